From an optimization exercise on the open Yosys and OpenROAD flow, aimed at small area; shortcuts taken in it are not production practice.
Only simulation tests tie the RTL to the original design; equivalence was not proved.
The runs stand in the order in which they began. Some may have run side by side, so a run need not build on the results above it, and the first need not be the original design.
Some runs may be left out. An edit can pass the tests and still lose a function that they never use.
Power is estimated from default activity; no workload was simulated.

==> design.v <==
package regfile_pkg;
    localparam int RF_DWIDTH    = 32;
    localparam int RF_DEPTH     = 32;
    localparam int RF_NRD       = 2;
    localparam int RF_ZERO_ADDR = 0;
    function automatic int rf_addr_width(input int depth);
        if (depth > 1) rf_addr_width = $clog2(depth);
        else           rf_addr_width = 1;
    endfunction
endpackage
module regfile_scoreboard
#(
    parameter int DEPTH = regfile_pkg::RF_DEPTH,
    parameter int NRD   = regfile_pkg::RF_NRD,
    localparam int AW   = regfile_pkg::rf_addr_width(DEPTH)
) (
    input  logic            clk,
    input  logic            rst,
    input  logic            rsv_en,
    input  logic [AW-1:0]   rsv_addr,
    input  logic            clr0_en,
    input  logic [AW-1:0]   clr0_addr,
    input  logic            clr1_en,
    input  logic [AW-1:0]   clr1_addr,
    input  logic [NRD*AW-1:0] ra,
    output logic [NRD-1:0]  busy
);
    logic [DEPTH-1:0] pending_r;
    logic [DEPTH-1:0] pending_nxt_s;
    always_comb begin
        pending_nxt_s = pending_r;
        for (int i = 0; i < DEPTH; i++) begin
            if (i == regfile_pkg::RF_ZERO_ADDR) begin
                pending_nxt_s[i] = 1'b0;
            end else begin
                pending_nxt_s[i] = (rsv_en && (rsv_addr == AW'(i))) ||
                                   (pending_r[i] &&
                                    !(clr0_en && (clr0_addr == AW'(i))) &&
                                    !(clr1_en && (clr1_addr == AW'(i))));
            end
        end
    end
    always_ff @(posedge clk) begin
        if (rst) begin
            pending_r <= {DEPTH{1'b0}};
        end else begin
            pending_r <= pending_nxt_s;
        end
    end
    always_comb begin
        busy = {NRD{1'b0}};
        for (int i = 0; i < NRD; i++) begin
            busy[i] = pending_r[ra[i*AW +: AW]];
        end
    end
endmodule
module regfile_mp
#(
    parameter int DWIDTH = regfile_pkg::RF_DWIDTH,
    parameter int DEPTH  = regfile_pkg::RF_DEPTH,
    parameter int NRD    = regfile_pkg::RF_NRD,
    localparam int AW    = regfile_pkg::rf_addr_width(DEPTH)
) (
    input  logic                  clk,
    input  logic                  rst,
    input  logic [NRD*AW-1:0]     ra,
    output logic [NRD*DWIDTH-1:0] rd,
    output logic [NRD-1:0]        rd_busy,
    input  logic                  we0,
    input  logic [AW-1:0]         wa0,
    input  logic [DWIDTH-1:0]     wd0,
    input  logic                  we1,
    input  logic [AW-1:0]         wa1,
    input  logic [DWIDTH-1:0]     wd1,
    input  logic                  rsv_en,
    input  logic [AW-1:0]         rsv_addr
);
    localparam logic [AW-1:0] ZERO_A = AW'(regfile_pkg::RF_ZERO_ADDR);
    (* ram_style = "distributed" *) logic [DWIDTH-1:0] regs_r [DEPTH];
    logic           wr0_s;
    logic           wr1_s;
    logic           rsv_s;
    logic [NRD-1:0] sb_busy_s;
    assign wr0_s = we0 && (wa0 != ZERO_A);
    assign wr1_s = we1 && (wa1 != ZERO_A);
    assign rsv_s = rsv_en && (rsv_addr != ZERO_A);
    always_ff @(posedge clk) begin
        if (rst) begin
            for (int i = 0; i < DEPTH; i++) begin
                regs_r[i] <= {DWIDTH{1'b0}};
            end
        end else begin
            if (wr0_s) begin
                regs_r[wa0] <= wd0;
            end
            if (wr1_s) begin
                regs_r[wa1] <= wd1;
            end
        end
    end
    regfile_scoreboard #(
        .DEPTH (DEPTH),
        .NRD   (NRD)
    ) u_scoreboard (
        .clk       (clk),
        .rst       (rst),
        .rsv_en    (rsv_s),
        .rsv_addr  (rsv_addr),
        .clr0_en   (wr0_s),
        .clr0_addr (wa0),
        .clr1_en   (wr1_s),
        .clr1_addr (wa1),
        .ra        (ra),
        .busy      (sb_busy_s)
    );
    always_comb begin
        rd      = {(NRD*DWIDTH){1'b0}};
        rd_busy = sb_busy_s;
        for (int i = 0; i < NRD; i++) begin
            if (ra[i*AW +: AW] == ZERO_A) begin
                rd[i*DWIDTH +: DWIDTH] = {DWIDTH{1'b0}};
            end
            else begin
                rd[i*DWIDTH +: DWIDTH] = regs_r[ra[i*AW +: AW]];
            end
        end
    end
endmodule
==> constraint.sdc <==
create_clock -name core_clock -period 6.0 [get_ports {clk}]
set_input_delay 1.2000 -clock core_clock [delete_from_list [all_inputs] [get_ports {clk}]]
set_output_delay 1.2000 -clock core_clock [all_outputs]
set_load 0.01 [all_outputs]
==> run.sh <==
#!/bin/bash
# synth_recipe.tcl (not shown) runs the flow's synth.tcl, then flattens the netlist and writes it again
# the make line also repeats each setting of config.mk as NAME=value (left out here)
make -C /OpenROAD-flow-scripts/flow DESIGN_CONFIG=/design/flow/config.mk WORK_HOME=/design/flow/orfs CLKGATE_MAP_FILE= SYNTH_SCRIPT=/design/flow/synth_recipe.tcl finish
==> config.mk <==
export PLATFORM = sky130hd
export DESIGN_NAME = regfile_mp
export DESIGN_NICKNAME = regfile_mp
export VERILOG_FILES = /design/flow/design.v
export SDC_FILE = /design/flow/constraint.sdc
export NUM_CORES = 4
export LEC_CHECK = 0
export CAP_MARGIN = 20
export CORE_MARGIN = 2
export CORE_UTILIZATION = 40
export SLEW_MARGIN = 20
==> impl_results.html, run 1 <==
<table>
<tr><th>Metric</th><th>Value</th></tr>
<tr><th colspan="2">Synth</th></tr>
<tr><td>Mean area per synthesized cell</td><td>14.05 µm²</td></tr>
<tr><td>Main flop type after synthesis</td><td>sky130_fd_sc_hd__edfxtp_1</td></tr>
<tr><td>Share of synthesized area spent on multiplexers</td><td>22.24%</td></tr>
<tr><td>Mapped cell area</td><td>0.06052 mm²</td></tr>
<tr><td>Count of cell types in the netlist</td><td>43</td></tr>
<tr><td>Area fraction in compound gates after synthesis</td><td>18.11%</td></tr>
<tr><td>Number of warnings issued by yosys</td><td>2</td></tr>
<tr><td>Most area-hungry cell type in the Yosys netlist</td><td>sky130_fd_sc_hd__edfxtp_1</td></tr>
<tr><td>Main combinational cell family by area after synthesis</td><td>multiplexers</td></tr>
<tr><td>Xor/xnor cell area share of the yosys netlist</td><td>0%</td></tr>
<tr><td>Register bit count reported by yosys</td><td>1055</td></tr>
<tr><td>Share of async-settable or async-resettable flops after synthesis</td><td>0%</td></tr>
<tr><td>Sequential-to-total area share from yosys stat</td><td>51.84%</td></tr>
<tr><td>Cells taking the most area after synthesis</td><td>sky130_fd_sc_hd__edfxtp_1 51%, sky130_fd_sc_hd__a22o_1 14%, sky130_fd_sc_hd__mux4_2 14%</td></tr>
<tr><td>Number of enable-type register cells in the synthesized netlist</td><td>1024</td></tr>
<tr><td>Share of synthesized cell area in full adder, half adder and majority cells</td><td>0%</td></tr>
<tr><td>Yosys top cell area share</td><td>50.81%</td></tr>
<tr><td>Basic-gate share of the synthesized area counting and, or, nand and nor cells</td><td>3.463%</td></tr>
<tr><td>Instance count of the mapped netlist</td><td>4308</td></tr>
<tr><th colspan="2">Critical path</th></tr>
<tr><td>Number of cells on the worst reg-to-reg path</td><td>2</td></tr>
<tr><td>Kind of launch point of the worst setup path</td><td>input pin</td></tr>
<tr><td>Crit Path Max Fanout</td><td>35</td></tr>
<tr><td>Critical Path Sink Type</td><td>output pin</td></tr>
<tr><td>CP arrival</td><td>4610 ps</td></tr>
<tr><td>Worst EP required</td><td>4800 ps</td></tr>
<tr><td>Critical Setup Path Class</td><td>in2out</td></tr>
<tr><th colspan="2">Power and ir drop</th></tr>
<tr><td>Fraction of power consumed by sequential logic</td><td>47.2%</td></tr>
<tr><td>Clock share of power</td><td>37.7%</td></tr>
<tr><td>Combinational Power Share</td><td>15.1%</td></tr>
<tr><td>Power density of the placed cells</td><td>269.4 mW/mm²</td></tr>
<tr><td>Proportion of total power due to net switching</td><td>27.37%</td></tr>
<tr><td>Net Sw Power</td><td>0.005096 W</td></tr>
<tr><td>Cell-internal power</td><td>0.01352 W</td></tr>
<tr><td>Peak supply drop</td><td>0.2660 mV</td></tr>
<tr><td>Total power</td><td>0.01862 W</td></tr>
<tr><td>Leakage Power</td><td>23.61 nW</td></tr>
<tr><th colspan="2">Route</th></tr>
<tr><td>Routed wire length</td><td>269800 µm</td></tr>
<tr><td>Drt wl/cell</td><td>42.43 µm</td></tr>
<tr><td>Length of the first detailed-routing pass in iterations</td><td>8</td></tr>
<tr><td>Vias</td><td>47465</td></tr>
<tr><td>DRT iter0 DRCs</td><td>7920</td></tr>
<tr><td>DR DRC count</td><td>0</td></tr>
<tr><td>Number of nets still failing antenna checks after routing</td><td>0</td></tr>
<tr><td>Routed via count divided by cell count</td><td>7.465</td></tr>
<tr><th colspan="2">GRT</th></tr>
<tr><td>Peak-usage layer in the global routing report</td><td>met2</td></tr>
<tr><td>Met2 routing resource usage after global routing</td><td>49.70%</td></tr>
<tr><td>Overall overflow remaining after global route</td><td>0</td></tr>
<tr><td>Vias in the first global route</td><td>45599</td></tr>
<tr><td>Number of antenna violations at the first check in global routing</td><td>15</td></tr>
<tr><td>Fraction of met3 tracks used by global routing</td><td>11.92%</td></tr>
<tr><td>Overall fraction of global-route tracks in use</td><td>34.28%</td></tr>
<tr><td>Global-route wire length before repair</td><td>365200 µm</td></tr>
<tr><td>Maximum number of pins on one net before global-route repair</td><td>89</td></tr>
<tr><td>Grt met1 use</td><td>44.19%</td></tr>
<tr><th colspan="2">CTS</th></tr>
<tr><td>Worst-case clock buffer depth</td><td>3</td></tr>
<tr><td>CTS clock-pin slew for the worst setup and hold paths</td><td>60 ps</td></tr>
<tr><td>Cts bufs inserted</td><td>114</td></tr>
<tr><td># clock sinks</td><td>1055</td></tr>
<tr><td>Insertion delay of the later-clocked pin in the worst-skew pair</td><td>760 ps</td></tr>
<tr><td>Number of H-tree levels</td><td>3</td></tr>
<tr><td>CTS Hold Bufs</td><td>0</td></tr>
<tr><td>Clock tree root driver cell</td><td>sky130_fd_sc_hd__clkbuf_16</td></tr>
<tr><td>CTS tree</td><td>built</td></tr>
<tr><td>Count of buffers added by post-CTS timing repair for setup</td><td>0</td></tr>
<tr><td>Cells resized by post-CTS repair</td><td>0</td></tr>
<tr><th colspan="2">Die</th></tr>
<tr><td>Number of ports placed on the die boundary</td><td>160</td></tr>
<tr><td>Number of placement rows</td><td>142</td></tr>
<tr><td>Starting density of the core</td><td>40.36%</td></tr>
<tr><td>Floorplan die area</td><td>0.1544 mm²</td></tr>
<tr><td>Y dimension of the die</td><td>393.0 µm</td></tr>
<tr><td>CORE AREA</td><td>0.1500 mm²</td></tr>
<tr><td>Die Wd</td><td>393.0 µm</td></tr>
<tr><th colspan="2">Finish</th></tr>
<tr><td>Leading cell type in the layout, fill and taps excluded</td><td>sky130_fd_sc_hd__edfxtp_1</td></tr>
<tr><td>Layout Cells excl Fill</td><td>6358</td></tr>
<tr><td>Fraction of layout instances using a drive strength above 1</td><td>24.80%</td></tr>
<tr><td>Nets</td><td>4328</td></tr>
<tr><td>Area growth syn-to-layout</td><td>14.20%</td></tr>
<tr><td>Commonest non-fill, non-tap cells in the layout</td><td>1024 x sky130_fd_sc_hd__edfxtp_1, 996 x sky130_fd_sc_hd__a22o_1, 387 x sky130_fd_sc_hd__mux2i_1</td></tr>
<tr><th colspan="2">STA</th></tr>
<tr><td>Final hold violation count</td><td>0</td></tr>
<tr><td>Worst rel slew slack</td><td>16.56%</td></tr>
<tr><td>Max Freq</td><td>172.1 MHz</td></tr>
<tr><td>Final critical-path required period</td><td>5811 ps</td></tr>
<tr><td>RSZ-0062 raised after global routing</td><td>no</td></tr>
<tr><td>Post-route setup slack</td><td>188.8 ps</td></tr>
<tr><td>Maximum clock skew at final layout</td><td>0 ps</td></tr>
<tr><td>Least-Margin Pin Slew</td><td>1249 ps</td></tr>
<tr><td>Accumulated negative setup slack</td><td>0 ps</td></tr>
<tr><td>Final Slew Violations</td><td>0</td></tr>
<tr><td>Setup-violating endpoint count in the final report</td><td>0</td></tr>
<tr><td>Final worst-path cycle share</td><td>96.85%</td></tr>
<tr><th colspan="2">Placement</th></tr>
<tr><td>Routability congestion estimate from global placement</td><td>0.9154</td></tr>
<tr><td>Instance count after placement with tap cells included</td><td>6134</td></tr>
<tr><td>Final HPWL from detailed placement</td><td>154600 µm</td></tr>
<tr><td>Buffers on Ports</td><td>159</td></tr>
<tr><td>Minimum setup slack after placement</td><td>222.8 ps</td></tr>
<tr><th colspan="2">Min path</th></tr>
<tr><td>Path class of the lowest-slack min-delay path</td><td>reg2reg</td></tr>
<tr><td>Hold Crit Depth</td><td>2</td></tr>
<tr><th colspan="2">Run status</th></tr>
<tr><td>Run status</td><td>no timing/DRC/antenna violations</td></tr>
<tr><th colspan="2">Flow run</th></tr>
<tr><td># Max-Cap Violations</td><td>0</td></tr>
</table>
routing by layer:
layer  wire length (µm)  share of wire, %
met3              38910                14
met1              96540                36
met2             115600                43
met5                135             0.050
met4              18590               6.9
metrics by stage:
step | area [µm²] | hold slack (ps) | util [%]
detailed placement | 65570 | 463.6 | 43.73
finish | 69110 | 480.3 | 46.09
global placement | 65600 | 450.0 | 43.75
CTS | 69180 | 471.9 | 46.13
floorplan | 60630 | 439.1 | -
global route | 69100 | 495.6 | 46.08
worst max-delay path, stage by stage:
cell and delay, ps:
sky130_fd_sc_hd__buf_8 380, sky130_fd_sc_hd__buf_12 340, sky130_fd_sc_hd__buf_4 290, sky130_fd_sc_hd__mux2i_1 270, sky130_fd_sc_hd__a221oi_1 890, sky130_fd_sc_hd__a32oi_1 210, sky130_fd_sc_hd__o221ai_1 300, sky130_fd_sc_hd__clkdlybuf4s50_1 610
sequential cells by signal, indices dropped and copies added, names as in the netlist:
signal and cells:
regs_r 1024, u_scoreboard.pending_r 31
power by group through the flow:
stage | Clock [W] | Sequential, W | Combinational (W)
global route | 0.00730 | 0.00882 | 0.00287
CTS | 0.00702 | 0.00877 | 0.00274
finish | 0.00702 | 0.00879 | 0.00281
detailed placement | 0 | 0.00892 | 0.00273
floorplan | 0 | 0.00885 | 0.00159
global placement | 0 | 0.00890 | 0.00272
synth_stat cells, types with 31 or more instances:
cell type,count
sky130_fd_sc_hd__a21oi_1,35
sky130_fd_sc_hd__a22o_1,996
sky130_fd_sc_hd__a22oi_1,154
sky130_fd_sc_hd__buf_2,89
sky130_fd_sc_hd__clkbuf_1,500
sky130_fd_sc_hd__dfxtp_1,31
sky130_fd_sc_hd__edfxtp_1,1024
sky130_fd_sc_hd__inv_1,32
sky130_fd_sc_hd__mux2_2,121
sky130_fd_sc_hd__mux2i_1,387
sky130_fd_sc_hd__mux4_2,365
sky130_fd_sc_hd__nand2_1,114
sky130_fd_sc_hd__nand3_1,88
sky130_fd_sc_hd__nand4_1,38
sky130_fd_sc_hd__nor2_1,73
sky130_fd_sc_hd__o221ai_1,36
layout make-up:
| type | instances | area, µm² |
|---|---|---|
| Tap cell | 2016 | 2522 |
| Clock inverter | 74 | 630.6 |
| Fill cell | 13113 | 80840 |
| Clock buffer | 142 | 2979 |
| Timing Repair Buffer | 406 | 3899 |
| Multi-Input combinational cell | 2625 | 27570 |
| Inverter | 32 | 120.1 |
| Antenna cell | 8 | 20.02 |
| Sequential cell | 1055 | 31370 |
kinds of logic (layout without fill, tap and decap cells):
group,count (synthesis),in the layout
compound gates,1295,1295
buf+inv,659,654
flops,1055,1055
mux,873,873
other cells,1,40
simple gates,425,425
path summary, 6_finish.rpt:
check / startpoint / end / slack (ps)
hold / removal: u_scoreboard.pending_r[19] / u_scoreboard.pending_r[19] / 480
setup reg to reg: u_scoreboard.pending_r[20] / u_scoreboard.pending_r[20] / 5240
hold reg to reg: u_scoreboard.pending_r[19] / u_scoreboard.pending_r[19] / 480
setup / recovery: ra[0] / rd[30] / 190
==> run 2: changes to the inputs <==
==> design.v (replaced) <==
package regfile_pkg;
    localparam int RF_DWIDTH    = 32;
    localparam int RF_DEPTH     = 32;
    localparam int RF_NRD       = 2;
    localparam int RF_ZERO_ADDR = 0;
    function automatic int rf_addr_width(input int depth);
        if (depth > 1) rf_addr_width = $clog2(depth);
        else           rf_addr_width = 1;
    endfunction
endpackage
module regfile_aoi3
#(
    parameter int W = 32
) (
    input  logic         s0,
    input  logic         s1,
    input  logic         s2,
    input  logic [W-1:0] d0,
    input  logic [W-1:0] d1,
    input  logic [W-1:0] d2,
    output logic [W-1:0] y
);
    assign y = ~(({W{s0}} & d0) | ({W{s1}} & d1) | ({W{s2}} & d2));
endmodule
module regfile_aoi1
#(
    parameter int W = 32
) (
    input  logic         s0,
    input  logic [W-1:0] d0,
    output logic [W-1:0] y
);
    assign y = ~({W{s0}} & d0);
endmodule
module regfile_nandn
#(
    parameter int N = 11,
    parameter int W = 32
) (
    input  logic [N*W-1:0] x,
    output logic [W-1:0]   y
);
    always_comb begin
        for (int b = 0; b < W; b++) begin
            logic a;
            a = 1'b1;
            for (int j = 0; j < N; j++) begin
                a = a & x[j*W + b];
            end
            y[b] = ~a;
        end
    end
endmodule
module regfile_rdmux
#(
    parameter int N = 31,
    parameter int W = 33
) (
    input  logic [N-1:0]   sel,
    input  logic [N*W-1:0] data,
    output logic [W-1:0]   out
);
    localparam int NG = N / 3;
    localparam int NR = N - 3 * NG;
    localparam int NT = NG + NR;
    logic [NT*W-1:0] t_s;
    for (genvar g = 0; g < NG; g++) begin : g_grp
        regfile_aoi3 #(.W(W)) u_aoi (
            .s0 (sel[3*g]),
            .s1 (sel[3*g+1]),
            .s2 (sel[3*g+2]),
            .d0 (data[(3*g)*W +: W]),
            .d1 (data[(3*g+1)*W +: W]),
            .d2 (data[(3*g+2)*W +: W]),
            .y  (t_s[g*W +: W])
        );
    end
    for (genvar r = 0; r < NR; r++) begin : g_rem
        regfile_aoi1 #(.W(W)) u_aoi (
            .s0 (sel[3*NG+r]),
            .d0 (data[(3*NG+r)*W +: W]),
            .y  (t_s[(NG+r)*W +: W])
        );
    end
    regfile_nandn #(.N(NT), .W(W)) u_or (
        .x (t_s),
        .y (out)
    );
endmodule
module regfile_mp
#(
    parameter int DWIDTH = regfile_pkg::RF_DWIDTH,
    parameter int DEPTH  = regfile_pkg::RF_DEPTH,
    parameter int NRD    = regfile_pkg::RF_NRD,
    localparam int AW    = regfile_pkg::rf_addr_width(DEPTH)
) (
    input  logic                  clk,
    input  logic                  rst,
    input  logic [NRD*AW-1:0]     ra,
    output logic [NRD*DWIDTH-1:0] rd,
    output logic [NRD-1:0]        rd_busy,
    input  logic                  we0,
    input  logic [AW-1:0]         wa0,
    input  logic [DWIDTH-1:0]     wd0,
    input  logic                  we1,
    input  logic [AW-1:0]         wa1,
    input  logic [DWIDTH-1:0]     wd1,
    input  logic                  rsv_en,
    input  logic [AW-1:0]         rsv_addr
);
    logic [DWIDTH-1:0] regs_r    [1:DEPTH-1];
    logic              pending_r [1:DEPTH-1];
    logic [DEPTH-1:0] sel1_s;    
    logic [DEPTH-1:0] sel0_s;    
    logic [DEPTH-1:0] hold_s;    
    logic [DEPTH-1:0] set_s;     
    logic [DEPTH-1:0] keep_s;    
    always_comb begin
        for (int k = 0; k < DEPTH; k++) begin
            logic w0, w1, rv;
            w0 = we0 && (wa0 == AW'(k));
            w1 = we1 && (wa1 == AW'(k));
            rv = rsv_en && (rsv_addr == AW'(k));
            sel1_s[k] = !rst && w1;
            sel0_s[k] = !rst && w0 && !w1;
            hold_s[k] = !rst && !w0 && !w1;
            set_s[k]  = !rst && rv;
            keep_s[k] = hold_s[k];
        end
    end
    for (genvar k = 1; k < DEPTH; k++) begin : g_row
        logic [DWIDTH-1:0] dn_s;
        logic              pn_s;
        regfile_aoi3 #(.W(DWIDTH)) u_wr (
            .s0 (sel1_s[k]),
            .s1 (sel0_s[k]),
            .s2 (hold_s[k]),
            .d0 (wd1),
            .d1 (wd0),
            .d2 (regs_r[k]),
            .y  (dn_s)
        );
        assign pn_s = !(set_s[k] || (keep_s[k] && pending_r[k]));
        always_ff @(posedge clk) begin
            regs_r[k]    <= ~dn_s;
            pending_r[k] <= ~pn_s;
        end
    end
    logic [(DEPTH-1)*(DWIDTH+1)-1:0] rdata_s;
    always_comb begin
        for (int k = 1; k < DEPTH; k++) begin
            rdata_s[(k-1)*(DWIDTH+1) +: DWIDTH+1] = {pending_r[k], regs_r[k]};
        end
    end
    for (genvar i = 0; i < NRD; i++) begin : g_rd
        logic [DEPTH-2:0] rsel_s;
        logic [DWIDTH:0]  rout_s;
        always_comb begin
            for (int k = 1; k < DEPTH; k++) begin
                rsel_s[k-1] = (ra[i*AW +: AW] == AW'(k));
            end
        end
        regfile_rdmux #(
            .N (DEPTH-1),
            .W (DWIDTH+1)
        ) u_rdmux (
            .sel  (rsel_s),
            .data (rdata_s),
            .out  (rout_s)
        );
        assign rd[i*DWIDTH +: DWIDTH] = rout_s[DWIDTH-1:0];
        assign rd_busy[i]             = rout_s[DWIDTH];
    end
endmodule
--- a/config.mk
+++ b/config.mk
@@ -7,5 +7,12 @@
 export LEC_CHECK = 0
 export CAP_MARGIN = 20
+export CELL_PAD_IN_SITES_DETAIL_PLACEMENT = 1
+export CELL_PAD_IN_SITES_GLOBAL_PLACEMENT = 2
 export CORE_MARGIN = 2
-export CORE_UTILIZATION = 40
+export CORE_UTILIZATION = 30
+export CTS_CLUSTER_DIAMETER = 60
+export CTS_CLUSTER_SIZE = 20
+export PLACE_DENSITY = 0.4
+export SETUP_SLACK_MARGIN = 0.3
 export SLEW_MARGIN = 20
+export SYNTH_HIERARCHICAL = 1
==> run 2 against run 1 <==
Total power down 5.6%. Flip-flop and latch count fell by 32. Sequential share of layout area shrank 11 points. Die area increased by 9.3%. Critical path type unchanged. Critical endpoint is now rd[32].
==> impl_results.html, run 2 <==
<table>
<tr><th>Metric</th><th>Value</th></tr>
<tr><th colspan="2">CTS</th></tr>
<tr><td>Worst-case clock buffer depth</td><td>3 (unchanged)</td></tr>
<tr><td>Insertion delay of the later-clocked pin in the worst-skew pair</td><td>780 ps (+20 ps)</td></tr>
<tr><td>Number of H-tree levels</td><td>4 (+1)</td></tr>
<tr><td>CTS clock-pin slew for the worst setup and hold paths</td><td>70 ps (about the same)</td></tr>
<tr><td>Clock tree root driver cell</td><td>sky130_fd_sc_hd__clkbuf_16</td></tr>
<tr><td>CTS Hold Bufs</td><td>0 (unchanged)</td></tr>
<tr><td># clock sinks</td><td>1023 (-3.0%)</td></tr>
<tr><td>CTS tree</td><td>built</td></tr>
<tr><td>Cts bufs inserted</td><td>138 (+21%)</td></tr>
<tr><th colspan="2">STA</th></tr>
<tr><td>Final Slew Violations</td><td>0 (unchanged)</td></tr>
<tr><td>Final hold violation count</td><td>0 (unchanged)</td></tr>
<tr><td>RSZ-0062 raised after global routing</td><td>no</td></tr>
<tr><td>Final worst-path cycle share</td><td>94.46% (-2.4 points)</td></tr>
<tr><td>Maximum clock skew at final layout</td><td>0 ps (unchanged)</td></tr>
<tr><td>Setup-violating endpoint count in the final report</td><td>0 (unchanged)</td></tr>
<tr><td>Final critical-path required period</td><td>5668 ps (-143.6 ps)</td></tr>
<tr><td>Least-Margin Pin Slew</td><td>1190 ps (-59.30 ps)</td></tr>
<tr><td>Accumulated negative setup slack</td><td>0 ps (unchanged)</td></tr>
<tr><td>Worst rel slew slack</td><td>20.60% (+4.0 points)</td></tr>
<tr><td>Minimum hold slack</td><td>493.2 ps (+12.82 ps)</td></tr>
<tr><td>Max Freq</td><td>176.4 MHz (+2.5%)</td></tr>
<tr><th colspan="2">GRT</th></tr>
<tr><td>Vias in the first global route</td><td>51653 (+13%)</td></tr>
<tr><td>Overall fraction of global-route tracks in use</td><td>39.85% (+5.6 points)</td></tr>
<tr><td>Number of antenna violations at the first check in global routing</td><td>41 (+26)</td></tr>
<tr><td>Global-route wire length before repair</td><td>465100 µm (+27%)</td></tr>
<tr><td>Maximum number of pins on one net before global-route repair</td><td>41 (-54%)</td></tr>
<tr><td>Overall overflow remaining after global route</td><td>0 (unchanged)</td></tr>
<tr><th colspan="2">Synth</th></tr>
<tr><td>Area fraction in compound gates after synthesis</td><td>35.21% (+17 points)</td></tr>
<tr><td>Share of async-settable or async-resettable flops after synthesis</td><td>0% (unchanged)</td></tr>
<tr><td>Sequential-to-total area share from yosys stat</td><td>41.24% (-11 points)</td></tr>
<tr><td>Mapped cell area</td><td>0.04966 mm² (-18%)</td></tr>
<tr><td>Instance count of the mapped netlist</td><td>4865 (+13%)</td></tr>
<tr><td>Yosys top cell area share</td><td>41.24% (-9.6 points)</td></tr>
<tr><td>Xor/xnor cell area share of the yosys netlist</td><td>0% (unchanged)</td></tr>
<tr><td>Share of synthesized area spent on multiplexers</td><td>0% (-22 points)</td></tr>
<tr><td>Share of synthesized cell area in full adder, half adder and majority cells</td><td>0% (unchanged)</td></tr>
<tr><td>Count of cell types in the netlist</td><td>44 (+2.3%)</td></tr>
<tr><td>Mean area per synthesized cell</td><td>10.21 µm² (-27%)</td></tr>
<tr><td>Basic-gate share of the synthesized area counting and, or, nand and nor cells</td><td>5.868% (+2.4 points)</td></tr>
<tr><td>Register bit count reported by yosys</td><td>1023 (-3.0%)</td></tr>
<tr><td>Synth cell count leaders</td><td>1652 x sky130_fd_sc_hd__a222oi_1, 1023 x sky130_fd_sc_hd__dfxtp_1, 992 x sky130_fd_sc_hd__inv_1</td></tr>
<tr><td>Main combinational cell family by area after synthesis</td><td>compound AO/OA/AOI/OAI gates</td></tr>
<tr><td>Cells taking the most area after synthesis</td><td>sky130_fd_sc_hd__dfxtp_1 41%, sky130_fd_sc_hd__a222oi_1 33%, sky130_fd_sc_hd__buf_6 7.9%</td></tr>
<tr><td>Leading cell type by number of instances after synthesis</td><td>sky130_fd_sc_hd__a222oi_1</td></tr>
<tr><td>Number of enable-type register cells in the synthesized netlist</td><td>0 (-100%)</td></tr>
<tr><td>Most area-hungry cell type in the Yosys netlist</td><td>sky130_fd_sc_hd__dfxtp_1</td></tr>
<tr><td>Number of warnings issued by yosys</td><td>12 (+10)</td></tr>
<tr><td>Main flop type after synthesis</td><td>sky130_fd_sc_hd__dfxtp_1</td></tr>
<tr><th colspan="2">Critical path</th></tr>
<tr><td>Crit Path Max Fanout</td><td>14 (-60%)</td></tr>
<tr><td>Critical Setup Path Class</td><td>in2out</td></tr>
<tr><td>CP arrival</td><td>4470 ps (-140 ps)</td></tr>
<tr><td>Kind of launch point of the worst setup path</td><td>input pin</td></tr>
<tr><td>Worst EP required</td><td>4800 ps (about the same)</td></tr>
<tr><td>Critical Path Sink Type</td><td>output pin</td></tr>
<tr><th colspan="2">Power and ir drop</th></tr>
<tr><td>Total power</td><td>0.01758 W (-5.6%)</td></tr>
<tr><td>Peak supply drop</td><td>0.3062 mV (+15%)</td></tr>
<tr><td>Leakage Power</td><td>27.50 nW (+16%)</td></tr>
<tr><td>Power density of the placed cells</td><td>297.7 mW/mm² (+11%)</td></tr>
<tr><th colspan="2">Placement</th></tr>
<tr><td>Instance count after placement with tap cells included</td><td>6975 (+14%)</td></tr>
<tr><td>Buffers on Ports</td><td>159 (unchanged)</td></tr>
<tr><td>Final HPWL from detailed placement</td><td>202300 µm (+31%)</td></tr>
<tr><td>Routability congestion estimate from global placement</td><td>0.8776 (-4.1%)</td></tr>
<tr><th colspan="2">Finish</th></tr>
<tr><td>Layout Cells excl Fill</td><td>7283 (+15%)</td></tr>
<tr><td>Commonest non-fill, non-tap cells in the layout</td><td>1652 x sky130_fd_sc_hd__a222oi_1, 1023 x sky130_fd_sc_hd__dfxtp_1, 992 x sky130_fd_sc_hd__inv_1</td></tr>
<tr><td>Fraction of layout instances using a drive strength above 1</td><td>15.69% (-9.1 points)</td></tr>
<tr><td>Largest register by flop count</td><td>regs_r</td></tr>
<tr><td>Leading cell type in the layout, fill and taps excluded</td><td>sky130_fd_sc_hd__a222oi_1</td></tr>
<tr><td>Nets</td><td>5055 (+17%)</td></tr>
<tr><td>Area growth syn-to-layout</td><td>18.90%</td></tr>
<tr><td>Layout Utilization</td><td>35.87% (-10 points)</td></tr>
<tr><td>Max FFs per register</td><td>992 (-3.1%)</td></tr>
<tr><td>Registers with the most flip-flops</td><td>regs_r (992), pending_r (31)</td></tr>
<tr><th colspan="2">Route</th></tr>
<tr><td>Routed via count divided by cell count</td><td>7.510 (+0.60%)</td></tr>
<tr><td>DR DRC count</td><td>0 (unchanged)</td></tr>
<tr><td>Number of nets still failing antenna checks after routing</td><td>0 (unchanged)</td></tr>
<tr><td>Drt wl/cell</td><td>48.39 µm (+14%)</td></tr>
<tr><td>DRT iter0 DRCs</td><td>16551 (+110%)</td></tr>
<tr><td>Length of the first detailed-routing pass in iterations</td><td>14 (+6)</td></tr>
<tr><td>Vias</td><td>54696 (+15%)</td></tr>
<tr><td>Routed wire length</td><td>352400 µm (+31%)</td></tr>
<tr><th colspan="2">Die</th></tr>
<tr><td>Y dimension of the die</td><td>410.9 µm (+4.6%)</td></tr>
<tr><td>Starting density of the core</td><td>30.17% (-10 points)</td></tr>
<tr><td>Die Wd</td><td>410.9 µm (+4.6%)</td></tr>
<tr><td>CORE AREA</td><td>0.1646 mm² (+9.8%)</td></tr>
<tr><td>Number of ports placed on the die boundary</td><td>160 (unchanged)</td></tr>
<tr><td>Floorplan die area</td><td>0.1688 mm² (+9.3%)</td></tr>
<tr><td>Number of placement rows</td><td>149 (+4.9%)</td></tr>
<tr><th colspan="2">Flow run</th></tr>
<tr><td># Max-Cap Violations</td><td>0 (unchanged)</td></tr>
<tr><th colspan="2">Min path</th></tr>
<tr><td>Path class of the lowest-slack min-delay path</td><td>reg2reg</td></tr>
<tr><th colspan="2">Run status</th></tr>
<tr><td>Run status</td><td>no timing/DRC/antenna violations</td></tr>
</table>
run 2: changes by cell type after synthesis, sizes merged, moves of 459 or more:
cell / before / now
inv: 32 / 992
edfxtp: 1024 / 0
clkbuf: 500 / 41
a222oi: 0 / 1652
dfxtp: 31 / 1023
a22o: 996 / 6
run 2: kinds of logic after synthesis:
group | count (synthesis)
buffers and inverters | 1563
AOI/OAI and AO/OA | 1745
and+or+nand+nor | 534
DFF | 1023
run 2: through the flow:
step / setup slack, ps / instance area [µm²]
finish: 332.5 / 59050
global route: 335.2 / 59010
CTS: 273.8 / 58840
detailed placement: -132.7 / 53540
global placement: -104.3 / 53540
floorplan: 2034 / 49660
run 2: layer usage:
layer | share of wire, % | track usage, %
met2 | 43 | 59.00
met5 | 0.018 | 0
met4 | 5.2 | 21.15
met1 | 39 | 52.27
met3 | 13 | 11.25
run 2: worst paths after layout:
check	startpoint	cells after the start	to	slack (ps)
min reg2reg	pending_r[21]	1	pending_r[21]	490
max	ra[5]	8	rd[32]	330
max reg2reg	pending_r[13]	3	pending_r[13]	5070
min	pending_r[21]	1	pending_r[21]	490
run 2: layout make-up:
cell class              instances  area (µm²)
flip-flops and latches       1023       20480
fillers                     18077      105600
diodes                         20       50.05
repair buffers                519        5137
clock buffers                 178        3872
inverters                     992        3724
well taps                    2189        2739
clock inverters                75        1055
multi-input cells            2287       21990
run 2: worst max-delay path, stage by stage:
cell and delay [ps]:
sky130_fd_sc_hd__dlygate4sd2_1 470, sky130_fd_sc_hd__or3_4 280, sky130_fd_sc_hd__nor2_4 160, sky130_fd_sc_hd__buf_4 250, sky130_fd_sc_hd__a222oi_1 640, sky130_fd_sc_hd__nand4_1 440
sky130_fd_sc_hd__or3_4 520, sky130_fd_sc_hd__clkdlybuf4s50_1 490
run 2: repair_timing:
action	CTS	global route
gates resized for setup	27	8
setup buffers	20	7
cloned	8	0
setup endpoints to repair	58	19
pin swaps	21	13
run 2: where the power goes:
group          internal, W  switching (W)  total (W)
Sequential         0.00689      0.0000876    0.00698
Combinational     0.000304        0.00112    0.00142
Clock              0.00554        0.00363    0.00918
==> run 3: changes to the inputs <==
==> flow/run.sh (new file) <==
#!/bin/bash
# The standard ORFS layout, with two changes:
#  - the port buffers use the smallest buffer cell instead of the one buffer_ports picks;
#  - clock tree synthesis clusters up to 20 sinks per leaf buffer and inserts no dummy loads.
# Every tool's output goes to a log in this folder (and ORFS's own logs under orfs/logs).
set -euo pipefail
export BUFFER_PORTS_ARGS="-buffer_cell sky130_fd_sc_hd__buf_1"
export CTS_ARGS="-sink_clustering_enable -repair_clock_nets -sink_clustering_size 20 -sink_clustering_max_diameter 60 -dont_use_dummy_load"
bash standard.sh finish > standard_flow.log 2>&1
==> standard.sh (new file) <==
#!/bin/bash
# synth_recipe.tcl (not shown) runs the flow's synth.tcl, then flattens the netlist and writes it again
# the make line also repeats each setting of config.mk as NAME=value (left out here)
make -C /OpenROAD-flow-scripts/flow DESIGN_CONFIG=/design/flow/config.mk WORK_HOME=/design/flow/orfs CLKGATE_MAP_FILE= SYNTH_SCRIPT=/design/flow/synth_recipe.tcl "${@:-finish}"
removed: run.sh
==> run 3 against run 2 <==
Still clean. Synthesized cell count did not move. Worst hold slack got worse by 0.99 ps. Clock-buffer cell count fell by 40. Total power fell by 12%. Synthesized area did not move. Combinational power fell by 9%. Setup slack improved by 39 ps. Die area did not move. Wire length fell by 3.1%. Clock skew did not move. Cell count fell by 3.2%. Fmax rose by 0.70%. Critical endpoint is now rd[10]. Largest power group unchanged.
==> impl_results.html, run 3 <==
<table>
<tr><th>Metric</th><th>Value</th></tr>
<tr><th colspan="2">Min path</th></tr>
<tr><td>Hold path endpoint</td><td>pending_r[24]</td></tr>
<tr><td>Hold_sp</td><td>pending_r[24]</td></tr>
<tr><td>Path class of the lowest-slack min-delay path</td><td>reg2reg</td></tr>
<tr><td>Hold Crit Depth</td><td>1 (unchanged)</td></tr>
<tr><th colspan="2">Synth</th></tr>
<tr><td>Basic-gate share of the synthesized area counting and, or, nand and nor cells</td><td>5.868% (unchanged)</td></tr>
<tr><td>Instance count of the mapped netlist</td><td>4865 (unchanged)</td></tr>
<tr><td>Share of synthesized cell area in full adder, half adder and majority cells</td><td>0% (unchanged)</td></tr>
<tr><td>Number of warnings issued by yosys</td><td>12 (unchanged)</td></tr>
<tr><td>Area fraction in compound gates after synthesis</td><td>35.21% (unchanged)</td></tr>
<tr><td>Synth cell count leaders</td><td>1652 x sky130_fd_sc_hd__a222oi_1, 1023 x sky130_fd_sc_hd__dfxtp_1, 992 x sky130_fd_sc_hd__inv_1</td></tr>
<tr><td>Mean area per synthesized cell</td><td>10.21 µm² (unchanged)</td></tr>
<tr><td>Cells taking the most area after synthesis</td><td>sky130_fd_sc_hd__dfxtp_1 41%, sky130_fd_sc_hd__a222oi_1 33%, sky130_fd_sc_hd__buf_6 7.9%</td></tr>
<tr><td>Main flop type after synthesis</td><td>sky130_fd_sc_hd__dfxtp_1</td></tr>
<tr><td>Count of cell types in the netlist</td><td>44 (unchanged)</td></tr>
<tr><td>Yosys top cell area share</td><td>41.24% (unchanged)</td></tr>
<tr><td>Leading cell type by number of instances after synthesis</td><td>sky130_fd_sc_hd__a222oi_1</td></tr>
<tr><td>Xor/xnor cell area share of the yosys netlist</td><td>0% (unchanged)</td></tr>
<tr><td>Share of synthesized area spent on multiplexers</td><td>0% (unchanged)</td></tr>
<tr><td>Number of enable-type register cells in the synthesized netlist</td><td>0 (unchanged)</td></tr>
<tr><td>Register bit count reported by yosys</td><td>1023 (unchanged)</td></tr>
<tr><td>Sequential-to-total area share from yosys stat</td><td>41.24% (unchanged)</td></tr>
<tr><td>Share of async-settable or async-resettable flops after synthesis</td><td>0% (unchanged)</td></tr>
<tr><td>Most area-hungry cell type in the Yosys netlist</td><td>sky130_fd_sc_hd__dfxtp_1</td></tr>
<tr><td>Mapped cell area</td><td>0.04966 mm² (unchanged)</td></tr>
<tr><td>Main combinational cell family by area after synthesis</td><td>compound AO/OA/AOI/OAI gates</td></tr>
<tr><th colspan="2">GRT</th></tr>
<tr><td>Vias in the first global route</td><td>49963 (-3.3%)</td></tr>
<tr><td>Overall fraction of global-route tracks in use</td><td>38.66% (-1.2 points)</td></tr>
<tr><td>Maximum number of pins on one net before global-route repair</td><td>34 (-17%)</td></tr>
<tr><td>Global-route wire length before repair</td><td>451600 µm (-2.9%)</td></tr>
<tr><td>Overall overflow remaining after global route</td><td>0 (unchanged)</td></tr>
<tr><td>Number of antenna violations at the first check in global routing</td><td>37 (-9.8%)</td></tr>
<tr><th colspan="2">Critical path</th></tr>
<tr><td>Critical Path Sink Type</td><td>output pin</td></tr>
<tr><td>Worst EP required</td><td>4800 ps (about the same)</td></tr>
<tr><td>Number of cells on the worst reg-to-reg path</td><td>3 (unchanged)</td></tr>
<tr><td>Critical Path Max Stage Delay</td><td>580 ps (-60 ps)</td></tr>
<tr><td>Crit Path Max Fanout</td><td>19 (+5)</td></tr>
<tr><td>Kind of launch point of the worst setup path</td><td>input pin</td></tr>
<tr><td>CP arrival</td><td>4430 ps (-40 ps)</td></tr>
<tr><td>Flop-to-flop setup slack</td><td>5080 ps (about the same)</td></tr>
<tr><td>Crit-path cells</td><td>buf_1 &gt; nand2b_1 &gt; nor2_4 &gt; buf_4 &gt; buf_4 &gt; a222oi_1 &gt; nand4_1 &gt; or3_1 &gt; buf_1</td></tr>
<tr><td>Reg2Reg Capture Point</td><td>pending_r[13]</td></tr>
<tr><td>CP max-delay cell</td><td>sky130_fd_sc_hd__nand2b_1</td></tr>
<tr><td>R2r startpoint</td><td>pending_r[13]</td></tr>
<tr><td>Critical Setup Path Class</td><td>in2out</td></tr>
<tr><th colspan="2">Die</th></tr>
<tr><td>Die Wd</td><td>410.9 µm (unchanged)</td></tr>
<tr><td>CORE AREA</td><td>0.1646 mm² (unchanged)</td></tr>
<tr><td>Starting density of the core</td><td>30.17% (unchanged)</td></tr>
<tr><td>Number of placement rows</td><td>149 (unchanged)</td></tr>
<tr><td>Number of ports placed on the die boundary</td><td>160 (unchanged)</td></tr>
<tr><td>Floorplan die area</td><td>0.1688 mm² (unchanged)</td></tr>
<tr><td>Y dimension of the die</td><td>410.9 µm (unchanged)</td></tr>
<tr><th colspan="2">STA</th></tr>
<tr><td>Maximum clock skew at final layout</td><td>0 ps (unchanged)</td></tr>
<tr><td>Max Freq</td><td>177.7 MHz (+0.70%)</td></tr>
<tr><td>Final Slew Violations</td><td>0 (unchanged)</td></tr>
<tr><td>RSZ-0062 raised after global routing</td><td>no</td></tr>
<tr><td>Minimum hold slack</td><td>492.2 ps (-0.9880 ps)</td></tr>
<tr><td>Final worst-path cycle share</td><td>93.81% (-0.65 points)</td></tr>
<tr><td>Accumulated negative setup slack</td><td>0 ps (unchanged)</td></tr>
<tr><td>Final critical-path required period</td><td>5628 ps (-39.20 ps)</td></tr>
<tr><td>Least-Margin Pin Slew</td><td>1216 ps (+26.69 ps)</td></tr>
<tr><td>Worst rel slew slack</td><td>18.72% (-1.9 points)</td></tr>
<tr><td>Setup-violating endpoint count in the final report</td><td>0 (unchanged)</td></tr>
<tr><td>Final hold violation count</td><td>0 (unchanged)</td></tr>
<tr><th colspan="2">Route</th></tr>
<tr><td>Routed via count divided by cell count</td><td>7.489 (-0.28%)</td></tr>
<tr><td>Vias</td><td>52821 (-3.4%)</td></tr>
<tr><td>Length of the first detailed-routing pass in iterations</td><td>14 (unchanged)</td></tr>
<tr><td>DRT iter0 DRCs</td><td>16015 (-3.2%)</td></tr>
<tr><td>Drt wl/cell</td><td>48.43 µm (about the same)</td></tr>
<tr><td>Routed wire length</td><td>341600 µm (-3.1%)</td></tr>
<tr><td>Number of nets still failing antenna checks after routing</td><td>0 (unchanged)</td></tr>
<tr><td>DR DRC count</td><td>0 (unchanged)</td></tr>
<tr><th colspan="2">Flow run</th></tr>
<tr><td># Max-Cap Violations</td><td>0 (unchanged)</td></tr>
<tr><th colspan="2">Finish</th></tr>
<tr><td>Leading cell type in the layout, fill and taps excluded</td><td>sky130_fd_sc_hd__a222oi_1</td></tr>
<tr><td>Post-Layout Inst Area</td><td>0.05530 mm² (-6.3%)</td></tr>
<tr><td>Fraction of layout instances using a drive strength above 1</td><td>12.49% (-3.2 points)</td></tr>
<tr><td>Largest register by flop count</td><td>regs_r</td></tr>
<tr><td>Commonest non-fill, non-tap cells in the layout</td><td>1652 x sky130_fd_sc_hd__a222oi_1, 1023 x sky130_fd_sc_hd__dfxtp_1, 992 x sky130_fd_sc_hd__inv_1</td></tr>
<tr><td>Max FFs per register</td><td>992 (unchanged)</td></tr>
<tr><td>Nets</td><td>4948 (-2.1%)</td></tr>
<tr><td>Registers with the most flip-flops</td><td>regs_r (992), pending_r (31)</td></tr>
<tr><td>Area growth syn-to-layout</td><td>11.35%</td></tr>
<tr><th colspan="2">Placement</th></tr>
<tr><td>Total cell area at the placement stage</td><td>0.05179 mm² (-3.3%)</td></tr>
<tr><td>Final HPWL from detailed placement</td><td>202200 µm (about the same)</td></tr>
<tr><td>Buffers on Ports</td><td>159 (unchanged)</td></tr>
<tr><td>Routability congestion estimate from global placement</td><td>0.8607 (-1.9%)</td></tr>
<tr><th colspan="2">CTS</th></tr>
<tr><td>CTS Hold Bufs</td><td>0 (unchanged)</td></tr>
<tr><td>Number of H-tree levels</td><td>4 (unchanged)</td></tr>
<tr><td>Worst-case clock buffer depth</td><td>3 (unchanged)</td></tr>
<tr><td># clock sinks</td><td>1023 (unchanged)</td></tr>
<tr><td>Count of buffers added by post-CTS timing repair for setup</td><td>0 (-100%)</td></tr>
<tr><td>Cells resized by post-CTS repair</td><td>1 (-96%)</td></tr>
<tr><td>Insertion delay of the later-clocked pin in the worst-skew pair</td><td>770 ps (about the same)</td></tr>
<tr><td>CTS tree</td><td>built</td></tr>
<tr><td>Cts bufs inserted</td><td>138 (unchanged)</td></tr>
<tr><td>CTS clock-pin slew for the worst setup and hold paths</td><td>60 ps (about the same)</td></tr>
<tr><td>Clock tree root driver cell</td><td>sky130_fd_sc_hd__clkbuf_16</td></tr>
<tr><th colspan="2">Power and ir drop</th></tr>
<tr><td>Power density of the placed cells</td><td>278.7 mW/mm² (-6.4%)</td></tr>
<tr><td>Leakage Power</td><td>25.84 nW (-6.0%)</td></tr>
<tr><td>Peak supply drop</td><td>0.3029 mV (-1.1%)</td></tr>
<tr><th colspan="2">Run status</th></tr>
<tr><td>Run status</td><td>no timing/DRC/antenna violations</td></tr>
</table>
run 3: cell counts after synthesis:
Identical to the previous run, type by type.
run 3: worst max-delay path by stage:
| stage | from | endpoint | cells past startpoint |
|---|---|---|---|
| after global routing | ra[1] | rd[17] | 9 |
| after floorplan | ra[4] | rd[10] | 8 |
| after detailed placement | ra[0] | rd[10] | 10 |
| after global placement | ra[0] | rd[10] | 10 |
| after CTS | ra[3] | rd[28] | 8 |
| final | ra[1] | rd[10] | 9 |
run 3: cell type report:
| type | count | area [µm²] |
|---|---|---|
| Antenna cell | 12 | 30.03 |
| Clock buffer | 138 | 3453 |
| Fill cell | 18236 | 109300 |
| Inverter | 992 | 3724 |
| Multi-Input combinational cell | 2279 | 21850 |
| Sequential cell | 1023 | 20480 |
| Tap cell | 2189 | 2739 |
| Timing Repair Buffer | 420 | 3025 |
run 3: worst max-delay path, delay by kind of cell:
family	cells	cell delay (ps)
buf+inv	4	1240
compound gates	1	450
simple gates	4	1480
run 3: where the power goes:
group	switching, W	internal, W	leakage [nW]
Combinational	0.00108	0.000214	15.9
Sequential	0.0000899	0.00690	8.26
Clock	0.00313	0.00400	1.70
Total	0.00429	0.0111	25.8
run 3: logic make-up (layout without fill, tap and decap cells):
| kind of cell | after synthesis | after routing |
|---|---|---|
| flops | 1023 | 1023 |
| other cells | 0 | 12 |
| compound gates | 1745 | 1745 |
| simple gates | 534 | 534 |
| buf+inv | 1563 | 1550 |
run 3: through the flow:
step / setup slack (ps) / std cells / total power, W / utilization (%)
finish: 371.7 / 7053 / 0.01541 / 33.59
global route: 307.6 / 7045 / 0.01578 / 33.58
CTS: 447.4 / 7040 / 0.01546 / 33.56
detailed placement: 249.6 / 6902 / 0.008355 / 31.46
global placement: 286.6 / 6900 / 0.008349 / 31.43
floorplan: 2034 / 4865 / 0.007532 / -
run 3: routing by layer:
metal	wire length (µm)	vias to the layer above	share of wire [%]	global-route usage, %
met3	41830	742	12	10.48
met1	139500	27576	41	52.50
met4	16650	14	4.9	18.67
met2	143400	4006	42	56.21
li1	-	20483	-	-
met5	219	-	0.064	0.5088
==> run 4: changes to the inputs <==
--- a/flow/run.sh
+++ b/flow/run.sh
@@ -6,4 +6,4 @@
 set -euo pipefail
 export BUFFER_PORTS_ARGS="-buffer_cell sky130_fd_sc_hd__buf_1"
-export CTS_ARGS="-sink_clustering_enable -repair_clock_nets -sink_clustering_size 20 -sink_clustering_max_diameter 60 -dont_use_dummy_load"
+export CTS_ARGS="-sink_clustering_enable -repair_clock_nets -sink_clustering_size 20 -sink_clustering_max_diameter 100 -dont_use_dummy_load"
 bash standard.sh finish > standard_flow.log 2>&1
--- a/config.mk
+++ b/config.mk
@@ -11,5 +11,5 @@
 export CORE_MARGIN = 2
 export CORE_UTILIZATION = 30
-export CTS_CLUSTER_DIAMETER = 60
+export CTS_CLUSTER_DIAMETER = 100
 export CTS_CLUSTER_SIZE = 20
 export PLACE_DENSITY = 0.4
==> run 4 against run 3 <==
Still clean on timing, DRC and antenna. First-iteration DRC count decreased by 0.18%. Synthesized cell count is the same. Core utilization fell by 1.2 points. Die area unchanged. Total power decreased by 18%. Wire length decreased by 0.42%. Combinational power is essentially flat. Critical endpoint unchanged.
==> impl_results.html, run 4 <==
<table>
<tr><th>Metric</th><th>Value</th></tr>
<tr><th colspan="2">Die</th></tr>
<tr><td>Floorplan die area</td><td>0.1688 mm² (unchanged)</td></tr>
<tr><td>Die Wd</td><td>410.9 µm (unchanged)</td></tr>
<tr><td>CORE AREA</td><td>0.1646 mm² (unchanged)</td></tr>
<tr><td>Starting density of the core</td><td>30.17% (unchanged)</td></tr>
<tr><td>Number of placement rows</td><td>149 (unchanged)</td></tr>
<tr><td>Y dimension of the die</td><td>410.9 µm (unchanged)</td></tr>
<tr><td>Number of ports placed on the die boundary</td><td>160 (unchanged)</td></tr>
<tr><th colspan="2">Synth</th></tr>
<tr><td>Leading cell type by number of instances after synthesis</td><td>sky130_fd_sc_hd__a222oi_1</td></tr>
<tr><td>Main combinational cell family by area after synthesis</td><td>compound AO/OA/AOI/OAI gates</td></tr>
<tr><td>Main flop type after synthesis</td><td>sky130_fd_sc_hd__dfxtp_1</td></tr>
<tr><td>Sequential-to-total area share from yosys stat</td><td>41.24% (unchanged)</td></tr>
<tr><td>Instance count of the mapped netlist</td><td>4865 (unchanged)</td></tr>
<tr><td>Share of synthesized cell area in full adder, half adder and majority cells</td><td>0% (unchanged)</td></tr>
<tr><td>Share of async-settable or async-resettable flops after synthesis</td><td>0% (unchanged)</td></tr>
<tr><td>Number of enable-type register cells in the synthesized netlist</td><td>0 (unchanged)</td></tr>
<tr><td>Mapped cell area</td><td>0.04966 mm² (unchanged)</td></tr>
<tr><td>Count of cell types in the netlist</td><td>44 (unchanged)</td></tr>
<tr><td>Basic-gate share of the synthesized area counting and, or, nand and nor cells</td><td>5.868% (unchanged)</td></tr>
<tr><td>Synth cell count leaders</td><td>1652 x sky130_fd_sc_hd__a222oi_1, 1023 x sky130_fd_sc_hd__dfxtp_1, 992 x sky130_fd_sc_hd__inv_1</td></tr>
<tr><td>Most area-hungry cell type in the Yosys netlist</td><td>sky130_fd_sc_hd__dfxtp_1</td></tr>
<tr><td>Register bit count reported by yosys</td><td>1023 (unchanged)</td></tr>
<tr><td>Number of warnings issued by yosys</td><td>12 (unchanged)</td></tr>
<tr><td>Area fraction in compound gates after synthesis</td><td>35.21% (unchanged)</td></tr>
<tr><td>Share of synthesized area spent on multiplexers</td><td>0% (unchanged)</td></tr>
<tr><td>Xor/xnor cell area share of the yosys netlist</td><td>0% (unchanged)</td></tr>
<tr><td>Yosys top cell area share</td><td>41.24% (unchanged)</td></tr>
<tr><td>Mean area per synthesized cell</td><td>10.21 µm² (unchanged)</td></tr>
<tr><td>Cells taking the most area after synthesis</td><td>sky130_fd_sc_hd__dfxtp_1 41%, sky130_fd_sc_hd__a222oi_1 33%, sky130_fd_sc_hd__buf_6 7.9%</td></tr>
<tr><th colspan="2">Finish</th></tr>
<tr><td>Leading cell type in the layout, fill and taps excluded</td><td>sky130_fd_sc_hd__a222oi_1</td></tr>
<tr><td>Max FFs per register</td><td>992 (unchanged)</td></tr>
<tr><td>Layout Utilization</td><td>32.41% (-1.2 points)</td></tr>
<tr><td>Commonest non-fill, non-tap cells in the layout</td><td>1652 x sky130_fd_sc_hd__a222oi_1, 1023 x sky130_fd_sc_hd__dfxtp_1, 992 x sky130_fd_sc_hd__inv_1</td></tr>
<tr><td>Fraction of layout instances using a drive strength above 1</td><td>11.06% (-1.4 points)</td></tr>
<tr><td>Area growth syn-to-layout</td><td>7.417%</td></tr>
<tr><td>Registers with the most flip-flops</td><td>regs_r (992), pending_r (31)</td></tr>
<tr><td>Post-Layout Inst Area</td><td>0.05335 mm² (-3.5%)</td></tr>
<tr><td>Largest register by flop count</td><td>regs_r</td></tr>
<tr><td>Nets</td><td>4870 (-1.6%)</td></tr>
<tr><td>Filler Cells Inserted</td><td>18395 (+0.87%)</td></tr>
<tr><th colspan="2">Critical path</th></tr>
<tr><td>Critical path startpoint</td><td>ra[1]</td></tr>
<tr><td>Critical Setup Path Class</td><td>in2out</td></tr>
<tr><td>Worst EP required</td><td>4800 ps (about the same)</td></tr>
<tr><td>R2r startpoint</td><td>pending_r[13]</td></tr>
<tr><td>Number of cells on the worst reg-to-reg path</td><td>3 (unchanged)</td></tr>
<tr><td>Reg2Reg Capture Point</td><td>pending_r[13]</td></tr>
<tr><td>Flop-to-flop setup slack</td><td>5090 ps (about the same)</td></tr>
<tr><td>Worst Path Buf+Inv</td><td>4 (unchanged)</td></tr>
<tr><td>Critical Path Max Stage Delay</td><td>580 ps (about the same)</td></tr>
<tr><td>Critical Path Sink Type</td><td>output pin</td></tr>
<tr><td>CP arrival</td><td>4500 ps (+70 ps)</td></tr>
<tr><td>CP max-delay cell</td><td>sky130_fd_sc_hd__nand2b_1</td></tr>
<tr><td>Crit path max-delay family</td><td>simple AND/OR/NAND/NOR gates</td></tr>
<tr><td>Crit-path cells</td><td>buf_1 &gt; nand2b_1 &gt; nor2_4 &gt; buf_4 &gt; buf_4 &gt; a222oi_1 &gt; nand4_1 &gt; or3_1 &gt; buf_1</td></tr>
<tr><td>Crit Path Max Fanout</td><td>19 (unchanged)</td></tr>
<tr><td>Kind of launch point of the worst setup path</td><td>input pin</td></tr>
<tr><th colspan="2">STA</th></tr>
<tr><td>Max Freq</td><td>175.4 MHz (-1.3%)</td></tr>
<tr><td>Worst rel slew slack</td><td>19.23% (+0.52 points)</td></tr>
<tr><td>Maximum clock skew at final layout</td><td>0 ps (unchanged)</td></tr>
<tr><td>Minimum hold slack</td><td>500.4 ps (+8.233 ps)</td></tr>
<tr><td>Accumulated negative setup slack</td><td>0 ps (unchanged)</td></tr>
<tr><td>Final critical-path required period</td><td>5700 ps (+71.55 ps)</td></tr>
<tr><td>Least-Margin Pin Slew</td><td>1209 ps (-7.732 ps)</td></tr>
<tr><td>Final worst-path cycle share</td><td>95.00% (+1.2 points)</td></tr>
<tr><td>Final hold violation count</td><td>0 (unchanged)</td></tr>
<tr><td>RSZ-0062 raised after global routing</td><td>no</td></tr>
<tr><td>Setup-violating endpoint count in the final report</td><td>0 (unchanged)</td></tr>
<tr><td>Final Slew Violations</td><td>0 (unchanged)</td></tr>
<tr><th colspan="2">Min path</th></tr>
<tr><td>Hold Crit Depth</td><td>1 (unchanged)</td></tr>
<tr><td>Hold path endpoint</td><td>pending_r[6]</td></tr>
<tr><td>Hold_sp</td><td>pending_r[6]</td></tr>
<tr><td>Path class of the lowest-slack min-delay path</td><td>reg2reg</td></tr>
<tr><th colspan="2">Route</th></tr>
<tr><td>Total met2 wirelength after detailed routing</td><td>143200 µm (-0.11%)</td></tr>
<tr><td>Met1 Routed Length</td><td>139600 µm (about the same)</td></tr>
<tr><td>Topmost layer with routed signal wires</td><td>met5</td></tr>
<tr><td>Met3 wirelength from detailed routing</td><td>40960 µm (-2.1%)</td></tr>
<tr><td>DRT iter0 DRCs</td><td>15986 (-0.18%)</td></tr>
<tr><td>DR DRC count</td><td>0 (unchanged)</td></tr>
<tr><td>Vias</td><td>52636 (-0.35%)</td></tr>
<tr><td>Drt wl/cell</td><td>48.78 µm (+0.71%)</td></tr>
<tr><td>Length of the first detailed-routing pass in iterations</td><td>14 (unchanged)</td></tr>
<tr><td>Routed wire length</td><td>340200 µm (-0.42%)</td></tr>
<tr><td>Number of nets still failing antenna checks after routing</td><td>0 (unchanged)</td></tr>
<tr><td>Routed via count divided by cell count</td><td>7.547 (+0.78%)</td></tr>
<tr><th colspan="2">CTS</th></tr>
<tr><td>Number of H-tree levels</td><td>2 (-2)</td></tr>
<tr><td>Cts bufs inserted</td><td>60 (-57%)</td></tr>
<tr><td>Insertion delay of the later-clocked pin in the worst-skew pair</td><td>720 ps (-50 ps)</td></tr>
<tr><td>Worst-case clock buffer depth</td><td>3 (unchanged)</td></tr>
<tr><td>Count of buffers added by post-CTS timing repair for setup</td><td>0 (unchanged)</td></tr>
<tr><td>CTS tree</td><td>built</td></tr>
<tr><td>Clock tree root driver cell</td><td>sky130_fd_sc_hd__clkbuf_16</td></tr>
<tr><td># clock sinks</td><td>1023 (unchanged)</td></tr>
<tr><td>CTS clock-pin slew for the worst setup and hold paths</td><td>80 ps (+20 ps)</td></tr>
<tr><th colspan="2">Power and ir drop</th></tr>
<tr><td>Combinational Power Share</td><td>10.2% (+1.8 points)</td></tr>
<tr><td>Peak supply drop</td><td>0.2241 mV (-26%)</td></tr>
<tr><td>Leakage Power</td><td>24.87 nW (-3.7%)</td></tr>
<tr><td>Net Sw Power</td><td>0.003832 W (-11%)</td></tr>
<tr><td>Power density of the placed cells</td><td>238.0 mW/mm² (-15%)</td></tr>
<tr><td>Proportion of total power due to net switching</td><td>30.18% (+2.3 points)</td></tr>
<tr><td>Fraction of power consumed by sequential logic</td><td>54.9% (+9.6 points)</td></tr>
<tr><td>Total power</td><td>0.01270 W (-18%)</td></tr>
<tr><td>Cell-internal power</td><td>0.008864 W (-20%)</td></tr>
<tr><td>Clock share of power</td><td>34.9% (-11 points)</td></tr>
<tr><th colspan="2">Placement</th></tr>
<tr><td>Buffers on Ports</td><td>159 (unchanged)</td></tr>
<tr><td>Final HPWL from detailed placement</td><td>202200 µm (unchanged)</td></tr>
<tr><td>Total cell area at the placement stage</td><td>0.05179 mm² (unchanged)</td></tr>
<tr><td>Routability congestion estimate from global placement</td><td>0.8607 (unchanged)</td></tr>
<tr><th colspan="2">GRT</th></tr>
<tr><td>Overall overflow remaining after global route</td><td>0 (unchanged)</td></tr>
<tr><td>Overall fraction of global-route tracks in use</td><td>38.30% (-0.36 points)</td></tr>
<tr><td>Global-route wire length before repair</td><td>448800 µm (-0.62%)</td></tr>
<tr><td>Vias in the first global route</td><td>49263 (-1.4%)</td></tr>
<tr><td>Maximum number of pins on one net before global-route repair</td><td>34 (unchanged)</td></tr>
<tr><td>Number of antenna violations at the first check in global routing</td><td>38 (+2.7%)</td></tr>
<tr><th colspan="2">Run status</th></tr>
<tr><td>Run status</td><td>no timing/DRC/antenna violations</td></tr>
<tr><th colspan="2">Flow run</th></tr>
<tr><td># Max-Cap Violations</td><td>0 (unchanged)</td></tr>
</table>
==> run 4: cell counts after synthesis <==
Identical to the previous run, type by type.
==> run 4: cell type report <==
| type | instances | area [µm²] | share of cell area [%] |
|---|---|---|---|
| antenna | 11 | 27.53 | 0.05160 |
| clock buffer | 60 | 1501 | 2.815 |
| inverter | 992 | 3724 | 6.980 |
| multi-input combinational | 2279 | 21850 | 40.96 |
| sequential | 1023 | 20480 | 38.39 |
| tap | 2189 | 2739 | 5.134 |
| timing repair buffer | 420 | 3025 | 5.671 |
==> run 4: worst max-delay path by stage <==
stage | depth (start not counted) | end
after floorplan | 8 | rd[10]
after global placement | 10 | rd[10]
after detailed placement | 10 | rd[10]
after CTS | 8 | rd[28]
after global routing | 9 | rd[17]
final | 9 | rd[10]
==> run 4: layer usage <==
layer	track usage (%)	vias up
met1	52.46	27489
met5	0.9610	-
li1	-	20313
met4	17.29	15
met2	56.28	4113
met3	9.546	706
==> run 4: power by group through the flow <==
stage               logic, W  clock network, W  registers (W)
floorplan           0.000437                 0        0.00710
global placement     0.00122                 0        0.00713
detailed placement   0.00123                 0        0.00712
CTS                  0.00123           0.00452        0.00697
global route         0.00129           0.00473        0.00698
finish               0.00129           0.00443        0.00697
==> run 4: cells by family (layout without fill, tap and decap cells) <==
kind of cell,after synthesis,count (layout)
simple gates,534,534
buf+inv,1563,1472
compound gates,1745,1745
other cells,0,11
flops,1023,1023
==> run 4: repair_timing <==
action,in CTS,in global routing
hold buffers,0,0
endpoints found under the setup margin,1,0
gates resized for setup,1,0
==> run 4: metrics by stage <==
step	setup WS (ps)	cells
final	300.1	6974
after global placement	286.6	6900
after CTS	447.4	6962
after detailed placement	249.6	6902
after floorplan	2034	4865
after global routing	320.6	6967
==> run 5: changes to the inputs <==
--- a/config.mk
+++ b/config.mk
@@ -8,10 +8,10 @@
 export CAP_MARGIN = 20
 export CELL_PAD_IN_SITES_DETAIL_PLACEMENT = 1
-export CELL_PAD_IN_SITES_GLOBAL_PLACEMENT = 2
+export CELL_PAD_IN_SITES_GLOBAL_PLACEMENT = 1
 export CORE_MARGIN = 2
-export CORE_UTILIZATION = 30
+export CORE_UTILIZATION = 35
 export CTS_CLUSTER_DIAMETER = 100
 export CTS_CLUSTER_SIZE = 20
-export PLACE_DENSITY = 0.4
+export PLACE_DENSITY = 0.5
 export SETUP_SLACK_MARGIN = 0.3
 export SLEW_MARGIN = 20
==> run 5 against run 4 <==
Critical path depth decreased by 1. Clock skew stayed put. Total power shrank 1.2%. Sequential power is essentially flat. Via count is 0.14% higher. Register-to-register slack improved by 30 ps. Still clean. Die area fell by 14%. Clock power down 3%. Largest power group unchanged. Cell count shrank 3.9%. Critical path type unchanged. Global-route usage increased by 2.5 points. Core utilization is 5.2 points higher. Critical endpoint is now rd[26].
==> impl_results.html, run 5 <==
<table>
<tr><th>Metric</th><th>Value</th></tr>
<tr><th colspan="2">Run status</th></tr>
<tr><td>Run status</td><td>no timing/DRC/antenna violations</td></tr>
<tr><th colspan="2">Route</th></tr>
<tr><td>Number of nets still failing antenna checks after routing</td><td>0 (unchanged)</td></tr>
<tr><td>Routed via count divided by cell count</td><td>7.864 (+4.2%)</td></tr>
<tr><td>Length of the first detailed-routing pass in iterations</td><td>17 (+3)</td></tr>
<tr><td>DRT iter0 DRCs</td><td>16784 (+5.0%)</td></tr>
<tr><td>Routed wire length</td><td>312800 µm (-8.1%)</td></tr>
<tr><td>Drt wl/cell</td><td>46.66 µm (-4.3%)</td></tr>
<tr><td>DR DRC count</td><td>0 (unchanged)</td></tr>
<tr><td>Vias</td><td>52711 (+0.14%)</td></tr>
<tr><th colspan="2">Finish</th></tr>
<tr><td>Largest register by flop count</td><td>regs_r</td></tr>
<tr><td>Commonest non-fill, non-tap cells in the layout</td><td>1652 x sky130_fd_sc_hd__a222oi_1, 1023 x sky130_fd_sc_hd__dfxtp_1, 992 x sky130_fd_sc_hd__inv_1</td></tr>
<tr><td>Filler Cells Inserted</td><td>15842 (-14%)</td></tr>
<tr><td>Leading cell type in the layout, fill and taps excluded</td><td>sky130_fd_sc_hd__a222oi_1</td></tr>
<tr><td>Nets</td><td>4898 (+0.57%)</td></tr>
<tr><td>Fraction of layout instances using a drive strength above 1</td><td>11.47% (+0.41 points)</td></tr>
<tr><td>Layout Cells excl Fill</td><td>6703 (-3.9%)</td></tr>
<tr><td>Register Area</td><td>0.02048 mm² (unchanged)</td></tr>
<tr><td>Area used by multi-input combinational logic</td><td>0.02185 mm² (about the same)</td></tr>
<tr><td>Area growth syn-to-layout</td><td>6.918%</td></tr>
<tr><td>Registers with the most flip-flops</td><td>regs_r (992), pending_r (31)</td></tr>
<tr><td>Max FFs per register</td><td>992 (unchanged)</td></tr>
<tr><th colspan="2">GRT</th></tr>
<tr><td>Vias in the first global route</td><td>49729 (+0.95%)</td></tr>
<tr><td>Overall overflow remaining after global route</td><td>0 (unchanged)</td></tr>
<tr><td>Number of antenna violations at the first check in global routing</td><td>25 (-34%)</td></tr>
<tr><td>Maximum number of pins on one net before global-route repair</td><td>34 (unchanged)</td></tr>
<tr><td>Global-route wire length before repair</td><td>419000 µm (-6.6%)</td></tr>
<tr><td>Overall fraction of global-route tracks in use</td><td>40.83% (+2.5 points)</td></tr>
<tr><th colspan="2">Synth</th></tr>
<tr><td>Number of enable-type register cells in the synthesized netlist</td><td>0 (unchanged)</td></tr>
<tr><td>Most area-hungry cell type in the Yosys netlist</td><td>sky130_fd_sc_hd__dfxtp_1</td></tr>
<tr><td>Main flop type after synthesis</td><td>sky130_fd_sc_hd__dfxtp_1</td></tr>
<tr><td>Share of async-settable or async-resettable flops after synthesis</td><td>0% (unchanged)</td></tr>
<tr><td>Count of cell types in the netlist</td><td>44 (unchanged)</td></tr>
<tr><td>Mapped cell area</td><td>0.04966 mm² (unchanged)</td></tr>
<tr><td>Sequential-to-total area share from yosys stat</td><td>41.24% (unchanged)</td></tr>
<tr><td>Leading cell type by number of instances after synthesis</td><td>sky130_fd_sc_hd__a222oi_1</td></tr>
<tr><td>Cells taking the most area after synthesis</td><td>sky130_fd_sc_hd__dfxtp_1 41%, sky130_fd_sc_hd__a222oi_1 33%, sky130_fd_sc_hd__buf_6 7.9%</td></tr>
<tr><td>Synth cell count leaders</td><td>1652 x sky130_fd_sc_hd__a222oi_1, 1023 x sky130_fd_sc_hd__dfxtp_1, 992 x sky130_fd_sc_hd__inv_1</td></tr>
<tr><td>Register bit count reported by yosys</td><td>1023 (unchanged)</td></tr>
<tr><td>Instance count of the mapped netlist</td><td>4865 (unchanged)</td></tr>
<tr><td>Yosys top cell area share</td><td>41.24% (unchanged)</td></tr>
<tr><td>Number of warnings issued by yosys</td><td>12 (unchanged)</td></tr>
<tr><td>Mean area per synthesized cell</td><td>10.21 µm² (unchanged)</td></tr>
<tr><th colspan="2">Power and ir drop</th></tr>
<tr><td>Net Sw Power</td><td>0.003701 W (-3.4%)</td></tr>
<tr><td>Proportion of total power due to net switching</td><td>29.50% (-0.68 points)</td></tr>
<tr><td>Combinational Power Share</td><td>10.1% (about the same)</td></tr>
<tr><td>Leakage Power</td><td>24.98 nW (+0.41%)</td></tr>
<tr><td>Cell-internal power</td><td>0.008844 W (-0.23%)</td></tr>
<tr><td>Peak supply drop</td><td>0.2923 mV (+30%)</td></tr>
<tr><td>Clock share of power</td><td>34.3% (-0.6 points)</td></tr>
<tr><td>Fraction of power consumed by sequential logic</td><td>55.6% (+0.7 points)</td></tr>
<tr><td>Power density of the placed cells</td><td>236.2 mW/mm² (-0.74%)</td></tr>
<tr><th colspan="2">Placement</th></tr>
<tr><td>Minimum setup slack after placement</td><td>163.5 ps (-86.13 ps)</td></tr>
<tr><td>Buffers on Ports</td><td>159 (unchanged)</td></tr>
<tr><td>Instance count after placement with tap cells included</td><td>6629 (-4.0%)</td></tr>
<tr><td>Routability congestion estimate from global placement</td><td>0.9717 (+13%)</td></tr>
<tr><td>Final HPWL from detailed placement</td><td>195600 µm (-3.2%)</td></tr>
<tr><th colspan="2">Critical path</th></tr>
<tr><td>Crit-path cells</td><td>buf_1 &gt; nand2b_2 &gt; nor2_4 &gt; buf_4 &gt; a222oi_1 &gt; nand4_1 &gt; or3_1 &gt; buf_1</td></tr>
<tr><td>Crit Path Max Fanout</td><td>20 (+1)</td></tr>
<tr><td>Critical Setup Path Class</td><td>in2out</td></tr>
<tr><td>Critical Path Sink Type</td><td>output pin</td></tr>
<tr><td>Kind of launch point of the worst setup path</td><td>input pin</td></tr>
<tr><td>Worst EP required</td><td>4800 ps (about the same)</td></tr>
<tr><td>Flop-to-flop setup slack</td><td>5120 ps (+30 ps)</td></tr>
<tr><td>Critical Path Max Stage Delay</td><td>660 ps (+80 ps)</td></tr>
<tr><td>Most repeated library cell on the critical path</td><td>sky130_fd_sc_hd__buf_1</td></tr>
<tr><td>CP arrival</td><td>4680 ps (+180 ps)</td></tr>
<tr><td>CP max-delay cell</td><td>sky130_fd_sc_hd__a222oi_1</td></tr>
<tr><th colspan="2">Die</th></tr>
<tr><td>Floorplan die area</td><td>0.1449 mm² (-14%)</td></tr>
<tr><td>Die Wd</td><td>380.7 µm (-7.3%)</td></tr>
<tr><td>Y dimension of the die</td><td>380.7 µm (-7.3%)</td></tr>
<tr><td>Number of placement rows</td><td>138 (-7.4%)</td></tr>
<tr><td>Number of ports placed on the die boundary</td><td>160 (unchanged)</td></tr>
<tr><td>CORE AREA</td><td>0.1412 mm² (-14%)</td></tr>
<tr><td>Starting density of the core</td><td>35.16% (+5.0 points)</td></tr>
<tr><th colspan="2">CTS</th></tr>
<tr><td>Cts bufs inserted</td><td>59 (-1.7%)</td></tr>
<tr><td>Worst-case clock buffer depth</td><td>3 (unchanged)</td></tr>
<tr><td>Cells resized by post-CTS repair</td><td>1 (unchanged)</td></tr>
<tr><td>CTS tree</td><td>built</td></tr>
<tr><td>CTS Hold Bufs</td><td>0 (unchanged)</td></tr>
<tr><td>CTS clock-pin slew for the worst setup and hold paths</td><td>80 ps (about the same)</td></tr>
<tr><td>Insertion delay of the later-clocked pin in the worst-skew pair</td><td>720 ps (about the same)</td></tr>
<tr><td># clock sinks</td><td>1023 (unchanged)</td></tr>
<tr><td>Clock tree root driver cell</td><td>sky130_fd_sc_hd__clkbuf_16</td></tr>
<tr><td>Count of buffers added by post-CTS timing repair for setup</td><td>0 (unchanged)</td></tr>
<tr><td>Number of H-tree levels</td><td>2 (unchanged)</td></tr>
<tr><th colspan="2">Min path</th></tr>
<tr><td>Path class of the lowest-slack min-delay path</td><td>reg2reg</td></tr>
<tr><th colspan="2">STA</th></tr>
<tr><td>Setup-violating endpoint count in the final report</td><td>0 (unchanged)</td></tr>
<tr><td>Least-Margin Pin Slew</td><td>1257 ps (+48.17 ps)</td></tr>
<tr><td>Maximum clock skew at final layout</td><td>0 ps (unchanged)</td></tr>
<tr><td>Post-route setup slack</td><td>115.3 ps (-184.8 ps)</td></tr>
<tr><td>Worst rel slew slack</td><td>16.01% (-3.2 points)</td></tr>
<tr><td>Accumulated negative setup slack</td><td>0 ps (unchanged)</td></tr>
<tr><td>Final hold violation count</td><td>0 (unchanged)</td></tr>
<tr><td>Final critical-path required period</td><td>5885 ps (+184.8 ps)</td></tr>
<tr><td>Final Slew Violations</td><td>0 (unchanged)</td></tr>
<tr><td>Max Freq</td><td>169.9 MHz (-3.1%)</td></tr>
<tr><td>RSZ-0062 raised after global routing</td><td>no</td></tr>
<tr><td>Final worst-path cycle share</td><td>98.08% (+3.1 points)</td></tr>
<tr><th colspan="2">Flow run</th></tr>
<tr><td># Max-Cap Violations</td><td>0 (unchanged)</td></tr>
</table>
==> run 5: cell counts after synthesis <==
Identical to the previous run, type by type.
==> run 5: power by group through the flow <==
| stage | combinational [W] | sequential, W | clock, W |
|---|---|---|---|
| 2_1_floorplan | 0.000437 | 0.00710 | 0 |
| 3_3_place_gp | 0.00118 | 0.00712 | 0 |
| 3_5_place_dp | 0.00119 | 0.00712 | 0 |
| 4_1_cts | 0.00119 | 0.00697 | 0.00435 |
| 5_1_grt | 0.00126 | 0.00698 | 0.00456 |
| 6_report | 0.00127 | 0.00697 | 0.00431 |
==> run 5: final cells by class <==
cell class              instances  area share [%]
clock buffers                  59           2.781
repair buffers                449           5.978
inverters                     992           7.013
well taps                    1890           4.454
diodes                         11         0.05184
multi-input cells            2279           41.15
flip-flops and latches       1023           38.57
==> run 5: critical path, delay by kind of cell <==
kind / cells / cell delay (ps)
AOI/OAI and AO/OA: 1 / 660
buffers and inverters: 3 / 920
and+or+nand+nor: 4 / 1860
==> run 5: per-layer routing <==
metal | up-vias | GRT usage, % | part of all wire [%]
li1 | 20336 | - | -
met1 | 26712 | 54.06 | 38
met2 | 4747 | 58.20 | 41
met3 | 884 | 12.66 | 15
met4 | 32 | 23.43 | 6.3
met5 | - | 0.8267 | 0.12
==> run 5: kinds of logic after synthesis <==
kind of cell / count (synthesis) / synth area share [%]
AOI/OAI and AO/OA: 1745 / 35.21
buffers and inverters: 1563 / 17.68
DFF: 1023 / 41.24
and+or+nand+nor: 534 / 5.868
==> run 5: worst paths after layout <==
kind / startpoint / to / cells past startpoint
worst min-delay path: pending_r[24] / pending_r[24] / 1
worst max-delay path: ra[2] / rd[26] / 8
worst max register to register: pending_r[13] / pending_r[13] / 3
worst min register to register: pending_r[24] / pending_r[24] / 1
==> run 5: metrics by stage <==
| step | utilization, % | total power (W) | instance area (µm²) | hold WS (ps) |
|---|---|---|---|---|
| global route | 37.58 | 0.01280 | 53080 | 506.0 |
| CTS | 37.53 | 0.01251 | 53010 | 489.7 |
| finish | 37.59 | 0.01254 | 53100 | 493.4 |
| detailed placement | 36.48 | 0.008313 | 51530 | 475.7 |
| global placement | 36.44 | 0.008301 | 51470 | 468.2 |
| floorplan | - | 0.007532 | 49660 | 453.1 |
==> run 6: changes to the inputs <==
==> flow/run.sh (replaced) <==
#!/bin/bash
# The standard ORFS layout, with two changes:
#  - the port buffers use the smallest buffer cell instead of the one buffer_ports picks;
#  - clock tree synthesis clusters up to 24 sinks per leaf buffer and inserts no dummy loads.
# Every tool's output goes to a log in this folder (and ORFS's own logs under orfs/logs).
set -euo pipefail
export BUFFER_PORTS_ARGS="-buffer_cell sky130_fd_sc_hd__buf_1"
export CTS_ARGS="-sink_clustering_enable -repair_clock_nets -sink_clustering_size 24 -sink_clustering_max_diameter 100 -dont_use_dummy_load"
bash standard.sh finish > standard_flow.log 2>&1
--- a/config.mk
+++ b/config.mk
@@ -8,10 +8,10 @@
 export CAP_MARGIN = 20
 export CELL_PAD_IN_SITES_DETAIL_PLACEMENT = 1
-export CELL_PAD_IN_SITES_GLOBAL_PLACEMENT = 1
+export CELL_PAD_IN_SITES_GLOBAL_PLACEMENT = 2
 export CORE_MARGIN = 2
-export CORE_UTILIZATION = 35
+export CORE_UTILIZATION = 30
 export CTS_CLUSTER_DIAMETER = 100
-export CTS_CLUSTER_SIZE = 20
-export PLACE_DENSITY = 0.5
+export CTS_CLUSTER_SIZE = 24
+export PLACE_DENSITY = 0.4
 export SETUP_SLACK_MARGIN = 0.3
 export SLEW_MARGIN = 20
==> run 6 against run 5 <==
Critical path type unchanged. Sequential power about the same. Sequential share of layout area down 0.054 points. Cell count up 4.0%. Wire length up 8.4%. Clock skew unchanged. Design area up 0.14%. Global-route usage down 2.6 points. Synthesized cell count unchanged.
==> impl_results.html, run 6 <==
<table>
<tr><th>Metric</th><th>Value</th></tr>
<tr><th colspan="2">Run status</th></tr>
<tr><td>Run status</td><td>no timing/DRC/antenna violations</td></tr>
<tr><th colspan="2">Synth</th></tr>
<tr><td>Mapped cell area</td><td>0.04966 mm² (unchanged)</td></tr>
<tr><td>Share of async-settable or async-resettable flops after synthesis</td><td>0% (unchanged)</td></tr>
<tr><td>Number of warnings issued by yosys</td><td>12 (unchanged)</td></tr>
<tr><td>Count of cell types in the netlist</td><td>44 (unchanged)</td></tr>
<tr><td>Leading cell type by number of instances after synthesis</td><td>sky130_fd_sc_hd__a222oi_1</td></tr>
<tr><td>Register bit count reported by yosys</td><td>1023 (unchanged)</td></tr>
<tr><td>Sequential-to-total area share from yosys stat</td><td>41.24% (unchanged)</td></tr>
<tr><td>Synth cell count leaders</td><td>1652 x sky130_fd_sc_hd__a222oi_1, 1023 x sky130_fd_sc_hd__dfxtp_1, 992 x sky130_fd_sc_hd__inv_1</td></tr>
<tr><td>Mean area per synthesized cell</td><td>10.21 µm² (unchanged)</td></tr>
<tr><td>Main flop type after synthesis</td><td>sky130_fd_sc_hd__dfxtp_1</td></tr>
<tr><td>Yosys top cell area share</td><td>41.24% (unchanged)</td></tr>
<tr><td>Instance count of the mapped netlist</td><td>4865 (unchanged)</td></tr>
<tr><td>Cells taking the most area after synthesis</td><td>sky130_fd_sc_hd__dfxtp_1 41%, sky130_fd_sc_hd__a222oi_1 33%, sky130_fd_sc_hd__buf_6 7.9%</td></tr>
<tr><td>Number of enable-type register cells in the synthesized netlist</td><td>0 (unchanged)</td></tr>
<tr><td>Most area-hungry cell type in the Yosys netlist</td><td>sky130_fd_sc_hd__dfxtp_1</td></tr>
<tr><th colspan="2">STA</th></tr>
<tr><td>Worst rel slew slack</td><td>18.45% (+2.4 points)</td></tr>
<tr><td>Accumulated negative setup slack</td><td>0 ps (unchanged)</td></tr>
<tr><td>RSZ-0062 raised after global routing</td><td>no</td></tr>
<tr><td>Final worst-path cycle share</td><td>94.15% (-3.9 points)</td></tr>
<tr><td>Final critical-path required period</td><td>5649 ps (-235.6 ps)</td></tr>
<tr><td>Final hold violation count</td><td>0 (unchanged)</td></tr>
<tr><td>Final Slew Violations</td><td>0 (unchanged)</td></tr>
<tr><td>Max Freq</td><td>177.0 MHz (+4.2%)</td></tr>
<tr><td>Setup-violating endpoint count in the final report</td><td>0 (unchanged)</td></tr>
<tr><td>Least-Margin Pin Slew</td><td>1220 ps (-36.43 ps)</td></tr>
<tr><td>Maximum clock skew at final layout</td><td>0 ps (unchanged)</td></tr>
<tr><th colspan="2">CTS</th></tr>
<tr><td>CTS clock-pin slew for the worst setup and hold paths</td><td>70 ps (about the same)</td></tr>
<tr><td>CTS Hold Bufs</td><td>0 (unchanged)</td></tr>
<tr><td># clock sinks</td><td>1023 (unchanged)</td></tr>
<tr><td>Clock tree root driver cell</td><td>sky130_fd_sc_hd__clkbuf_16</td></tr>
<tr><td>Cells resized by post-CTS repair</td><td>1 (unchanged)</td></tr>
<tr><td>Cts bufs inserted</td><td>53 (-10%)</td></tr>
<tr><td>Insertion delay of the later-clocked pin in the worst-skew pair</td><td>690 ps (-30 ps)</td></tr>
<tr><td>CTS tree</td><td>built</td></tr>
<tr><td>Worst-case clock buffer depth</td><td>3 (unchanged)</td></tr>
<tr><td>Number of H-tree levels</td><td>2 (unchanged)</td></tr>
<tr><td>Count of buffers added by post-CTS timing repair for setup</td><td>0 (unchanged)</td></tr>
<tr><th colspan="2">Finish</th></tr>
<tr><td>Fraction of layout instances using a drive strength above 1</td><td>10.93% (-0.55 points)</td></tr>
<tr><td>Registers with the most flip-flops</td><td>regs_r (992), pending_r (31)</td></tr>
<tr><td>Largest register by flop count</td><td>regs_r</td></tr>
<tr><td>Area growth syn-to-layout</td><td>7.069%</td></tr>
<tr><td>Max FFs per register</td><td>992 (unchanged)</td></tr>
<tr><td>Commonest non-fill, non-tap cells in the layout</td><td>1652 x sky130_fd_sc_hd__a222oi_1, 1023 x sky130_fd_sc_hd__dfxtp_1, 992 x sky130_fd_sc_hd__inv_1</td></tr>
<tr><td>Layout Utilization</td><td>32.30% (-5.3 points)</td></tr>
<tr><td>Register Area</td><td>0.02048 mm² (unchanged)</td></tr>
<tr><td>Layout Cells excl Fill</td><td>6968 (+4.0%)</td></tr>
<tr><td>Nets</td><td>4863 (-0.71%)</td></tr>
<tr><td>Leading cell type in the layout, fill and taps excluded</td><td>sky130_fd_sc_hd__a222oi_1</td></tr>
<tr><td>Post-Layout Inst Area</td><td>0.05317 mm² (+0.14%)</td></tr>
<tr><td>Filler Cells Inserted</td><td>18383 (+16%)</td></tr>
<tr><td>Area used by multi-input combinational logic</td><td>0.02185 mm² (about the same)</td></tr>
<tr><th colspan="2">Min path</th></tr>
<tr><td>Hold_sp</td><td>pending_r[28]</td></tr>
<tr><td>Hold path endpoint</td><td>pending_r[28]</td></tr>
<tr><td>Hold Crit Depth</td><td>1 (unchanged)</td></tr>
<tr><td>Path class of the lowest-slack min-delay path</td><td>reg2reg</td></tr>
<tr><th colspan="2">Power and ir drop</th></tr>
<tr><td>Leakage Power</td><td>24.79 nW (-0.76%)</td></tr>
<tr><td>Proportion of total power due to net switching</td><td>30.16% (+0.65 points)</td></tr>
<tr><td>Cell-internal power</td><td>0.008676 W (-1.9%)</td></tr>
<tr><td>Fraction of power consumed by sequential logic</td><td>56.2% (+0.6 points)</td></tr>
<tr><td>Combinational Power Share</td><td>10.4% (+0.3 points)</td></tr>
<tr><td>Power density of the placed cells</td><td>233.6 mW/mm² (-1.1%)</td></tr>
<tr><td>Peak supply drop</td><td>0.2336 mV (-20%)</td></tr>
<tr><td>Clock share of power</td><td>33.5% (-0.8 points)</td></tr>
<tr><td>Total power</td><td>0.01242 W (-0.97%)</td></tr>
<tr><td>Net Sw Power</td><td>0.003746 W (+1.2%)</td></tr>
<tr><th colspan="2">Critical path</th></tr>
<tr><td>Kind of launch point of the worst setup path</td><td>input pin</td></tr>
<tr><td>Crit Path Max Fanout</td><td>23 (+15%)</td></tr>
<tr><td>Number of cells on the worst reg-to-reg path</td><td>3 (unchanged)</td></tr>
<tr><td>CP arrival</td><td>4450 ps (-230 ps)</td></tr>
<tr><td>Worst EP required</td><td>4800 ps (about the same)</td></tr>
<tr><td>Reg2Reg Capture Point</td><td>pending_r[13]</td></tr>
<tr><td>Critical Path Sink Type</td><td>output pin</td></tr>
<tr><td>Critical Setup Path Class</td><td>in2out</td></tr>
<tr><td>R2r startpoint</td><td>pending_r[13]</td></tr>
<tr><td>Flop-to-flop setup slack</td><td>5080 ps (-40 ps)</td></tr>
<tr><th colspan="2">GRT</th></tr>
<tr><td>Overall overflow remaining after global route</td><td>0 (unchanged)</td></tr>
<tr><td>Maximum number of pins on one net before global-route repair</td><td>34 (unchanged)</td></tr>
<tr><td>Vias in the first global route</td><td>49206 (-1.1%)</td></tr>
<tr><td>Number of antenna violations at the first check in global routing</td><td>36 (+44%)</td></tr>
<tr><td>Global-route wire length before repair</td><td>447900 µm (+6.9%)</td></tr>
<tr><td>Overall fraction of global-route tracks in use</td><td>38.22% (-2.6 points)</td></tr>
<tr><th colspan="2">Die</th></tr>
<tr><td>Number of placement rows</td><td>149 (+8.0%)</td></tr>
<tr><td>Die Wd</td><td>410.9 µm (+7.9%)</td></tr>
<tr><td>Starting density of the core</td><td>30.17% (-5.0 points)</td></tr>
<tr><td>Number of ports placed on the die boundary</td><td>160 (unchanged)</td></tr>
<tr><td>Y dimension of the die</td><td>410.9 µm (+7.9%)</td></tr>
<tr><td>Floorplan die area</td><td>0.1688 mm² (+16%)</td></tr>
<tr><td>CORE AREA</td><td>0.1646 mm² (+17%)</td></tr>
<tr><th colspan="2">Route</th></tr>
<tr><td>Vias</td><td>52370 (-0.65%)</td></tr>
<tr><td>DRT iter0 DRCs</td><td>15783 (-6.0%)</td></tr>
<tr><td>DR DRC count</td><td>0 (unchanged)</td></tr>
<tr><td>Number of nets still failing antenna checks after routing</td><td>0 (unchanged)</td></tr>
<tr><td>Routed via count divided by cell count</td><td>7.516 (-4.4%)</td></tr>
<tr><td>Routed wire length</td><td>339100 µm (+8.4%)</td></tr>
<tr><td>Drt wl/cell</td><td>48.67 µm (+4.3%)</td></tr>
<tr><td>Length of the first detailed-routing pass in iterations</td><td>15 (-2)</td></tr>
<tr><th colspan="2">Placement</th></tr>
<tr><td>Buffers on Ports</td><td>159 (unchanged)</td></tr>
<tr><td>Instance count after placement with tap cells included</td><td>6902 (+4.1%)</td></tr>
<tr><td>Routability congestion estimate from global placement</td><td>0.8607 (-11%)</td></tr>
<tr><td>Total cell area at the placement stage</td><td>0.05179 mm² (+0.51%)</td></tr>
<tr><td>Final HPWL from detailed placement</td><td>202200 µm (+3.4%)</td></tr>
<tr><th colspan="2">Flow run</th></tr>
<tr><td># Max-Cap Violations</td><td>0 (unchanged)</td></tr>
</table>
-- run 6: cell counts after synthesis --
Identical to the previous run, type by type.
-- run 6: layout make-up --
| cell class | count | share of cell area (%) |
|---|---|---|
| antenna | 12 | 0.05647 |
| tap | 2189 | 5.151 |
| multi-input combinational | 2279 | 41.09 |
| clock buffer | 53 | 2.494 |
| inverter | 992 | 7.003 |
| sequential | 1023 | 38.51 |
| timing repair buffer | 420 | 5.690 |
-- run 6: metrics by stage --
stage | setup slack (ps) | hold WS, ps
2_1_floorplan | 2034 | 453.1
3_3_place_gp | 286.6 | 469.5
3_5_place_dp | 249.6 | 474.9
4_1_cts | 447.4 | 491.4
5_1_grt | 317.4 | 495.0
6_report | 350.9 | 498.3
-- run 6: logic make-up after synthesis --
group	after synthesis	synth area share [%]
DFF	1023	41.24
AOI/OAI and AO/OA	1745	35.21
buffers and inverters	1563	17.68
and+or+nand+nor	534	5.868
-- run 6: metal layers --
metal / track usage [%] / vias to the layer above / wire length, µm / part of all wire (%)
li1: - / 20293 / - / -
met1: 52.56 / 27434 / 140100 / 41
met2: 56.25 / 3968 / 143400 / 42
met3: 9.351 / 667 / 39940 / 12
met4: 16.84 / 8 / 15510 / 4.6
met5: 0.6218 / - / 162 / 0.048
-- run 6: worst max-delay path by stage --
stage,start,to,cells after the start
global route,ra[1],rd[17],9
floorplan,ra[4],rd[10],8
global placement,ra[0],rd[10],10
detailed placement,ra[0],rd[10],10
finish,ra[3],rd[23],8
CTS,ra[3],rd[28],8
-- run 6: power groups by stage --
stage	clock network, W	registers, W	logic, W
6_report	0.00416	0.00698	0.00129
3_5_place_dp	0	0.00712	0.00123
4_1_cts	0.00425	0.00697	0.00123
5_1_grt	0.00445	0.00699	0.00129
2_1_floorplan	0	0.00710	0.000437
3_3_place_gp	0	0.00713	0.00122
-- run 6: critical path, cell delays in order --
cell                       delay, ps
sky130_fd_sc_hd__buf_1           280
sky130_fd_sc_hd__nand2b_1        640
sky130_fd_sc_hd__nor2_4          390
sky130_fd_sc_hd__buf_4           260
sky130_fd_sc_hd__a222oi_1        540
sky130_fd_sc_hd__nand4_1         340
sky130_fd_sc_hd__or3_1           580
sky130_fd_sc_hd__buf_1           180

[port drivers added, routing unchanged]
In the flow no input, the clock included, has a driving cell. The finished layouts below were timed again as built, in two steps. Step 1 sets driving cells, clkbuf_16 on the clock port and buf_2 on the other inputs (assumed; they add their load-dependent delay and slew). Step 2 adds t to the input delays and takes it off the output delays; t is the mean of the earliest and latest rising clock arrival at the registers after step 1. Input paths then give back, and output paths get back, about the clock's delay inside the block. a / b / c = ideal / step 1 / step 2; a / b = the first two.
| run | t (ns) | setup WS [ns] | worst hold slack (ns) | worst setup path after step 2 | latest minus earliest clock arrival (ns) |
|---|---|---|---|---|---|
| run 1 | 0.843 | 0.189 / 0.140 / 0.140 | 0.480 / 0.480 / 0.480 | input to output | 0.038 / 0.038 |
| run 2 | 0.865 | 0.332 / 0.282 / 0.282 | 0.493 / 0.493 / 0.493 | input to output | 0.043 / 0.042 |
| run 3 | 0.845 | 0.372 / 0.308 / 0.308 | 0.492 / 0.492 / 0.492 | input to output | 0.081 / 0.081 |
| run 4 | 0.819 | 0.300 / 0.239 / 0.239 | 0.500 / 0.500 / 0.500 | input to output | 0.082 / 0.082 |
| run 5 | 0.802 | 0.115 / 0.089 / 0.089 | 0.493 / 0.493 / 0.493 | input to output | 0.101 / 0.100 |
| run 6 | 0.799 | 0.351 / 0.323 / 0.323 | 0.498 / 0.498 / 0.498 | input to output | 0.116 / 0.115 |
After both steps setup and hold are still met in every run listed. For run 3, which loses most, drivers alone change the setup slack by -0.064 ns; drivers and shift together by -0.064 ns.
